Source: an optimization exercise on an open RTL-to-GDS flow (aim: small area). Production flows keep margins and buffers that such runs may drop. RTL that was checked went through simulation tests only; none was proved equivalent to the original. Order is by start time. A run may have started before the one above it ended, and the first run may already hold edits. Some runs may be left out. An edit can pass the tests and still lose a function that they never use. Function not checked in runs 2 to 4: the RTL went through the layout flow alone. Power and IR drop assume default switching activity.

## config.mk

```make
export PLATFORM = sky130hd
export DESIGN_NAME = mmu_top
export DESIGN_NICKNAME = mmu_top
export VERILOG_FILES = /design/flow/design.v
export SDC_FILE = /design/flow/constraint.sdc
export NUM_CORES = 4
export LEC_CHECK = 0
export CAP_MARGIN = 20
export CORE_MARGIN = 2
export CORE_UTILIZATION = 40
export PLACE_DENSITY = 0.6
export SLEW_MARGIN = 20
```

## design.v

```verilog
package x86_arch_pkg;
    typedef enum logic [2:0] {
        CPU_MODE_REAL = 3'd0,
        CPU_MODE_PROT = 3'd1,
        CPU_MODE_V86  = 3'd2,
        CPU_MODE_LONG = 3'd3   
    } cpu_mode_e;
    localparam logic [32-1:0] REAL_MODE_LIMIT = 32'h000F_FFFF;
    typedef struct packed {
        logic [7:0]  base_hi;    
        logic [3:0]  flags;      
        logic [3:0]  limit_hi;   
        logic        present;
        logic [1:0]  dpl;
        logic        s;          
        logic [3:0]  seg_type;
        logic [7:0]  base_mid;   
        logic [15:0] base_lo;
        logic [15:0] limit_lo;
    } seg_desc_t;
    typedef struct packed {
        logic [32-1:0] linear;
        seg_desc_t              desc;
        logic [1:0]             cpl;
    } xlate_req_t;
    typedef struct packed {
        logic [2:0]             mode;      
        logic [32-1:0] base;
        logic [32-1:0] limit;
        logic [3:0]             seg_type;
        logic                   segment_valid;
        logic                   privilege_violation;
    } seg_info_t;
    typedef struct packed {
        seg_info_t              seg;
        logic [32-1:0] linear;
        logic                   paging;   
    } mid_xlate_t;
    typedef struct packed {
        seg_info_t              seg;
        logic [32-1:0] phys_addr;
        logic                   page_fault;
    } xlate_rsp_t;
    function automatic logic [2:0] mode_decode(input logic pe, input logic vm);
        if (!pe) begin
            mode_decode = x86_arch_pkg::CPU_MODE_REAL;
        end else begin
            mode_decode = vm ? x86_arch_pkg::CPU_MODE_V86 : x86_arch_pkg::CPU_MODE_PROT;
        end
    endfunction
endpackage
package mmu_regs_pkg;
    localparam int APB_DATA_W = 32;
    localparam int VPN_W      = 32 - 12;
    localparam int PFN_W      = 32 - 12;
    localparam logic [8-1:0] REG_CR0         = 'h00;
    localparam logic [8-1:0] REG_CTRL        = 'h04;
    localparam logic [8-1:0] REG_TLB_VPN     = 'h08;
    localparam logic [8-1:0] REG_TLB_PFN     = 'h0C;   
    localparam logic [8-1:0] REG_STATUS      = 'h10;
    localparam logic [8-1:0] REG_HIT_COUNT   = 'h14;
    localparam logic [8-1:0] REG_FAULT_COUNT = 'h18;
    localparam int CR0_PE_BIT     = 0;
    localparam int CR0_PG_BIT     = 31;
    localparam int CTRL_VM_BIT    = 0;
    localparam int CTRL_FLUSH_BIT = 1;    
    localparam int ST_MODE_LSB = 0;       
    localparam int ST_PG_BIT   = 3;
    localparam int ST_PE_BIT   = 4;
    localparam int ST_V86_BIT  = 5;
    typedef struct packed {
        logic pe;
        logic pg;
        logic vm_flag;
    } mmu_ctrl_t;
    typedef struct packed {
        logic             valid;
        logic [VPN_W-1:0] vpn;
        logic [PFN_W-1:0] pfn;
    } tlb_fill_t;
endpackage
module mmu_top
(
    input  logic                       clk,
    input  logic                       rst_n,
    input  logic                       psel,
    input  logic                       penable,
    input  logic                       pwrite,
    input  logic [8-1:0] paddr,
    input  logic [31:0]                pwdata,
    output logic [31:0]                prdata,
    output logic                       pready,
    output logic                       pslverr,
    input  logic                       req_valid,
    input  logic [97:0]                req,
    output logic                       rsp_valid,
    output logic [105:0]               rsp
);
    logic       in_map;    
    logic [2:0] rsel;
    logic       wr;
    assign in_map  = (paddr[7:5] == 3'd0) && (paddr[1:0] == 2'd0);
    assign rsel    = paddr[4:2];
    assign wr      = psel & penable & pwrite & in_map;
    assign pready  = 1'b1;
    assign pslverr = ~(in_map && (rsel != 3'd7));
    logic [31:0] cr0_q;
    logic        vm_q;
    logic [19:0] vpn_q;
    logic [19:0] pfn_q;
    logic [31:0] hit_cnt_q;
    logic [31:0] fault_cnt_q;
    logic wr_cr0, wr_ctrl, wr_vpn, wr_pfn, flush;
    assign wr_cr0  = wr && (rsel == 3'd0);
    assign wr_ctrl = wr && (rsel == 3'd1);
    assign wr_vpn  = wr && (rsel == 3'd2);
    assign wr_pfn  = wr && (rsel == 3'd3);
    assign flush   = wr_ctrl & pwdata[1];
    always_ff @(posedge clk or negedge rst_n) begin
        if (!rst_n) begin
            cr0_q <= '0;
            vm_q  <= 1'b0;
            vpn_q <= '0;
            pfn_q <= '0;
        end else begin
            if (wr_cr0)  cr0_q <= pwdata;
            if (wr_ctrl) vm_q  <= pwdata[0];
            if (wr_vpn)  vpn_q <= pwdata[19:0];
            if (wr_pfn)  pfn_q <= pwdata[19:0];
        end
    end
    logic pe, pg, prot, v86, paging;
    assign pe     = cr0_q[0];
    assign pg     = cr0_q[31];
    assign prot   = pe & ~vm_q;
    assign v86    = pe & vm_q;
    assign paging = prot & pg;
    always_comb begin
        case (rsel)
            3'd0:    prdata = cr0_q;
            3'd1:    prdata = {31'd0, vm_q};
            3'd2:    prdata = {12'd0, vpn_q};
            3'd3:    prdata = {12'd0, pfn_q};
            3'd4:    prdata = {26'd0, v86, pe, pg, 1'b0, v86, prot};
            3'd5:    prdata = hit_cnt_q;
            default: prdata = fault_cnt_q;
        endcase
    end
    logic [15:0] tlb_valid;
    logic [15:0] tlb_tag [16];
    logic [19:0] tlb_pfn [16];
    always_ff @(posedge clk or negedge rst_n) begin
        if (!rst_n) begin
            tlb_valid <= '0;
        end else if (flush) begin
            tlb_valid <= '0;
        end else if (wr_pfn) begin
            tlb_valid[vpn_q[3:0]] <= 1'b1;
        end
    end
    always_ff @(posedge clk) begin
        if (wr_pfn) begin
            tlb_tag[vpn_q[3:0]] <= vpn_q[19:4];
            tlb_pfn[vpn_q[3:0]] <= pwdata[19:0];
        end
    end
    logic [31:0] lin;
    logic [3:0]  idx;
    logic        hit;
    logic [19:0] pfn_sel;
    assign lin     = req[97:66];
    assign idx     = lin[15:12];
    assign hit     = tlb_valid[idx] && (tlb_tag[idx] == lin[31:16]);
    assign pfn_sel = tlb_pfn[idx];
    logic        s1_valid, s2_valid;
    logic [1:0]  s1_mode,  s2_mode;
    logic [31:0] s1_base,  s2_base;
    logic [19:0] s1_limit, s2_limit;
    logic [3:0]  s1_type,  s2_type;
    logic        s1_sv,    s2_sv;
    logic        s1_pv,    s2_pv;
    logic [31:0] s1_pa,    s2_pa;
    logic        s1_pf,    s2_pf;
    logic        s1_hit,   s2_hit;
    always_ff @(posedge clk or negedge rst_n) begin
        if (!rst_n) begin
            s1_valid <= 1'b0;
            s2_valid <= 1'b0;
        end else begin
            s1_valid <= req_valid;
            s2_valid <= s1_valid;
        end
    end
    always_ff @(posedge clk) begin
        s1_mode  <= {v86, prot};
        s1_base  <= prot ? {req[65:58], req[41:34], req[33:18]} : 32'd0;
        s1_limit <= prot ? {req[53:50], req[17:2]} : 20'hFFFFF;
        s1_type  <= prot ? req[45:42] : 4'd0;
        s1_sv    <= prot ? req[49] : 1'b1;
        s1_pv    <= prot & (req[1:0] > req[48:47]);
        s1_pa    <= paging ? (hit ? {pfn_sel, lin[11:0]} : 32'd0) : lin;
        s1_pf    <= paging & ~hit;
        s1_hit   <= paging & hit;
        s2_mode  <= s1_mode;
        s2_base  <= s1_base;
        s2_limit <= s1_limit;
        s2_type  <= s1_type;
        s2_sv    <= s1_sv;
        s2_pv    <= s1_pv;
        s2_pa    <= s1_pa;
        s2_pf    <= s1_pf;
        s2_hit   <= s1_hit;
    end
    assign rsp_valid = s2_valid;
    assign rsp = {1'b0, s2_mode, s2_base, 12'd0, s2_limit, s2_type, s2_sv, s2_pv, s2_pa, s2_pf};
    always_ff @(posedge clk or negedge rst_n) begin
        if (!rst_n) begin
            hit_cnt_q   <= '0;
            fault_cnt_q <= '0;
        end else begin
            hit_cnt_q   <= hit_cnt_q + {31'd0, s2_valid & s2_hit};
            fault_cnt_q <= fault_cnt_q + {31'd0, s2_valid & s2_pf};
        end
    end
endmodule
```

## constraint.sdc

```tcl
create_clock -name core_clock -period 6.0 [get_ports {clk}]
set_input_delay 1.2000 -clock core_clock [delete_from_list [all_inputs] [get_ports {clk}]]
set_output_delay 1.2000 -clock core_clock [all_outputs]
set_load 0.01 [all_outputs]
```

## run.sh

```bash
#!/bin/bash
# synth_recipe.tcl (not shown) runs the flow's synth.tcl, then flattens the netlist and writes it again
# the make line also repeats each setting of config.mk as NAME=value (left out here)
make -C /OpenROAD-flow-scripts/flow DESIGN_CONFIG=/design/flow/config.mk WORK_HOME=/design/flow/orfs CLKGATE_MAP_FILE= SYNTH_SCRIPT=/design/flow/synth_recipe.tcl finish
```

==> results of run 1 <==
[where the power goes]
group | internal (mW) | leakage (nW) | switching, mW
sequential | 6.74 | 9.27 | 0.0233
clock | 3.65 | 1.62 | 2.47
combinational | 0.270 | 4.51 | 0.296
total | 10.7 | 15.4 | 2.79
[cells in the mapped netlist, drive strengths merged, types with 3 or more instances]
cell type	n	area share, %
nor4	5	0.13
nand3	35	0.51
buf	68	1.4
a31oi	4	0.073
nor2	59	0.64
nor2b	6	0.11
ha	11	0.40
o22ai	4	0.073
mux2i	51	1.5
and2	42	0.76
dfrtp	155	11
nand2	172	1.9
and4	5	0.13
xor2	23	0.58
a221oi	22	0.56
o21ai	52	0.75
inv	10	0.11
o211ai	3	0.065
dfxtp	188	11
mux4	160	10
edfxtp	576	50
mux2	65	2.1
nand4	20	0.36
nand2b	25	0.45
xnor2	59	1.5
o31ai	19	0.67
a22oi	25	0.54
a21oi	27	0.39
clkbuf	50	0.54
nor3	15	0.25
and3	13	0.24
[critical path, delay by kind of cell]
| family | cells | cell delay [ns] |
|---|---|---|
| AOI/OAI and AO/OA | 2 | 0.86 |
| buffers and inverters | 3 | 1.72 |
[cells by family after synthesis]
logic type                 after synthesis  synth area share [%]
muxes                                  276                  14.1
xor gates and xnor gates                82                  2.10
AOI/OAI and AO/OA                      164                  3.33
DFF                                    919                  72.3
other                                    2                0.0218
and+or+nand+nor                        407                  5.69
adders and majority gates               11                 0.399
buffers and inverters                  129                  2.08
[area by class of cell]
class | count | area, sq um | area share, %
Clock buffer | 124 | 2720 | 6.49
Antenna cell | 2 | 5.00 | 0.0119
Inverter | 11 | 41.3 | 0.0985
Clock inverter | 56 | 589 | 1.41
Sequential cell | 919 | 24900 | 59.5
Multi-Input combinational cell | 954 | 9020 | 21.5
Tap cell | 1144 | 1430 | 3.41
Timing Repair Buffer | 317 | 3180 | 7.59
[routing by layer]
layer	track usage (%)	vias up
met5	0	-
met4	5.39	0
met3	3.84	108
met2	31.4	679
met1	25.7	9866
li1	-	8191
[final timing paths]
check	startpoint	endpoint	slack [ns]	cells past startpoint
worst max-delay path	paddr[3]	prdata[10]	1.00	5
worst max register to register	tlb_tag[15][15]	s1_pa[14]	2.74	7
worst min register to register	s1_base[5]	s2_base[5]	0.32	0
max in group asynchronous	rst_n	vpn_q[0]	4.22	2
worst min-delay path	s1_base[5]	s2_base[5]	0.32	0
min in group asynchronous	rst_n	cr0_q[22]	0.69	1
[stage by stage]
stage | cells | hold WS, ns
6_report | 3527 | 0.323
5_1_grt | 3527 | 0.328
4_1_cts | 3525 | 0.323
3_5_place_dp | 3345 | 0.312
3_3_place_gp | 3345 | 0.310
2_1_floorplan | 2002 | 0.310
[flip-flops by register name (all words and copies together) (netlist names), 32 cells and up]
signal and cells:
s1_pa 32, fault_cnt_q 32, cr0_q 32, s2_base 32
s1_base 32, tlb_tag 256, s2_pa 32, tlb_pfn 320
hit_cnt_q 32
==> impl_metrics.csv, run 1 <==
group,metric,value,unit
status,status,"no timing/DRC/antenna violations",
clock_network,cts-root-buf,"clkbuf_16",
placement,dpl.hpwl,51.8,mm
setup_path,slowest_stage,"clkdlybuf4s50_1",
sta,hold_violations,0,
routing,wl_met2,41.3,mm
routing,top_layer_used,"met4",
synth,yosys_warnings,1,
sta,slew_headroom,32.6,%
pwr,peakVddDrop,204,uV
finish,area_growth,21.6,%
clock_network,cts-buffers-inserted,97,
routing,drc,0,
setup_path,crit_path_start_kind,"input port",
synth,ys_seq_area_share,72.3,%
placement,routabilityCongestion,0.863,
clock_network,clkLatencyLatePin,0.66,ns
sta,finClkSkew,0.0271,ns
flow_run,cap_violations,0,
routing,routed_wl,84.6,mm
pwr,p_per_area,321,nW/um^2
routing,dr.pass1.iters,5,
placement,post-place-ws,0.945,ns
setup_path,slowest_delay,0.68,ns
setup_path,path_cells,"clkdlybuf4s50_1, buf_4, a221oi_1, o21ai_0, clkdlybuf4s50_1",
pwr,p_leak,15.4,nW
sta,finalSetupViolations,0,
synth,syn_area_per_cell,17.3,sq um
placement,io_buffers,265,
synth,synthFlopType,"edfxtp_1",
clock_network,cts.path.max_buffers,3,
grt,grt_pass1_wl,125,mm
grt,grt_max_degree,119,
min_path,min_path_type,"flip-flop to flip-flop",
clock_network,cts.hold.buffers_added,0,
clock_network,cts_sinks,919,
sta,tns,0,ns
clock_network,postCtsSetupRepairBufs,0,
synth,synth_area,34500,sq um
floorplan,row_count,107,
synth,synth-edff-count,576,
routing,met1_length,35.6,mm
setup_path,end_kind,"output pin",
routing,vias_per_cell,5.34,
setup_path,required,4.80,ns
finish,n_fill_cell,7129,
finish,fin_area,41900,sq um
synth,syn_inst,1990,
floorplan,die_w,298,microns
routing,drtIter0Drc,1723,
sta,worstMarginPinSlew,1.01,ns
finish,layout_common_cells,"edfxtp_1, clkdlybuf4s50_1, dfxtp_1",
placement,place_area,38600,sq um
finish,layout-drive-gt1-share,20.0,%
routing,wl_per_cell,24.0,microns
pwr,total_power,13.4,mW
sta,clock.fmax,200,MHz
synth,async_flop_share,16.9,%
sta,setup_slack,1.00,ns
routing,wl_met3,6.15,mm
floorplan,start_util,40.4,%
clock_network,clkTransAtPathRegs,0.06,ns
floorplan,core,85300,sq um
grt,track_usage,19.0,%
finish,num-nets-final,2455,
grt,grt.overflow.total,0,
grt,antenna_found_initial,6,
routing,route.antenna.remaining_nets,0,
synth,yosysUniqueCellTypes,60,
clock_network,cts_tree,"done",
floorplan,die_area,88600,sq um
setup_path,crit_type,"input port to output pin",
clock_network,htree_num_levels,3,
setup_path,worst_path_most_repeated_cell,"clkdlybuf4s50_1",
floorplan,io_pins,285,
clock_network,ctsResizeCount,0,
routing,vias,18844,
sta,slew_viol_final,0,
sta,timing.final.crit_share,83.3,%
sta,post-route-min-period,5.00,ns
floorplan,die_h,298,microns
synth,synth_seq_cells,919,
grt,grt_pass1_vias,19354,
finish,final_common_cell,"edfxtp_1",
setup_path,crit_fanout,40,
sta,rsz0062_at_grt,"no",
setup_path,worstPathArrival,3.80,ns
finish,fin_util,49.2,%
==> run 2, diff against run 1 <==
--- a/design.v
+++ b/design.v
@@ -172,4 +172,17 @@
     assign idx     = lin[15:12];
-    assign hit     = tlb_valid[idx] && (tlb_tag[idx] == lin[31:16]);
-    assign pfn_sel = tlb_pfn[idx];
+    logic [15:0] isel;
+    logic        v_sel;
+    logic [15:0] tag_sel;
+    always_comb begin
+        v_sel   = 1'b0;
+        tag_sel = '0;
+        pfn_sel = '0;
+        for (int i = 0; i < 16; i++) begin
+            isel[i] = (idx == i[3:0]);
+            v_sel   = v_sel   | (isel[i] & tlb_valid[i]);
+            tag_sel = tag_sel | ({16{isel[i]}} & tlb_tag[i]);
+            pfn_sel = pfn_sel | ({20{isel[i]}} & tlb_pfn[i]);
+        end
+    end
+    assign hit = v_sel && (tag_sel == lin[31:16]);
     logic        s1_valid, s2_valid;
--- a/config.mk
+++ b/config.mk
@@ -9,4 +9,6 @@
 export CORE_MARGIN = 2
-export CORE_UTILIZATION = 40
-export PLACE_DENSITY = 0.6
+export CORE_UTILIZATION = 65
+export CTS_BUF_LIST = sky130_fd_sc_hd__clkbuf_4 sky130_fd_sc_hd__clkbuf_8
+export CTS_CLUSTER_SIZE = 30
+export PLACE_DENSITY = 0.75
 export SLEW_MARGIN = 20
==> run 2 against run 1 <==
Against the previous run: clock power fell by 13%; synthesized area fell by 1.4%; die area fell by 39%; clock skew rose by 0.0047 ns; routed wire length rose by 11%; via count rose by 14%; synthesized cell count rose by 8.6%; sequential share of layout area rose by 2.2 points; power fell by 6.0%.
==> impl_metrics.csv, run 2 <==
group,metric,value,unit
finish,fin_area,40400,sq um
synth,synth_common_cells,"edfxtp_1, dfxtp_1, dfrtp_1, a22o_1, mux2_2",
clock_network,clkLatencyLatePin,0.82,ns
sta,timing.final.crit_share,78.4,%
flow_run,cap_violations,0,
synth,syn_inst,2161,
synth,yosys_warnings,1,
clock_network,cts.hold.buffers_added,0,
grt,use_met2,54.4,%
sta,finalSetupViolations,0,
finish,antenna_cells,0,
clock_network,ctsResizeCount,0,
status,status,"no timing/DRC/antenna violations",
setup_path,required,4.80,ns
setup_path,worstPathArrival,3.50,ns
floorplan,die_w,233,microns
sta,clock.fmax,213,MHz
synth,synth_area,34000,sq um
routing,route.antenna.remaining_nets,0,
grt,grt.overflow.total,0,
setup_path,end_kind,"output pin",
placement,place_area,37500,sq um
min_path,min_path_type,"flip-flop to flip-flop",
clock_network,cts-buffers-inserted,142,
sta,hold_violations,0,
clock_network,cts_tree,"done",
clock_network,htree_num_levels,4,
floorplan,die_h,233,microns
setup_path,crit_fanout,21,
setup_path,slowest_stage,"clkdlybuf4s50_1",
synth,async_flop_share,16.9,%
clock_network,cts-root-buf,"clkbuf_8",
placement,dpl.hpwl,56.2,mm
pwr,peakVddDrop,233,uV
finish,area_growth,18.9,%
pwr,p_leak,15.1,nW
sta,post-route-min-period,4.70,ns
grt,use_met3,10.1,%
setup_path,crit_path_start_kind,"input port",
synth,yosysTopAreaCellShare,50.9,%
floorplan,io_pins,285,
floorplan,die_area,54200,sq um
finish,final_common_cell,"edfxtp_1",
sta,tns,0,ns
synth,syn_area_per_cell,15.7,sq um
synth,synth-edff-count,576,
routing,vias_per_cell,6.55,
setup_path,path_cells,"buf_2, buf_4, mux2_2, a221oi_1, a21oi_1, clkdlybuf4s50_1",
floorplan,start_util,66.0,%
synth,synth_top_cell_by_area,"edfxtp_1",
pwr,p_per_area,313,nW/um^2
grt,grt_pass1_wl,135,mm
synth,synth_seq_cells,919,
synth,synthMostInstantiatedCell,"edfxtp_1",
routing,wl_per_cell,28.6,microns
routing,routed_wl,94.2,mm
finish,layout_common_cells,"edfxtp_1, clkdlybuf4s50_1, dfxtp_1",
setup_path,crit_family,"buffers and inverters",
grt,track_usage,35.0,%
setup_path,cp_num_buf_inv,3,
clock_network,clkTransAtPathRegs,0.06,ns
synth,synthTopCellsByArea,"edfxtp_1, dfrtp_1, dfxtp_1, mux2_2, a22o_1",
floorplan,core,51500,sq um
clock_network,cts.path.max_buffers,3,
placement,routabilityCongestion,0.887,
routing,dr.pass1.iters,6,
setup_path,reg2reg_slack,2.96,ns
finish,num-nets-final,2656,
grt,grt_max_degree,107,
sta,rsz0062_at_grt,"no",
synth,synthFlopType,"edfxtp_1",
sta,slew_headroom,20.8,%
sta,worstMarginPinSlew,1.19,ns
finish,layout-drive-gt1-share,17.8,%
grt,use_met1,47.2,%
setup_path,slowest_delay,0.55,ns
grt,grt_pass1_vias,20983,
setup_path,crit_type,"input port to output pin",
routing,drtIter0Drc,2769,
clock_network,cts_sinks,919,
sta,slew_viol_final,0,
clock_network,postCtsSetupRepairBufs,0,
routing,vias,21566,
finish,largest_reg_flops,320,
synth,ys_seq_area_share,73.3,%
floorplan,row_count,83,
routing,drc,0,
grt,antenna_found_initial,1,
synth,yosysUniqueCellTypes,83,
grt,grt-busiest-layer,"met2",
sta,finClkSkew,0.0319,ns
placement,io_buffers,265,
-- run 2: changes by cell type in the layout (fill, tap and decap cells not counted), sizes merged, moves of 16 or more --
cell	before	now
a22oi	25	91
clkbuf	126	215
mux4	160	2
a22o	1	109
and3	13	37
a31oi	4	42
a221oi	22	84
o31ai	19	2
nor2	59	75
nand2	172	56
o21ai	52	13
mux2	65	114
-- run 2: stage by stage --
step	hold WS [ns]	total power, mW	utilization [%]	std cells	worst slack (ns)
floorplan	0.310	7.13	-	2173	0.382
global placement	0.310	7.42	72.7	3036	1.10
detailed placement	0.312	7.43	72.7	3036	1.07
CTS	0.322	12.7	78.4	3291	1.04
global route	0.319	13.0	78.5	3292	1.22
finish	0.320	12.6	78.5	3292	1.30
-- run 2: routing by layer --
| metal | vias up | wire length, microns |
|---|---|---|
| met5 | - | 12 |
| met4 | 2 | 3290 |
| met3 | 242 | 11200 |
| met2 | 1475 | 45000 |
| met1 | 10758 | 34600 |
| li1 | 9089 | - |
-- run 2: final cells by class --
| cell class | instances | area [sq um] |
|---|---|---|
| inverter | 10 | 37.5 |
| sequential | 919 | 24900 |
| clock inverter | 40 | 272 |
| tap | 680 | 851 |
| multi-input combinational | 1104 | 8530 |
| clock buffer | 215 | 2670 |
| timing repair buffer | 324 | 3120 |
| fill | 2982 | 11100 |
-- run 2: kinds of logic (layout without fill, tap and decap cells) --
kind of cell    count (synthesis)  count (layout)  share of synthesized area, %
flops                         919             919                          73.3
compound gates                464             464                          10.6
simple gates                  386             386                          6.33
mux                           155             155                          5.06
buf+inv                       150             589                          2.30
xor+xnor                       74              74                          1.91
fa+ha+maj                      11              11                         0.405
other cells                     2              14                        0.0221
-- run 2: power by group --
group | internal [mW] | total (mW) | switching (mW)
combinational | 0.227 | 0.548 | 0.321
clock | 2.93 | 5.32 | 2.39
sequential | 6.74 | 6.76 | 0.0242
-- run 2: path summary, 6_finish.rpt --
check / from / endpoint / cells past startpoint
worst max-delay path: paddr[2] / prdata[6] / 6
worst min-delay path: s1_limit[18] / s2_limit[18] / 0
worst max register to register: s2_valid / fault_cnt_q[28] / 11
worst min register to register: s1_limit[18] / s2_limit[18] / 0
max in group asynchronous: rst_n / tlb_valid[15] / 2
min in group asynchronous: rst_n / cr0_q[25] / 1
==> run 3, diff against run 2 <==
--- a/design.v
+++ b/design.v
@@ -118,18 +118,25 @@
     assign flush   = wr_ctrl & pwdata[1];
-    always_ff @(posedge clk or negedge rst_n) begin
-        if (!rst_n) begin
-            cr0_q <= '0;
-            vm_q  <= 1'b0;
-            vpn_q <= '0;
-            pfn_q <= '0;
-        end else begin
-            if (wr_cr0)  cr0_q <= pwdata;
-            if (wr_ctrl) vm_q  <= pwdata[0];
-            if (wr_vpn)  vpn_q <= pwdata[19:0];
-            if (wr_pfn)  pfn_q <= pwdata[19:0];
-        end
-    end
+    logic cr0_wr_q, pfn_wr_q;
+    logic [31:0] cr0;
+    always_ff @(posedge clk or negedge rst_n) begin
+        if (!rst_n) begin
+            cr0_wr_q <= 1'b0;
+            pfn_wr_q <= 1'b0;
+            vm_q     <= 1'b0;
+            vpn_q    <= '0;
+        end else begin
+            if (wr_cr0)  cr0_wr_q <= 1'b1;
+            if (wr_pfn)  pfn_wr_q <= 1'b1;
+            if (wr_ctrl) vm_q     <= pwdata[0];
+            if (wr_vpn)  vpn_q    <= pwdata[19:0];
+        end
+    end
+    always_ff @(posedge clk) begin
+        if (wr_cr0) cr0_q <= pwdata;
+        if (wr_pfn) pfn_q <= pwdata[19:0];
+    end
+    assign cr0 = cr0_q & {32{cr0_wr_q}};
     logic pe, pg, prot, v86, paging;
-    assign pe     = cr0_q[0];
-    assign pg     = cr0_q[31];
+    assign pe     = cr0[0];
+    assign pg     = cr0[31];
     assign prot   = pe & ~vm_q;
@@ -139,6 +146,6 @@
         case (rsel)
-            3'd0:    prdata = cr0_q;
+            3'd0:    prdata = cr0;
             3'd1:    prdata = {31'd0, vm_q};
             3'd2:    prdata = {12'd0, vpn_q};
-            3'd3:    prdata = {12'd0, pfn_q};
+            3'd3:    prdata = {12'd0, pfn_q & {20{pfn_wr_q}}};
             3'd4:    prdata = {26'd0, v86, pe, pg, 1'b0, v86, prot};
@@ -228,2 +235,9 @@
     assign rsp = {1'b0, s2_mode, s2_base, 12'd0, s2_limit, s2_type, s2_sv, s2_pv, s2_pa, s2_pf};
+    logic [32:0] hc, fc;
+    assign hc[0] = s2_valid & s2_hit;
+    assign fc[0] = s2_valid & s2_pf;
+    for (genvar i = 0; i < 32; i++) begin : g_inc
+        assign hc[i+1] = hc[i] & hit_cnt_q[i];
+        assign fc[i+1] = fc[i] & fault_cnt_q[i];
+    end
     always_ff @(posedge clk or negedge rst_n) begin
@@ -233,4 +247,4 @@
         end else begin
-            hit_cnt_q   <= hit_cnt_q + {31'd0, s2_valid & s2_hit};
-            fault_cnt_q <= fault_cnt_q + {31'd0, s2_valid & s2_pf};
+            hit_cnt_q   <= hit_cnt_q ^ hc[31:0];
+            fault_cnt_q <= fault_cnt_q ^ fc[31:0];
         end
==> flow/run.sh (new file) <==
#!/bin/bash
# The standard layout, with the port buffers made from the smallest
# buffer cell instead of the resizer's default pick.
set -euo pipefail
export BUFFER_PORTS_ARGS="-buffer_cell sky130_fd_sc_hd__buf_1"
bash standard.sh > standard_flow.log 2>&1
==> standard.sh (new file) <==
#!/bin/bash
# synth_recipe.tcl (not shown) runs the flow's synth.tcl, then flattens the netlist and writes it again
# the make line also repeats each setting of config.mk as NAME=value (left out here)
make -C /OpenROAD-flow-scripts/flow DESIGN_CONFIG=/design/flow/config.mk WORK_HOME=/design/flow/orfs CLKGATE_MAP_FILE= SYNTH_SCRIPT=/design/flow/synth_recipe.tcl "${@:-finish}"
--- a/config.mk
+++ b/config.mk
@@ -10,3 +10,4 @@
 export CORE_UTILIZATION = 65
-export CTS_BUF_LIST = sky130_fd_sc_hd__clkbuf_4 sky130_fd_sc_hd__clkbuf_8
+export CTS_BUF_LIST = sky130_fd_sc_hd__clkbuf_16
+export CTS_CLUSTER_DIAMETER = 80
 export CTS_CLUSTER_SIZE = 30
removed: run.sh
==> run 3 against run 2 <==
Against the previous run: non-clock buffer count is 17 higher; die area decreased by 1.1%; largest cell class unchanged; synthesized cell count is 1.9% lower.
==> impl_metrics.csv, run 3 <==
group,metric,value,unit
status,status,"no timing/DRC/antenna violations",
routing,dr.pass1.iters,7,
pwr,p_leak,13.4,nW
synth,synth_area,33600,sq um
synth,syn_area_per_cell,15.9,sq um
finish,area_growth,10.6,%
synth,synthTopCellsByArea,"edfxtp_1, dfxtp_1, dfrtp_1, a22oi_1, ha_1",
routing,wl_met3,10.9,mm
routing,vias,20369,
min_path,hp-start,"s1_pa[5]",
clock_network,cts_tree,"done",
placement,dpl.hpwl,53.2,mm
routing,wl_met2,41.3,mm
floorplan,die_w,231,microns
min_path,min_path_type,"flip-flop to flip-flop",
finish,layout-drive-gt1-share,12.6,%
synth,yosys_warnings,1,
grt,track_usage,33.1,%
sta,setup_slack,0.121,ns
sta,timing.final.crit_share,98.0,%
setup_path,reg2reg_slack,0.12,ns
placement,routabilityCongestion,0.868,
setup_path,r2r_cells,33,
sta,slew_headroom,21.6,%
setup_path,r2r_end,"hit_cnt_q[31]",
floorplan,die_area,53600,sq um
synth,synthMostInstantiatedCell,"edfxtp_1",
floorplan,io_pins,285,
clock_network,cts.path.max_buffers,3,
routing,top_layer_used,"met5",
finish,largest_reg_flops,320,
clock_network,clkTransAtPathRegs,0.11,ns
grt,grt_pass1_wl,128,mm
setup_path,crit_type,"flip-flop to flip-flop",
min_path,min_to,"s2_pa[5]",
grt,grt_max_degree,57,
sta,post-route-min-period,5.88,ns
finish,layout_common_cells,"edfxtp_1, buf_1, dfxtp_1",
routing,vias_per_cell,6.60,
floorplan,die_h,231,microns
setup_path,worstPathArrival,6.39,ns
grt,grt_pass1_vias,19656,
setup_path,slowest_delay,0.41,ns
synth,synth-edff-count,628,
synth,ys_seq_area_share,75.1,%
flow_run,cap_violations,0,
pwr,total_power,10.5,mW
setup_path,crit_path_start_kind,"flip-flop",
finish,final_common_cell,"edfxtp_1",
min_path,min_delay_path_depth,0,
routing,routed_wl,88.7,mm
clock_network,clkLatencyLatePin,0.63,ns
grt,antenna_found_initial,4,
synth,yosysTopAreaCellShare,56.1,%
setup_path,r2r_start,"s2_valid",
setup_path,crit_fanout,3,
synth,synthFlopType,"edfxtp_1",
pwr,p_per_area,282,nW/um^2
routing,drc,0,
synth,syn_inst,2119,
finish,num-nets-final,2587,
sta,hold_violations,0,
synth,yosysUniqueCellTypes,90,
sta,finalSetupViolations,0,
sta,slew_viol_final,0,
clock_network,htree_num_levels,2,
sta,clock.fmax,170,MHz
setup_path,required,6.51,ns
placement,dpl.cell_count,3014,
routing,wl_per_cell,28.8,microns
clock_network,cts.hold.buffers_added,0,
routing,met1_length,33.1,mm
setup_path,end_kind,"flip-flop",
grt,grt.overflow.total,0,
synth,synth_top_cell_by_area,"edfxtp_1",
clock_network,cts_sinks,921,
sta,tns,0,ns
placement,io_buffers,265,
synth,synth_common_cells,"edfxtp_1, dfxtp_1, a22oi_1, dfrtp_1, nand2_1",
floorplan,core,51200,sq um
setup_path,worst_path_most_repeated_cell,"ha_2",
setup_path,slowest_stage,"dfrtp_1",
placement,post-place-ws,-0.367,ns
synth,async_flop_share,11.4,%
floorplan,start_util,65.7,%
synth,synth_seq_cells,921,
routing,drtIter0Drc,3107,
finish,finalNonFillerCells,3084,
clock_network,cts-buffers-inserted,38,
routing,route.antenna.remaining_nets,0,
sta,hold-worst-slack,0.324,ns
sta,worstMarginPinSlew,1.17,ns
sta,finClkSkew,0.0300,ns
clock_network,cts-root-buf,"clkbuf_16",
pwr,peakVddDrop,263,uV
clock_network,postCtsSetupRepairBufs,0,
floorplan,row_count,83,
## run 3: power breakdown
group	total, mW	internal [mW]	switching [mW]
combinational	0.457	0.140	0.316
clock	3.23	1.33	1.90
sequential	6.81	6.78	0.0252
total	10.5	8.25	2.25
## run 3: cell families (layout without fill, tap and decap cells)
group / Yosys count / count (layout) / share of synthesized area [%]
adder cells (fa/ha/maj): 69 / 69 / 2.57
AO/OA/AOI/OAI: 464 / 464 / 10.4
buffers and inverters: 163 / 435 / 2.52
multiplexers: 65 / 65 / 2.15
AND/OR/NAND/NOR: 424 / 424 / 6.93
flip-flops: 921 / 921 / 75.1
XOR/XNOR: 11 / 11 / 0.286
other: 2 / 15 / 0.0223
## run 3: critical path: cells and delay by family (launching register included)
kind | cells | cell delay [ns]
XOR/XNOR | 1 | 0.13
adder cells (fa/ha/maj) | 31 | 5.06
flip-flops | 1 | 0.41
AND/OR/NAND/NOR | 1 | 0.14
## run 3: worst max path at each step
| stage | endpoint | cells past startpoint | slack [ns] | start |
|---|---|---|---|---|
| 2_1_floorplan | hit_cnt_q[31] | 33 | 0.0005 | s2_valid |
| 3_3_place_gp | fault_cnt_q[31] | 33 | -0.28 | s2_valid |
| 3_5_place_dp | fault_cnt_q[31] | 33 | -0.37 | s2_valid |
| 4_1_cts | fault_cnt_q[31] | 33 | 0.005 | s2_valid |
| 5_1_grt | hit_cnt_q[31] | 33 | -0.01 | s2_valid |
| 6_report | hit_cnt_q[31] | 33 | 0.12 | s2_valid |
## run 3: routing by layer
| metal | up-vias | global-route usage (%) |
|---|---|---|
| met2 | 1458 | 51.7 |
| met4 | 4 | 12.6 |
| met1 | 10016 | 47.1 |
| li1 | 8691 | - |
| met3 | 200 | 5.81 |
| met5 | - | 0 |
## run 3: cell type report
| type | instances | area (sq um) |
|---|---|---|
| fill | 3240 | 14000 |
| clock buffer | 41 | 1030 |
| sequential | 921 | 25200 |
| timing repair buffer | 341 | 1670 |
| multi-input combinational | 1047 | 8120 |
| tap | 680 | 851 |
| inverter | 25 | 93.8 |
| antenna | 1 | 2.50 |
| clock inverter | 28 | 196 |
## run 3: through the flow
step,util [%],area [sq um]
floorplan,-,33700
global placement,69.7,35700
detailed placement,69.7,35700
CTS,72.3,37000
global route,72.7,37200
finish,72.7,37200
## run 3: timing repair
action                                  4_1_cts  5_1_grt
pin swaps                                     1        0
endpoints found under the setup margin        8        4
gates resized for setup                      41       23
==> run 4, diff against run 3 <==
--- a/config.mk
+++ b/config.mk
@@ -9,3 +9,3 @@
 export CORE_MARGIN = 2
-export CORE_UTILIZATION = 65
+export CORE_UTILIZATION = 75
 export CTS_BUF_LIST = sky130_fd_sc_hd__clkbuf_16
@@ -13,3 +13,3 @@
 export CTS_CLUSTER_SIZE = 30
-export PLACE_DENSITY = 0.75
+export PLACE_DENSITY = 0.85
 export SLEW_MARGIN = 20
==> run 4 against run 3 <==
Against the previous run: maximum frequency fell by 0.69%; sequential power barely moved; cell count fell by 2.8%; setup slack got worse by 0.041 ns; register-to-register slack got worse by 0.04 ns; still clean; via count rose by 5.5%; sequential share of layout area did not move; die area fell by 13%.
==> impl_metrics.csv, run 4 <==
group,metric,value,unit
status,status,"no timing/DRC/antenna violations",
sta,post-route-min-period,5.92,ns
sta,hold_violations,0,
finish,fin_util,84.1,%
setup_path,worst_path_most_repeated_cell,"ha_2",
setup_path,crit_type,"flip-flop to flip-flop",
finish,num-nets-final,2591,
synth,yosysUniqueCellTypes,90,
synth,synth_top_cell_by_area,"edfxtp_1",
finish,layout-drive-gt1-share,12.3,%
synth,syn_inst,2119,
min_path,min_path_type,"flip-flop to flip-flop",
clock_network,htree_num_levels,2,
floorplan,core,44200,sq um
synth,synthMostInstantiatedCell,"edfxtp_1",
floorplan,start_util,76.0,%
setup_path,worstPathArrival,6.41,ns
sta,finalSetupViolations,0,
finish,largest_reg_flops,320,
pwr,total_power,10.4,mW
setup_path,crit_end,"hit_cnt_q[31]",
sta,slew_viol_final,0,
sta,worstMarginPinSlew,1.16,ns
placement,routabilityCongestion,0.955,
grt,grt_pass1_wl,132,mm
setup_path,end_kind,"flip-flop",
clock_network,clkTransAtPathRegs,0.11,ns
pwr,p_leak,13.4,nW
flow_run,cap_violations,0,
setup_path,path_depth,33,
routing,vias,21490,
synth,yosys_warnings,1,
setup_path,crit_family,"adder cells",
setup_path,r2r_end,"hit_cnt_q[31]",
floorplan,io_pins,285,
synth,synth_common_cells,"edfxtp_1, dfxtp_1, a22oi_1, dfrtp_1, nand2_1",
sta,timing.final.crit_share,98.7,%
finish,final_common_cell,"edfxtp_1",
synth,syn_area_per_cell,15.9,sq um
placement,post-place-ws,-0.415,ns
pwr,peakVddDrop,345,uV
clock_network,cts-root-buf,"clkbuf_16",
synth,ys_seq_area_share,75.1,%
sta,setup_slack,0.0798,ns
setup_path,r2r_start,"s2_valid",
routing,wl_met2,42.3,mm
finish,area_growth,10.6,%
floorplan,die_w,216,microns
synth,synthTopCellsByArea,"edfxtp_1, dfxtp_1, dfrtp_1, a22oi_1, ha_1",
clock_network,cts.path.max_buffers,3,
clock_network,cts_tree,"done",
sta,finClkSkew,0.0398,ns
routing,wl_per_cell,30.6,microns
finish,n_fill_cell,2086,
synth,async_flop_share,11.4,%
sta,slew_headroom,22.1,%
floorplan,die_h,216,microns
routing,top_layer_used,"met5",
synth,synth-edff-count,628,
placement,dpl.hpwl,55.6,mm
grt,grt_max_degree,62,
routing,dr.pass1.iters,6,
routing,drtIter0Drc,3803,
synth,yosysTopAreaCellShare,56.1,%
placement,io_buffers,265,
grt,antenna_found_initial,3,
setup_path,crit_path_start_kind,"flip-flop",
sta,clock.fmax,169,MHz
synth,synth_area,33600,sq um
finish,regArea,25200,sq um
routing,drc,0,
routing,vias_per_cell,7.17,
routing,routed_wl,91.7,mm
grt,track_usage,39.0,%
setup_path,slowest_stage,"dfrtp_1",
setup_path,cp_num_buf_inv,0,
routing,met1_length,30.0,mm
grt,grt_pass1_vias,21043,
grt,grt.overflow.total,0,
synth,synthFlopType,"edfxtp_1",
setup_path,crit_fanout,3,
floorplan,die_area,46500,sq um
clock_network,cts-buffers-inserted,37,
setup_path,r2r_cells,33,
finish,layout_common_cells,"edfxtp_1, buf_1, dfxtp_1",
clock_network,clkLatencyLatePin,0.61,ns
setup_path,critPathLaunch,"s2_valid",
setup_path,reg2reg_slack,0.08,ns
floorplan,row_count,77,
routing,route.antenna.remaining_nets,0,
setup_path,required,6.49,ns
clock_network,cts_sinks,921,
routing,wl_met3,14.3,mm
finish,multiInputGateArea,8260,sq um
synth,synth_seq_cells,921,
pwr,p_per_area,279,nW/um^2
clock_network,cts.hold.buffers_added,0,
setup_path,slowest_delay,0.41,ns
==> run 4: cell types whose count changed in the layout (fill, tap and decap cells not counted), moves of 3 or more <==
cell       delta
clkbuf_16     -3
ha_2         -14
nor2_2        -4
ha_4         +15
buf_4         +3
nor2_1        +4
inv_1         +4
==> run 4: stage by stage <==
step | setup TNS (ns) | area (sq um) | hold WS [ns] | instances
2_1_floorplan | 0 | 33700 | 0.310 | 2131
3_3_place_gp | -0.906 | 35600 | 0.310 | 2931
3_5_place_dp | -1.92 | 35600 | 0.312 | 2931
4_1_cts | 0 | 37000 | 0.336 | 2997
5_1_grt | -0.0419 | 37200 | 0.342 | 2997
6_report | 0 | 37200 | 0.335 | 2998
==> run 4: repair_timing <==
item                       CTS  global route
pin swaps                    1             1
setup buffers                0             0
resized for setup           52            27
setup endpoints to repair    8             4
==> run 4: routing by layer <==
metal,vias to the layer above,track usage [%]
met4,4,17.9
li1,8682,-
met5,-,0
met2,2067,61.4
met1,10344,52.0
met3,393,10.3
==> run 4: logic make-up (layout without fill, tap and decap cells) <==
kind of cell,Yosys count,in the layout,share of synthesized area [%]
buffers and inverters,163,437,2.52
AO/OA/AOI/OAI,464,464,10.4
other,2,15,0.0223
flip-flops,921,921,75.1
multiplexers,65,65,2.15
AND/OR/NAND/NOR,424,424,6.93
adder cells (fa/ha/maj),69,69,2.57
XOR/XNOR,11,11,0.286
==> run 4: cell type report <==
type	instances	area share, %
multi-input combinational	1047	22.2
inverter	25	0.252
clock inverter	28	0.478
timing repair buffer	346	4.65
tap	592	1.99
clock buffer	38	2.56
antenna	1	0.00673
sequential	921	67.9
==> run 4: worst min-delay path by stage <==
stage                 start      endpoint  slack, ns  depth (start not counted)
6_report         s1_base[1]    s2_base[1]       0.34                          0
5_1_grt        s1_limit[14]  s2_limit[14]       0.34                          0
4_1_cts            s1_pa[9]      s2_pa[9]       0.34                          0
3_5_place_dp     s1_base[5]    s2_base[5]       0.31                          0
3_3_place_gp     s1_type[3]    s2_type[3]       0.31                          0
2_1_floorplan    s1_base[0]    s2_base[0]       0.31                          0
==> run 4: report_power, final <==
part	total [mW]	internal, mW	switching, mW
sequential	6.81	6.79	0.0243
clock	3.09	1.23	1.85
combinational	0.468	0.140	0.329
total	10.4	8.16	2.21
==> run 5, diff against run 4 <==
--- a/design.v
+++ b/design.v
@@ -236,7 +236,14 @@
     logic [32:0] hc, fc;
-    assign hc[0] = s2_valid & s2_hit;
-    assign fc[0] = s2_valid & s2_pf;
     for (genvar i = 0; i < 32; i++) begin : g_inc
-        assign hc[i+1] = hc[i] & hit_cnt_q[i];
-        assign fc[i+1] = fc[i] & fault_cnt_q[i];
+        if (i == 0) begin : g_first
+            assign hc[i] = s2_valid & s2_hit;
+            assign fc[i] = s2_valid & s2_pf;
+        end else if (i % 8 == 0) begin : g_byte
+            assign hc[i] = hc[0] & (&hit_cnt_q[i-1:0]);
+            assign fc[i] = fc[0] & (&fault_cnt_q[i-1:0]);
+        end
+        if (i % 8 != 7) begin : g_ripple
+            assign hc[i+1] = hc[i] & hit_cnt_q[i];
+            assign fc[i+1] = fc[i] & fault_cnt_q[i];
+        end
     end
--- a/config.mk
+++ b/config.mk
@@ -9,3 +9,3 @@
 export CORE_MARGIN = 2
-export CORE_UTILIZATION = 75
+export CORE_UTILIZATION = 65
 export CTS_BUF_LIST = sky130_fd_sc_hd__clkbuf_16
@@ -13,3 +13,3 @@
 export CTS_CLUSTER_SIZE = 30
-export PLACE_DENSITY = 0.85
+export PLACE_DENSITY = 0.75
 export SLEW_MARGIN = 20
==> run 5 against run 4 <==
Against the previous run: cell count up 2.9%; design area is 1.2% lower; hold slack got worse by 0.0057 ns; register-to-register slack better by 2.8 ns; combinational power decreased by 3%; non-clock buffer count down 22; sequential power about the same; power is 0.79% higher; critical path type is now input port to output pin; highest routed layer is now met4.
==> impl_metrics.csv, run 5 <==
group,metric,value,unit
synth,synth-edff-count,628,
clock_network,cts_sinks,921,
setup_path,r2r_end,"s1_pa[0]",
synth,synth_area,33700,sq um
clock_network,postCtsSetupRepairBufs,0,
setup_path,cp_num_buf_inv,3,
sta,worstMarginPinSlew,1.11,ns
flow_run,cap_violations,0,
min_path,min_to,"s2_base[6]",
grt,grt_max_degree,65,
sta,finClkSkew,0.0217,ns
routing,drc,0,
synth,synthMostInstantiatedCell,"edfxtp_1",
floorplan,start_util,65.6,%
routing,dr.pass1.iters,7,
sta,post-route-min-period,4.57,ns
setup_path,crit_type,"input port to output pin",
synth,yosys_warnings,1,
synth,synth_seq_cells,921,
floorplan,die_h,232,microns
clock_network,cts_tree,"done",
synth,synth_common_cells,"edfxtp_1, dfxtp_1, a22oi_1, dfrtp_1",
clock_network,cts.hold.buffers_added,0,
finish,final_common_cell,"edfxtp_1",
finish,finalNonFillerCells,3085,
sta,slew_viol_final,0,
sta,timing.final.crit_share,76.2,%
finish,layout-drive-gt1-share,9.73,%
routing,vias,20540,
synth,ys_seq_area_share,75.0,%
synth,syn_inst,2130,
synth,yosysTopAreaCellShare,56.0,%
setup_path,r2r_cells,9,
routing,wl_per_cell,28.6,microns
setup_path,slowest_stage,"and3_1",
clock_network,ctsResizeCount,0,
grt,track_usage,32.7,%
synth,syn_area_per_cell,15.8,sq um
finish,antenna_cells,0,
pwr,p_leak,13.5,nW
floorplan,core,51300,sq um
clock_network,clkLatencyLatePin,0.62,ns
clock_network,cts-buffers-inserted,38,
routing,route.antenna.remaining_nets,0,
min_path,hp-start,"s1_base[6]",
synth,synthTopCellsByArea,"edfxtp_1, dfxtp_1, dfrtp_1, a22oi_1, ha_1",
status,status,"no timing/DRC/antenna violations",
placement,dpl.cell_count,3015,
sta,clock.fmax,219,MHz
synth,async_flop_share,11.4,%
grt,antenna_found_initial,0,
synth,synth_top_cell_by_area,"edfxtp_1",
placement,io_buffers,265,
floorplan,row_count,83,
finish,layout_common_cells,"edfxtp_1, buf_1, dfxtp_1",
routing,routed_wl,88.1,mm
finish,largest_reg_flops,320,
placement,dpl.hpwl,53.2,mm
clock_network,cts.path.max_buffers,3,
setup_path,reg2reg_slack,2.89,ns
setup_path,required,4.80,ns
synth,yosysUniqueCellTypes,77,
sta,rsz0062_at_grt,"no",
finish,num-nets-final,2582,
setup_path,worst_path_most_repeated_cell,"buf_1",
floorplan,io_pins,285,
pwr,p_per_area,284,nW/um^2
min_path,min_delay_path_depth,0,
min_path,min_path_type,"flip-flop to flip-flop",
grt,grt_pass1_vias,19680,
sta,slew_headroom,25.7,%
setup_path,path_cells,"buf_1, buf_4, nor2b_1, and3_1, a222oi_1, o21ai_0, o21a_1, buf_1",
synth,synthFlopType,"edfxtp_1",
grt,grt_pass1_wl,127,mm
finish,fin_util,71.6,%
setup_path,crit_path_start_kind,"input port",
clock_network,cts-root-buf,"clkbuf_16",
floorplan,die_area,53600,sq um
setup_path,worstPathArrival,3.37,ns
finish,area_growth,9.19,%
setup_path,slowest_delay,0.81,ns
sta,finalSetupViolations,0,
setup_path,crit_fanout,32,
setup_path,r2r_start,"tlb_tag[9][3]",
sta,hold_violations,0,
setup_path,end_kind,"output pin",
routing,vias_per_cell,6.66,
pwr,peakVddDrop,269,uV
clock_network,clkTransAtPathRegs,0.11,ns
setup_path,crit_family,"simple AND/OR/NAND/NOR gates",
clock_network,htree_num_levels,2,
floorplan,die_w,232,microns
routing,drtIter0Drc,3091,
placement,routabilityCongestion,0.904,
sta,tns,0,ns
grt,grt.overflow.total,0,
run 5: cell count changes in the layout (fill, tap and decap cells not counted), sizes merged, moves of 6 or more:
| cell | delta |
|---|---|
| a22oi | -21 |
| buf | -21 |
| mux2i | +15 |
| nand2 | +15 |
| nand3 | -15 |
| nor2 | +15 |
| a21o | +11 |
| a222oi | +9 |
| nand4 | +9 |
| o21ai | -8 |
| o22ai | +8 |
| xor2 | +7 |
| ha | -6 |
| nand2b | +6 |
run 5: area by class of cell:
cell class | instances | area, sq um
Clock buffer | 41 | 1030
Clock inverter | 29 | 161
Timing Repair Buffer | 324 | 1490
Multi-Input combinational cell | 1072 | 7910
Inverter | 18 | 67.6
Sequential cell | 921 | 25200
Tap cell | 680 | 851
Fill cell | 3332 | 14500
run 5: per-layer routing:
metal	GRT usage (%)	part of all wire, %	vias up	wire (microns)
li1	-	-	8706	-
met1	45.7	37	10301	32700
met2	52.1	48	1327	42000
met3	6.21	12	206	10100
met4	12.2	3.7	0	3270
met5	0	0	-	0
run 5: cells by family after synthesis:
logic type / Yosys count / share of synthesized area (%)
DFF: 921 / 75.0
AOI/OAI and AO/OA: 460 / 10.5
and+or+nand+nor: 441 / 6.91
buffers and inverters: 149 / 2.23
muxes: 78 / 2.60
adders and majority gates: 63 / 2.34
xor gates and xnor gates: 16 / 0.416
other: 2 / 0.0223
run 5: per-stage QoR:
stage	hold slack (ns)	power [mW]	instance area [sq um]	setup slack, ns
detailed placement	0.312	7.40	35600	1.09
global route	0.340	10.7	36800	1.32
floorplan	0.310	7.18	33700	0.312
CTS	0.330	10.5	36800	1.47
finish	0.330	10.4	36800	1.43
global placement	0.310	7.38	35600	1.13
run 5: how the worst max path moves through the flow:
stage | to | slack [ns] | startpoint | depth (start not counted)
after detailed placement | s1_pa[0] | 1.09 | req[80] | 11
final | prdata[4] | 1.43 | paddr[4] | 8
after global placement | s1_pa[0] | 1.13 | req[80] | 11
after global routing | prdata[4] | 1.32 | paddr[4] | 8
after CTS | prdata[4] | 1.47 | paddr[4] | 8
after floorplan | cr0_q[0] | 0.31 | paddr[5] | 4
run 5: power by group:
group / switching, mW / internal (mW)
Combinational: 0.313 / 0.140
Clock: 1.90 / 1.28
Sequential: 0.0255 / 6.78
Total: 2.24 / 8.21
==> run 6, diff against run 5 <==
--- a/design.v
+++ b/design.v
@@ -81,2 +81,59 @@
 endpackage
+module mmu_ao22n (
+    input  logic a1, a2, b1, b2,
+    output logic y
+);
+    assign y = ~((a1 & a2) | (b1 & b2));
+endmodule
+module mmu_ao222n (
+    input  logic a1, a2, b1, b2, c1, c2,
+    output logic y
+);
+    assign y = ~((a1 & a2) | (b1 & b2) | (c1 & c2));
+endmodule
+module mmu_sel16 (
+    input  logic [15:0] sel,
+    input  logic [15:0] d,
+    output logic        y
+);
+    logic [5:0] p;
+    mmu_ao222n u_p0 (sel[0],  d[0],  sel[1],  d[1],  sel[2],  d[2],  p[0]);
+    mmu_ao222n u_p1 (sel[3],  d[3],  sel[4],  d[4],  sel[5],  d[5],  p[1]);
+    mmu_ao222n u_p2 (sel[6],  d[6],  sel[7],  d[7],  sel[8],  d[8],  p[2]);
+    mmu_ao222n u_p3 (sel[9],  d[9],  sel[10], d[10], sel[11], d[11], p[3]);
+    mmu_ao222n u_p4 (sel[12], d[12], sel[13], d[13], sel[14], d[14], p[4]);
+    mmu_nand2  u_p5 (sel[15], d[15], p[5]);
+    assign y = ~&p;
+endmodule
+module mmu_nand2 (
+    input  logic a, b,
+    output logic y
+);
+    assign y = ~(a & b);
+endmodule
+module mmu_nor2 (
+    input  logic a, b,
+    output logic y
+);
+    assign y = ~(a | b);
+endmodule
+module mmu_dec4n (
+    input  logic [1:0] a,
+    output logic [3:0] yn
+);
+    for (genvar i = 0; i < 4; i++) begin : g_y
+        assign yn[i] = (a != i[1:0]);
+    end
+endmodule
+module mmu_dec16 (
+    input  logic [3:0]  a,
+    output logic [15:0] y
+);
+    logic [3:0] lo_n, hi_n;
+    mmu_dec4n u_lo (.a(a[1:0]), .yn(lo_n));
+    mmu_dec4n u_hi (.a(a[3:2]), .yn(hi_n));
+    for (genvar i = 0; i < 16; i++) begin : g_y
+        mmu_nor2 u_y (hi_n[i / 4], lo_n[i % 4], y[i]);
+    end
+endmodule
 module mmu_top
@@ -182,12 +239,17 @@
     logic [15:0] tag_sel;
-    always_comb begin
-        v_sel   = 1'b0;
-        tag_sel = '0;
-        pfn_sel = '0;
-        for (int i = 0; i < 16; i++) begin
-            isel[i] = (idx == i[3:0]);
-            v_sel   = v_sel   | (isel[i] & tlb_valid[i]);
-            tag_sel = tag_sel | ({16{isel[i]}} & tlb_tag[i]);
-            pfn_sel = pfn_sel | ({20{isel[i]}} & tlb_pfn[i]);
-        end
+    mmu_dec16 u_dec (.a(idx), .y(isel));
+    mmu_sel16 u_v_sel (.sel(isel), .d(tlb_valid), .y(v_sel));
+    for (genvar b = 0; b < 16; b++) begin : g_tag_rd
+        logic [15:0] col;
+        for (genvar i = 0; i < 16; i++) begin : g_col
+            assign col[i] = tlb_tag[i][b];
+        end
+        mmu_sel16 u_sel (.sel(isel), .d(col), .y(tag_sel[b]));
+    end
+    for (genvar b = 0; b < 20; b++) begin : g_pfn_rd
+        logic [15:0] col;
+        for (genvar i = 0; i < 16; i++) begin : g_col
+            assign col[i] = tlb_pfn[i][b];
+        end
+        mmu_sel16 u_sel (.sel(isel), .d(col), .y(pfn_sel[b]));
     end
--- a/config.mk
+++ b/config.mk
@@ -15 +15,2 @@
 export SLEW_MARGIN = 20
+export SYNTH_HIERARCHICAL = 1
==> run 6 against run 5 <==
Against the previous run: hold slack lost 0.0088 ns; global-route usage shrank 1.4 points; die area shrank 5.8%; routed wire length shrank 10%; power shrank 0.75%; synthesized area shrank 5.9%; sequential cell count is the same; largest power group unchanged; sequential power is essentially flat; maximum frequency shrank 0.80%; largest cell class unchanged; synthesized cell count shrank 15%.
==> impl_metrics.csv, run 6 <==
group,metric,value,unit
status,status,"no timing/DRC/antenna violations",
finish,final_common_cell,"edfxtp_1",
floorplan,die_w,225,microns
clock_network,cts-root-buf,"clkbuf_16",
pwr,p_leak,12.8,nW
setup_path,r2r_start,"fault_cnt_q[7]",
setup_path,required,4.80,ns
sta,hold-worst-slack,0.321,ns
routing,drtIter0Drc,3454,
min_path,min_path_type,"flip-flop to flip-flop",
clock_network,clkTransAtPathRegs,0.11,ns
synth,ys_seq_area_share,79.7,%
grt,grt_pass1_wl,115,mm
flow_run,cap_violations,0,
finish,n_fill_cell,2860,
placement,io_buffers,265,
routing,wl_per_cell,28.4,microns
grt,grt_pass1_vias,18561,
routing,vias,18754,
sta,slew_headroom,30.4,%
sta,timing.final.crit_share,76.8,%
routing,dr.pass1.iters,9,
clock_network,clkLatencyLatePin,0.61,ns
synth,yosysTopAreaCellShare,59.5,%
clock_network,htree_num_levels,2,
synth,synthTopCellsByArea,"edfxtp_1, dfxtp_1, dfrtp_1, a222oi_1, ha_1",
floorplan,core,47900,sq um
sta,finalSetupViolations,0,
synth,synth_common_cells,"edfxtp_1, a222oi_1, dfxtp_1, nand2_1, dfrtp_1",
grt,grt_max_degree,70,
setup_path,r2r_cells,13,
pwr,p_seq_share,65.6,%
grt,antenna_found_initial,0,
routing,vias_per_cell,6.75,
pwr,clockPowerShare,30.9,%
sta,tns,0,ns
finish,layout-drive-gt1-share,8.60,%
pwr,power_frac_comb,3.5,%
setup_path,worstPathArrival,3.41,ns
setup_path,r2r_end,"fault_cnt_q[31]",
routing,route.antenna.remaining_nets,0,
setup_path,crit_fanout,16,
clock_network,cts.hold.buffers_added,0,
routing,routed_wl,79.0,mm
clock_network,cts-buffers-inserted,38,
setup_path,critPathLaunch,"paddr[2]",
synth,syn_area_per_cell,17.6,sq um
pwr,switching_share,20.6,%
finish,num-nets-final,2341,
synth,synth_area,31700,sq um
grt,grt.overflow.total,0,
clock_network,cts.path.max_buffers,3,
placement,dpl.hpwl,48.6,mm
sta,finClkSkew,0.0224,ns
sta,clock.fmax,217,MHz
min_path,hp-start,"s1_pa[16]",
synth,synthFlopType,"edfxtp_1",
finish,largest_reg_flops,320,
placement,routabilityCongestion,0.867,
pwr,p_per_area,294,nW/um^2
sta,post-route-min-period,4.61,ns
floorplan,io_pins,285,
setup_path,end_kind,"output pin",
synth,synth_top_cell_by_area,"edfxtp_1",
sta,worstMarginPinSlew,1.04,ns
sta,setup_slack,1.39,ns
setup_path,reg2reg_slack,2.72,ns
synth,synthMostInstantiatedCell,"edfxtp_1",
sta,slew_viol_final,0,
finish,area_growth,11.3,%
synth,yosys_warnings,7,
floorplan,die_area,50500,sq um
floorplan,die_h,225,microns
finish,antenna_cells,0,
placement,post-place-ws,1.24,ns
grt,track_usage,31.4,%
synth,yosysUniqueCellTypes,54,
clock_network,ctsResizeCount,0,
synth,synth-edff-count,628,
floorplan,row_count,80,
pwr,power_switching,2.13,mW
synth,syn_inst,1805,
floorplan,start_util,66.1,%
setup_path,crit_type,"input port to output pin",
clock_network,cts_sinks,921,
pwr,peakVddDrop,239,uV
synth,synth_seq_cells,921,
clock_network,postCtsSetupRepairBufs,0,
setup_path,crit_end,"prdata[9]",
routing,drc,0,
synth,async_flop_share,11.4,%
setup_path,crit_path_start_kind,"input port",
sta,rsz0062_at_grt,"no",
clock_network,cts_tree,"done",
finish,layout_common_cells,"edfxtp_1, buf_1, a222oi_1",
pwr,p_int,8.24,mW
sta,hold_violations,0,
run 6: per-stage QoR:
stage               power (mW)  instances  util (%)  cell area, sq um
floorplan                 7.10       1817         -             31700
global placement          7.29       2709      71.1             34100
detailed placement        7.30       2709      71.1             34100
CTS                       10.4       2777      73.6             35300
global route              10.6       2777      73.6             35300
finish                    10.4       2777      73.6             35300
run 6: layer usage:
metal	global-route usage (%)	wire length, microns	vias to the layer above
met2	51.9	38900	1260
met1	42.8	28300	9365
met3	5.60	9370	170
met4	10.7	2410	0
li1	-	-	7959
met5	0	0	-
run 6: critical path, cell delays in order:
cell and delay, ns:
buf_1 0.57, nand3b_1 0.31, nor2_1 0.33, buf_4 0.26
nand2_1 0.07, a31oi_1 0.46, buf_1 0.20
run 6: cell families (layout without fill, tap and decap cells):
logic type                 count (synthesis)  after routing  share of synthesized area, %
AOI/OAI and AO/OA                        284            284                          8.17
xor gates and xnor gates                  24             24                         0.663
adders and majority gates                 63             63                          2.49
buffers and inverters                     86            431                          1.36
DFF                                      921            921                          79.7
muxes                                     18             18                         0.806
other                                      2             14                        0.0237
and+or+nand+nor                          407            407                          6.81
run 6: worst min path at each step:
stage | depth (start not counted) | endpoint | slack, ns
after floorplan | 0 | s2_base[0] | 0.31
after global placement | 0 | s2_limit[2] | 0.31
after detailed placement | 0 | s2_base[1] | 0.31
after CTS | 0 | s2_pa[16] | 0.31
after global routing | 0 | s2_pa[16] | 0.33
final | 0 | s2_pa[16] | 0.32
run 6: per-module statistics from Yosys (local to each module, per instance), excerpt:
module      cells  flip-flops and latches
mmu_dec4n       4                       0
mmu_nor2        1                       0
mmu_sel16       2                       0
mmu_top      1485                     921
mmu_ao222n      1                       0
mmu_nand2       1                       0
run 6: power by group through the flow:
| stage | clock network, mW | registers [mW] | logic [mW] |
|---|---|---|---|
| 5_1_grt | 3.43 | 6.81 | 0.386 |
| 4_1_cts | 3.22 | 6.80 | 0.358 |
| 3_3_place_gp | 0 | 6.94 | 0.347 |
| 3_5_place_dp | 0 | 6.95 | 0.356 |
| 2_1_floorplan | 0 | 6.95 | 0.148 |
| 6_report | 3.20 | 6.80 | 0.362 |
run 6: layout make-up:
cell class | instances | area (sq um) | share of cell area (%)
clock buffers | 40 | 1000 | 2.84
clock inverters | 28 | 208 | 0.589
inverters | 25 | 93.8 | 0.266
multi-input cells | 810 | 6310 | 17.9
flip-flops and latches | 921 | 25200 | 71.6
well taps | 615 | 769 | 2.18
repair buffers | 338 | 1650 | 4.67
==> run 7, diff against run 6 <==
--- a/design.v
+++ b/design.v
@@ -105,3 +105,17 @@
     mmu_nand2  u_p5 (sel[15], d[15], p[5]);
-    assign y = ~&p;
+    logic p012;
+    mmu_and3   u_a3 (p[0], p[1], p[2], p012);
+    mmu_nand4  u_y  (p012, p[3], p[4], p[5], y);
+endmodule
+module mmu_and3 (
+    input  logic a, b, c,
+    output logic y
+);
+    assign y = a & b & c;
+endmodule
+module mmu_nand4 (
+    input  logic a, b, c, d,
+    output logic y
+);
+    assign y = ~(a & b & c & d);
 endmodule
@@ -138,2 +152,8 @@
 endmodule
+module mmu_ao22 (
+    input  logic a1, a2, b1, b2,
+    output logic y
+);
+    assign y = (a1 & a2) | (b1 & b2);
+endmodule
 module mmu_top
@@ -187,5 +207,11 @@
             if (wr_ctrl) vm_q     <= pwdata[0];
-            if (wr_vpn)  vpn_q    <= pwdata[19:0];
+            vpn_q    <= vpn_d;
         end
     end
+    logic        wr_vpn_n;
+    logic [19:0] vpn_d;
+    assign wr_vpn_n = ~wr_vpn;
+    for (genvar b = 0; b < 20; b++) begin : g_vpn_d
+        mmu_ao22 u_mux (wr_vpn, pwdata[b], wr_vpn_n, vpn_q[b], vpn_d[b]);
+    end
     always_ff @(posedge clk) begin
@@ -215,2 +241,11 @@
     logic [19:0] tlb_pfn [16];
+    logic [3:0]  we_lo_n, we_hi_n;
+    logic [15:0] we;
+    mmu_dec4n u_we_lo (.a(vpn_q[1:0]), .yn(we_lo_n));
+    for (genvar h = 0; h < 4; h++) begin : g_we_hi
+        assign we_hi_n[h] = ~(wr_pfn & (vpn_q[3:2] == h[1:0]));
+    end
+    for (genvar i = 0; i < 16; i++) begin : g_we
+        mmu_nor2 u_we (we_hi_n[i / 4], we_lo_n[i % 4], we[i]);
+    end
     always_ff @(posedge clk or negedge rst_n) begin
@@ -218,12 +253,12 @@
             tlb_valid <= '0;
-        end else if (flush) begin
-            tlb_valid <= '0;
-        end else if (wr_pfn) begin
-            tlb_valid[vpn_q[3:0]] <= 1'b1;
+        end else begin
+            tlb_valid <= ~{16{flush}} & (tlb_valid | we);
         end
     end
-    always_ff @(posedge clk) begin
-        if (wr_pfn) begin
-            tlb_tag[vpn_q[3:0]] <= vpn_q[19:4];
-            tlb_pfn[vpn_q[3:0]] <= pwdata[19:0];
+    for (genvar i = 0; i < 16; i++) begin : g_tlb_wr
+        always_ff @(posedge clk) begin
+            if (we[i]) begin
+                tlb_tag[i] <= vpn_q[19:4];
+                tlb_pfn[i] <= pwdata[19:0];
+            end
         end
==> run 7 against run 6 <==
Against the previous run: count of clock-buffer cells in the layout decreased by 3; first-iteration DRC count decreased by 13%; setup slack improved by 0.13 ns; core utilization decreased by 0.55 points; register-to-register slack improved by 0.19 ns; critical path depth increased by 5; non-clock buffer count decreased by 13; routed wire length decreased by 3.6%; die area decreased by 0.32%.
==> impl_metrics.csv, run 7 <==
group,metric,value,unit
setup_path,crit_type,"input port to flip-flop",
clock_network,cts_tree,"done",
clock_network,clkTransAtPathRegs,0.11,ns
synth,synth_seq_cells,921,
grt,antenna_found_initial,1,
setup_path,r2r_start,"tlb_tag[6][1]",
finish,area_growth,10.6,%
sta,finalSetupViolations,0,
sta,rsz0062_at_grt,"no",
sta,worstMarginPinSlew,1.14,ns
synth,synth_common_cells,"edfxtp_1, a222oi_1, dfxtp_1, nand2_1, dfrtp_1",
synth,synth_top_cell_by_area,"edfxtp_1",
finish,layout-drive-gt1-share,6.82,%
floorplan,core,47800,sq um
clock_network,cts_sinks,921,
finish,layout_common_cells,"edfxtp_1, buf_1, a222oi_1",
grt,grt_pass1_vias,18059,
placement,place_area,33800,sq um
sta,slew_viol_final,0,
synth,synth_area,31600,sq um
pwr,peakVddDrop,255,uV
clock_network,cts.path.max_buffers,3,
setup_path,worstPathArrival,4.97,ns
floorplan,start_util,66.0,%
setup_path,end_kind,"flip-flop",
clock_network,cts-root-buf,"clkbuf_16",
sta,clock.fmax,224,MHz
pwr,power_frac_comb,3.6,%
placement,post-place-ws,1.06,ns
clock_network,htree_num_levels,2,
min_path,min_path_type,"flip-flop to flip-flop",
pwr,switching_share,20.7,%
pwr,p_per_area,293,nW/um^2
sta,hold_violations,0,
grt,grt.overflow.total,0,
floorplan,die_h,224,microns
placement,io_buffers,265,
routing,routed_wl,76.2,mm
placement,routabilityCongestion,0.827,
routing,vias_per_cell,6.66,
setup_path,critPathLaunch,"req[81]",
pwr,clockPowerShare,30.0,%
pwr,total_power,10.3,mW
floorplan,row_count,80,
floorplan,io_pins,285,
synth,yosysUniqueCellTypes,51,
clock_network,clkLatencyLatePin,0.61,ns
finish,fin_util,73.0,%
routing,route.antenna.remaining_nets,0,
routing,drc,0,
sta,slew_headroom,24.2,%
synth,synthFlopType,"edfxtp_1",
clock_network,cts.hold.buffers_added,0,
synth,synth-edff-count,628,
pwr,p_seq_share,66.4,%
routing,wl_per_cell,27.3,microns
finish,final_common_cell,"edfxtp_1",
sta,hold-worst-slack,0.325,ns
synth,async_flop_share,11.4,%
synth,yosys_warnings,9,
synth,syn_inst,1829,
finish,fin_area,34900,sq um
sta,setup_slack,1.53,ns
setup_path,crit_path_start_kind,"input port",
clock_network,ctsResizeCount,0,
pwr,power_switching,2.13,mW
synth,syn_area_per_cell,17.3,sq um
placement,dpl.hpwl,49.3,mm
clock_network,postCtsSetupRepairBufs,0,
synth,ys_seq_area_share,79.9,%
routing,vias,18568,
sta,post-route-min-period,4.47,ns
floorplan,die_w,224,microns
finish,num-nets-final,2345,
placement,dpl.cell_count,2719,
grt,track_usage,30.2,%
status,status,"no timing/DRC/antenna violations",
clock_network,cts-buffers-inserted,37,
pwr,p_int,8.13,mW
setup_path,required,6.50,ns
finish,finalNonFillerCells,2787,
synth,yosysTopAreaCellShare,59.7,%
sta,finClkSkew,0.0313,ns
grt,grt_pass1_wl,111,mm
synth,synthMostInstantiatedCell,"edfxtp_1",
finish,largest_reg_flops,320,
routing,dr.pass1.iters,9,
sta,tns,0,ns
setup_path,crit_fanout,25,
routing,drtIter0Drc,3002,
floorplan,die_area,50400,sq um
pwr,p_leak,12.8,nW
sta,timing.final.crit_share,74.6,%
grt,grt_max_degree,72,
synth,synthTopCellsByArea,"edfxtp_1, dfxtp_1, dfrtp_1, a222oi_1, ha_1",
flow_run,cap_violations,0,
min_path,hp-start,"s1_limit[13]",
-- run 7: final cells by class --
type / instances / area [sq um]
repair buffers: 325 / 1450
clock inverters: 30 / 211
diodes: 1 / 2.50
flip-flops and latches: 921 / 25200
fillers: 2952 / 12900
well taps: 615 / 769
multi-input cells: 839 / 6260
inverters: 19 / 71.3
clock buffers: 37 / 926
-- run 7: Yosys stat by module, one instance, submodules excluded, excerpt --
| module | times used | cells inside | cell area [sq um] | flops+latches |
|---|---|---|---|---|
| mmu_and3 | 37 | 1 | 6.26 | 0 |
| mmu_ao22 | 20 | 1 | 8.76 | 0 |
| mmu_ao222n | 185 | 1 | 10.0 | 0 |
| mmu_nand2 | 37 | 1 | 3.75 | 0 |
| mmu_nor2 | 32 | 1 | 3.75 | 0 |
| mmu_top | 1 | 1469 | 28800 | 921 |
-- run 7: cell families (layout without fill, tap and decap cells) --
family                   Yosys count  after routing  synth area share [%]
AO/OA/AOI/OAI                    337            337                  9.35
buffers and inverters             81            411                  1.20
multiplexers                       1              1                0.0356
flip-flops                       921            921                  79.9
AND/OR/NAND/NOR                  405            405                  6.49
other                              2             15                0.0238
XOR/XNOR                          24             24                 0.665
adder cells (fa/ha/maj)           58             58                  2.30
-- run 7: final timing paths --
check,depth (start not counted),slack [ns],end
worst max-delay path,12,1.53,s1_pa[24]
worst min-delay path,0,0.32,s2_limit[13]
worst max register to register,8,2.91,s1_pa[24]
worst min register to register,0,0.32,s2_limit[13]
max in group asynchronous,2,4.13,fault_cnt_q[6]
min in group asynchronous,1,0.57,cr0_wr_q
-- run 7: power groups by stage --
| stage | Clock [mW] | Sequential, mW | Combinational [mW] |
|---|---|---|---|
| after floorplan | 0 | 6.95 | 0.155 |
| after global placement | 0 | 6.95 | 0.356 |
| after detailed placement | 0 | 6.95 | 0.364 |
| after CTS | 3.10 | 6.81 | 0.366 |
| after global routing | 3.30 | 6.81 | 0.398 |
| final | 3.08 | 6.81 | 0.368 |
-- run 7: critical path: stages --
cell	delay [ns]
buf_1	0.14
or2_1	0.39
nor2_4	0.56
buf_4	0.41
a222oi_1	0.15
and3_1	0.21
nand4_1	0.14
xor2_1	0.09
nor4_1	0.43
nand3_1	0.50
buf_4	0.42
o31ai_1	0.31
-- run 7: metal layers --
metal	part of all wire (%)	vias to the layer above	GRT usage (%)
li1	-	8001	-
met1	38	9408	41.7
met2	49	1034	49.0
met3	10	125	6.15
met4	2.9	0	9.96
met5	0	-	0
==> run 8, diff against run 7 <==
--- a/design.v
+++ b/design.v
@@ -158,2 +158,8 @@
 endmodule
+module mmu_andn (
+    input  logic a, bn,
+    output logic y
+);
+    assign y = a & ~bn;
+endmodule
 module mmu_top
@@ -301,2 +307,13 @@
     logic        s1_hit,   s2_hit;
+    logic        ph_d, np_d, pf_d;
+    logic [31:0] pa_d;
+    assign ph_d = paging & hit;
+    assign np_d = ~paging;
+    assign pf_d = paging & ~hit;
+    for (genvar b = 0; b < 20; b++) begin : g_pa_hi
+        mmu_ao22 u_pa (ph_d, pfn_sel[b], np_d, lin[12 + b], pa_d[12 + b]);
+    end
+    for (genvar b = 0; b < 12; b++) begin : g_pa_lo
+        mmu_andn u_pa (lin[b], pf_d, pa_d[b]);
+    end
     always_ff @(posedge clk or negedge rst_n) begin
@@ -317,5 +334,5 @@
         s1_pv    <= prot & (req[1:0] > req[48:47]);
-        s1_pa    <= paging ? (hit ? {pfn_sel, lin[11:0]} : 32'd0) : lin;
-        s1_pf    <= paging & ~hit;
-        s1_hit   <= paging & hit;
+        s1_pa    <= pa_d;
+        s1_pf    <= pf_d;
+        s1_hit   <= ph_d;
         s2_mode  <= s1_mode;
==> run 8 against run 7 <==
Against the previous run: still clean; power rose by 0.57%; clock skew fell by 0.00062 ns; count of clock-buffer cells in the layout rose by 4; cell count fell by 1.7%; critical path type is now input port to output pin; critical endpoint is now prdata[31]; largest cell class unchanged; largest power group unchanged.
==> impl_metrics.csv, run 8 <==
group,metric,value,unit
finish,antenna_cells,0,
synth,ys_seq_area_share,80.4,%
floorplan,start_util,65.8,%
finish,area_growth,11.2,%
setup_path,crit_path_start_kind,"input port",
clock_network,clkLatencyLatePin,0.62,ns
sta,rsz0062_at_grt,"no",
floorplan,core,47700,sq um
setup_path,slowest_stage,"and2_1",
placement,io_buffers,265,
sta,timing.final.crit_share,77.3,%
clock_network,ctsResizeCount,0,
clock_network,cts_sinks,921,
setup_path,crit_type,"input port to output pin",
setup_path,slowest_delay,0.68,ns
pwr,p_leak,12.8,nW
pwr,peakVddDrop,263,uV
finish,layout_common_cells,"edfxtp_1, buf_1, a222oi_1",
synth,synth_top_cell_by_area,"edfxtp_1",
synth,synthMostInstantiatedCell,"edfxtp_1",
sta,finalSetupViolations,0,
floorplan,io_pins,285,
setup_path,end_kind,"output pin",
synth,syn_inst,1760,
setup_path,worstPathArrival,3.44,ns
routing,dr.pass1.iters,7,
placement,dpl.hpwl,47.4,mm
floorplan,die_area,50100,sq um
clock_network,clkTransAtPathRegs,0.10,ns
finish,final_common_cell,"edfxtp_1",
setup_path,required,4.80,ns
sta,clock.fmax,216,MHz
setup_path,path_cells,"buf_1, and2_1, and2_1, a22oi_1, nand2_1, buf_1",
sta,tns,0,ns
sta,hold-worst-slack,0.333,ns
synth,async_flop_share,11.4,%
routing,drtIter0Drc,2978,
routing,routed_wl,74.3,mm
finish,largest_reg_flops,320,
sta,slew_headroom,24.1,%
clock_network,cts.path.max_buffers,3,
synth,synth_common_cells,"edfxtp_1, a222oi_1, dfxtp_1, dfrtp_1, nor2_1",
clock_network,htree_num_levels,2,
synth,synth_area,31400,sq um
clock_network,cts.hold.buffers_added,0,
clock_network,postCtsSetupRepairBufs,0,
routing,vias,18279,
placement,routabilityCongestion,0.806,
synth,syn_area_per_cell,17.8,sq um
grt,track_usage,29.8,%
clock_network,cts_tree,"done",
synth,synthTopCellsByArea,"edfxtp_1, dfxtp_1, dfrtp_1, a222oi_1, ha_1",
grt,grt_pass1_wl,109,mm
routing,drc,0,
sta,post-route-min-period,4.64,ns
sta,worstMarginPinSlew,1.14,ns
synth,yosysTopAreaCellShare,60.1,%
setup_path,crit_family,"simple AND/OR/NAND/NOR gates",
setup_path,crit_fanout,18,
synth,synth-edff-count,628,
floorplan,row_count,80,
status,status,"no timing/DRC/antenna violations",
routing,wl_per_cell,27.1,microns
flow_run,cap_violations,0,
synth,yosys_warnings,9,
grt,antenna_found_initial,0,
clock_network,cts-buffers-inserted,38,
sta,slew_viol_final,0,
synth,synthFlopType,"edfxtp_1",
routing,vias_per_cell,6.67,
routing,route.antenna.remaining_nets,0,
finish,num-nets-final,2297,
min_path,min_path_type,"flip-flop to flip-flop",
floorplan,die_h,224,microns
sta,finClkSkew,0.0307,ns
sta,hold_violations,0,
synth,yosysUniqueCellTypes,53,
grt,grt_max_degree,62,
floorplan,die_w,224,microns
pwr,p_per_area,295,nW/um^2
synth,synth_seq_cells,921,
grt,grt.overflow.total,0,
clock_network,cts-root-buf,"clkbuf_16",
grt,grt_pass1_vias,17991,
setup_path,cp_num_buf_inv,2,
finish,layout-drive-gt1-share,8.28,%
run 8: cell count changes after synthesis, sizes merged, moves of 20 or more:
cell and change:
a22oi -21, a22o +21, o31ai -20, nand2 -29
or3 -21, nand2b +21
run 8: cells by family after synthesis:
group / synth area share [%]
compound gates: 8.80
xor+xnor: 0.669
fa+ha+maj: 2.31
buf+inv: 1.01
flops: 80.4
mux: 0.0677
other cells: 0.0239
simple gates: 6.71
run 8: metrics by stage:
stage | utilization (%) | cells | area, sq um | worst slack [ns] | power, mW
floorplan | - | 1772 | 31400 | 0.840 | 7.10
global placement | 70.6 | 2670 | 33700 | 1.07 | 7.29
detailed placement | 70.6 | 2670 | 33700 | 1.00 | 7.30
CTS | 73.1 | 2740 | 34900 | 1.41 | 10.3
global route | 73.1 | 2740 | 34900 | 1.20 | 10.6
finish | 73.1 | 2740 | 34900 | 1.36 | 10.3
run 8: path summary, 6_finish.rpt:
check	startpoint	to	slack, ns	cells after the start
worst max-delay path	paddr[2]	prdata[31]	1.36	6
worst min-delay path	s1_base[24]	s2_base[24]	0.33	0
worst max register to register	tlb_tag[0][1]	s1_pa[25]	2.83	9
worst min register to register	s1_base[24]	s2_base[24]	0.33	0
max in group asynchronous	rst_n	hit_cnt_q[28]	4.15	2
min in group asynchronous	rst_n	fault_cnt_q[12]	0.65	1
run 8: power breakdown:
group / total [mW] / internal, mW / switching, mW / leakage, nW
registers: 6.80 / 6.78 / 0.0198 / 9.05
clock network: 3.15 / 1.28 / 1.87 / 0.662
logic: 0.358 / 0.113 / 0.245 / 3.12
run 8: layout make-up:
class | count | area [sq um]
sequential | 921 | 25200
fill | 2891 | 12800
multi-input combinational | 792 | 6130
timing repair buffer | 332 | 1530
clock buffer | 41 | 1030
tap | 615 | 769
clock inverter | 29 | 170
inverter | 10 | 37.5
run 8: routing by layer:
layer	global-route usage (%)	vias to the layer above	share of wire, %
li1	-	7796	-
met1	40.1	9149	36
met2	49.6	1190	49
met3	6.48	144	12
met4	9.42	0	3.2
met5	0	-	0
run 8: Yosys stat by module, one instance, submodules excluded, excerpt:
module | flip-flops and latches | area, sq um | copies in the design
mmu_nand4 | 0 | 6.26 | 37
mmu_nor2 | 0 | 3.75 | 32
mmu_top | 921 | 28200 | 1
mmu_nand2 | 0 | 3.75 | 37
mmu_andn | 0 | 13.8 | 12
mmu_ao222n | 0 | 10.0 | 185
mmu_and3 | 0 | 6.26 | 37
mmu_ao22 | 0 | 8.76 | 40
mmu_dec4n | 0 | 22.5 | 3
==> run 9, diff against run 8 <==
--- a/design.v
+++ b/design.v
@@ -81,2 +81,43 @@
 endpackage
+module mmu_rd3 (
+    input  logic [2:0] s,
+    input  logic [2:0] d,
+    output logic       y
+);
+    logic p;
+    mmu_ao222n u_p (s[0], d[0], s[1], d[1], s[2], d[2], p);
+    assign y = ~p;
+endmodule
+module mmu_rd5 (
+    input  logic [4:0] s,
+    input  logic [4:0] d,
+    output logic       y
+);
+    logic [2:0] p;
+    mmu_ao222n u_p0 (s[0], d[0], s[1], d[1], s[2], d[2], p[0]);
+    mmu_nand2  u_p1 (s[3], d[3], p[1]);
+    mmu_nand2  u_p2 (s[4], d[4], p[2]);
+    assign y = ~&p;
+endmodule
+module mmu_rd6 (
+    input  logic [5:0] s,
+    input  logic [5:0] d,
+    output logic       y
+);
+    logic [1:0] p;
+    mmu_ao222n u_p0 (s[0], d[0], s[1], d[1], s[2], d[2], p[0]);
+    mmu_ao222n u_p1 (s[3], d[3], s[4], d[4], s[5], d[5], p[1]);
+    assign y = ~&p;
+endmodule
+module mmu_rd7 (
+    input  logic [6:0] s,
+    input  logic [6:0] d,
+    output logic       y
+);
+    logic [2:0] p;
+    mmu_ao222n u_p0 (s[0], d[0], s[1], d[1], s[2], d[2], p[0]);
+    mmu_ao222n u_p1 (s[3], d[3], s[4], d[4], s[5], d[5], p[1]);
+    mmu_nand2  u_p2 (s[6], d[6], p[2]);
+    assign y = ~&p;
+endmodule
 module mmu_ao22n (
@@ -202,3 +243,2 @@
     logic cr0_wr_q, pfn_wr_q;
-    logic [31:0] cr0;
     always_ff @(posedge clk or negedge rst_n) begin
@@ -226,6 +266,5 @@
     end
-    assign cr0 = cr0_q & {32{cr0_wr_q}};
     logic pe, pg, prot, v86, paging;
-    assign pe     = cr0[0];
-    assign pg     = cr0[31];
+    assign pe     = cr0_q[0] & cr0_wr_q;
+    assign pg     = cr0_q[31] & cr0_wr_q;
     assign prot   = pe & ~vm_q;
@@ -233,12 +272,37 @@
     assign paging = prot & pg;
-    always_comb begin
-        case (rsel)
-            3'd0:    prdata = cr0;
-            3'd1:    prdata = {31'd0, vm_q};
-            3'd2:    prdata = {12'd0, vpn_q};
-            3'd3:    prdata = {12'd0, pfn_q & {20{pfn_wr_q}}};
-            3'd4:    prdata = {26'd0, v86, pe, pg, 1'b0, v86, prot};
-            3'd5:    prdata = hit_cnt_q;
-            default: prdata = fault_cnt_q;
-        endcase
+    logic sel_cr0, sel_vm, sel_vpn, sel_pfn, sel_st, sel_hc, sel_fc;
+    assign sel_cr0 = (rsel == 3'd0) & cr0_wr_q;
+    assign sel_vm  = (rsel == 3'd1);
+    assign sel_vpn = (rsel == 3'd2);
+    assign sel_pfn = (rsel == 3'd3) & pfn_wr_q;
+    assign sel_st  = (rsel == 3'd4);
+    assign sel_hc  = (rsel == 3'd5);
+    assign sel_fc  = (rsel[2:1] == 2'd3);
+    mmu_rd7 u_rd0 (.s({sel_cr0, sel_vpn, sel_pfn, sel_hc, sel_fc, sel_st, sel_vm}),
+                   .d({cr0_q[0], vpn_q[0], pfn_q[0], hit_cnt_q[0], fault_cnt_q[0], prot, vm_q}),
+                   .y(prdata[0]));
+    mmu_rd6 u_rd1 (.s({sel_cr0, sel_vpn, sel_pfn, sel_hc, sel_fc, sel_st}),
+                   .d({cr0_q[1], vpn_q[1], pfn_q[1], hit_cnt_q[1], fault_cnt_q[1], v86}),
+                   .y(prdata[1]));
+    mmu_rd5 u_rd2 (.s({sel_cr0, sel_vpn, sel_pfn, sel_hc, sel_fc}),
+                   .d({cr0_q[2], vpn_q[2], pfn_q[2], hit_cnt_q[2], fault_cnt_q[2]}),
+                   .y(prdata[2]));
+    mmu_rd6 u_rd3 (.s({sel_cr0, sel_vpn, sel_pfn, sel_hc, sel_fc, sel_st}),
+                   .d({cr0_q[3], vpn_q[3], pfn_q[3], hit_cnt_q[3], fault_cnt_q[3], pg}),
+                   .y(prdata[3]));
+    mmu_rd6 u_rd4 (.s({sel_cr0, sel_vpn, sel_pfn, sel_hc, sel_fc, sel_st}),
+                   .d({cr0_q[4], vpn_q[4], pfn_q[4], hit_cnt_q[4], fault_cnt_q[4], pe}),
+                   .y(prdata[4]));
+    mmu_rd6 u_rd5 (.s({sel_cr0, sel_vpn, sel_pfn, sel_hc, sel_fc, sel_st}),
+                   .d({cr0_q[5], vpn_q[5], pfn_q[5], hit_cnt_q[5], fault_cnt_q[5], v86}),
+                   .y(prdata[5]));
+    for (genvar b = 6; b < 20; b++) begin : g_rd_lo
+        mmu_rd5 u_rd (.s({sel_cr0, sel_vpn, sel_pfn, sel_hc, sel_fc}),
+                      .d({cr0_q[b], vpn_q[b], pfn_q[b], hit_cnt_q[b], fault_cnt_q[b]}),
+                      .y(prdata[b]));
+    end
+    for (genvar b = 20; b < 32; b++) begin : g_rd_hi
+        mmu_rd3 u_rd (.s({sel_cr0, sel_hc, sel_fc}),
+                      .d({cr0_q[b], hit_cnt_q[b], fault_cnt_q[b]}),
+                      .y(prdata[b]));
     end
==> run 9 against run 8 <==
Against the previous run: cell count is 2.4% lower; design area decreased by 0.68%; via count shrank 2.1%; critical endpoint is now s1_pa[17].
==> impl_metrics.csv, run 9 <==
group,metric,value,unit
grt,antenna_found_initial,2,
placement,place_area,33500,sq um
setup_path,end_kind,"flip-flop",
synth,synth_area,31000,sq um
pwr,peakVddDrop,315,uV
clock_network,clkLatencyLatePin,0.61,ns
sta,timing.final.crit_share,75.7,%
min_path,hp-start,"s1_limit[4]",
sta,post-route-min-period,4.54,ns
synth,synth_common_cells,"edfxtp_1, a222oi_1, dfxtp_1, dfrtp_1, nand2_1",
synth,synthFlopType,"edfxtp_1",
placement,post-place-ws,0.934,ns
synth,synth_seq_cells,921,
finish,largest_reg_flops,320,
synth,synth_comb_area_leader,"compound AO/OA/AOI/OAI gates",
floorplan,core,47400,sq um
synth,async_flop_share,11.4,%
setup_path,required,6.55,ns
floorplan,die_h,223,microns
synth,synthMostInstantiatedCell,"edfxtp_1",
sta,hold_violations,0,
grt,track_usage,30.5,%
finish,final_common_cell,"edfxtp_1",
finish,layout_common_cells,"edfxtp_1, buf_1, a222oi_1",
synth,synth_top_cell_by_area,"edfxtp_1",
sta,rsz0062_at_grt,"no",
setup_path,crit_fanout,37,
routing,vias_per_cell,6.69,
setup_path,crit_type,"input port to flip-flop",
grt,use_met1,41.0,%
placement,io_buffers,265,
routing,wl_per_cell,28.3,microns
grt,use_met2,50.7,%
pwr,p_leak,12.8,nW
synth,syn_inst,1667,
setup_path,worstPathArrival,5.09,ns
synth,synth-edff-count,628,
sta,finClkSkew,0.0164,ns
pwr,p_per_area,294,nW/um^2
sta,clock.fmax,220,MHz
synth,synth-simple-area-share,6.03,%
routing,dr.pass1.iters,9,
setup_path,r2r_start,"tlb_tag[3][11]",
min_path,min_path_type,"flip-flop to flip-flop",
clock_network,cts.path.max_buffers,3,
finish,num-nets-final,2232,
clock_network,cts-root-buf,"clkbuf_16",
sta,tns,0,ns
sta,finalSetupViolations,0,
status,status,"no timing/DRC/antenna violations",
floorplan,io_pins,285,
synth,yosysUniqueCellTypes,41,
finish,n_fill_cell,2943,
synth,synthTopCellsByArea,"edfxtp_1, dfxtp_1, dfrtp_1, a222oi_1, ha_1",
finish,multiInputGateArea,5850,sq um
finish,regArea,25200,sq um
setup_path,crit_path_start_kind,"input port",
placement,dpl.hpwl,47.6,mm
clock_network,cts_sinks,921,
finish,area_growth,11.7,%
routing,route.antenna.remaining_nets,0,
synth,yosysTopAreaCellShare,60.8,%
synth,synth-xor-area-share,0.677,%
synth,yosys.area_share.adder,2.34,%
finish,fin_area,34700,sq um
clock_network,cts-buffers-inserted,37,
grt,grt_pass1_vias,17809,
setup_path,critPathLaunch,"req[79]",
sta,setup_slack,1.46,ns
routing,routed_wl,75.6,mm
floorplan,die_w,223,microns
setup_path,reg2reg_slack,2.72,ns
floorplan,start_util,65.4,%
grt,grt-busiest-layer,"met2",
routing,drtIter0Drc,3008,
clock_network,postCtsSetupRepairBufs,0,
grt,grt.overflow.total,0,
synth,synthMuxAreaShare,0.0363,%
clock_network,cts_tree,"done",
grt,use_met3,5.63,%
flow_run,cap_violations,0,
synth,synth_compound_area_share,8.77,%
placement,dpl.cell_count,2606,
finish,layout-drive-gt1-share,8.55,%
grt,grt_pass1_wl,110,mm
synth,yosys_warnings,9,
synth,syn_area_per_cell,18.6,sq um
finish,finalNonFillerCells,2675,
clock_network,cts.hold.buffers_added,0,
sta,worstMarginPinSlew,1.13,ns
floorplan,row_count,80,
clock_network,clkTransAtPathRegs,0.11,ns
min_path,min_to,"s2_limit[4]",
routing,vias,17900,
placement,routabilityCongestion,0.825,
clock_network,htree_num_levels,2,
synth,ys_seq_area_share,81.3,%
setup_path,r2r_cells,9,
routing,drc,0,
clock_network,ctsResizeCount,0,
setup_path,r2r_end,"s1_pa[17]",
min_path,min_delay_path_depth,0,
sta,slew_viol_final,0,
floorplan,die_area,49500,sq um
grt,grt_max_degree,69,
sta,slew_headroom,24.6,%
## run 9: worst max-delay path: stages
cell and delay (ns):
buf_1 0.20, or2_1 0.39, nor2_4 0.07, buf_4 0.34
a222oi_1 0.38, and3_1 0.23, nand4_1 0.11, xor2_1 0.18
nor4_1 0.75, nand4_1 0.41, nor3_2 0.28, buf_4 0.33
a22o_1 0.20
## run 9: where the power goes
group          switching, mW  internal (mW)
Sequential            0.0181           6.78
Clock                   1.83           1.24
Combinational          0.225          0.104
Total                   2.07           8.13
## run 9: logic make-up (layout without fill, tap and decap cells)
kind of cell,count (synthesis),count (layout)
xor gates and xnor gates,24,24
buffers and inverters,47,427
adders and majority gates,58,58
muxes,1,1
AOI/OAI and AO/OA,282,282
DFF,921,921
and+or+nand+nor,332,332
other,2,15
## run 9: Yosys stat by module, one instance, submodules excluded, a selection
module / times used / cells inside / flip-flops and latches
mmu_rd6: 4 / 1 / 0
mmu_dec4n: 3 / 4 / 0
mmu_top: 1 / 1175 / 921
mmu_nand2: 68 / 1 / 0
mmu_ao222n: 222 / 1 / 0
mmu_andn: 12 / 1 / 0
mmu_rd5: 15 / 1 / 0
mmu_and3: 37 / 1 / 0
mmu_rd7: 1 / 1 / 0
mmu_rd3: 12 / 1 / 0
mmu_nand4: 37 / 1 / 0
mmu_nor2: 32 / 1 / 0
## run 9: worst max path at each step
stage / to / slack (ns) / cells past startpoint
floorplan: s1_pa[12] / 0.84 / 10
global placement: s1_pa[10] / 1.06 / 12
detailed placement: s1_pa[24] / 0.93 / 13
CTS: s1_pa[17] / 1.48 / 13
global route: s1_pa[20] / 1.42 / 13
finish: s1_pa[17] / 1.46 / 13
## run 9: area by class of cell
cell class | count | area share [%]
Clock buffer | 39 | 2.81
Antenna cell | 1 | 0.00722
Multi-Input combinational cell | 711 | 16.9
Clock inverter | 29 | 0.447
Sequential cell | 921 | 72.8
Inverter | 20 | 0.217
Tap cell | 615 | 2.22
Timing Repair Buffer | 339 | 4.59
## run 9: routing by layer
layer	share of wire, %	up-vias
li1	-	7617
met1	37	9014
met2	49	1088
met3	11	179
met4	3.8	2
met5	0.017	-
## run 9: metrics by stage
stage / utilization, % / hold WS (ns) / total power, mW
3_3_place_gp: 70.7 / 0.310 / 7.26
6_report: 73.1 / 0.318 / 10.2
3_5_place_dp: 70.7 / 0.312 / 7.27
2_1_floorplan: - / 0.310 / 7.07
5_1_grt: 73.1 / 0.315 / 10.5
4_1_cts: 73.1 / 0.318 / 10.2
==> run 10, diff against run 9 <==
==> flow/run.sh (replaced) <==
#!/bin/bash
# The standard layout, with two changes: the port buffers are made from the
# smallest buffer cell instead of the resizer's default pick, and after
# global routing's repair the resizer downsizes gates on paths with slack
# (ORFS's RECOVER_POWER step).
set -euo pipefail
export BUFFER_PORTS_ARGS="-buffer_cell sky130_fd_sc_hd__buf_1"
export RECOVER_POWER=100
bash standard.sh > standard_flow.log 2>&1
==> run 10 against run 9 <==
Against the previous run: sequential cell count is the same; the layout now fails its checks (capacitance limit, slew limit); count of clock-buffer cells in the layout unchanged; die area unchanged; non-clock buffer count did not move.
==> impl_metrics.csv, run 10 <==
group,metric,value,unit
floorplan,row_count,80,
synth,ys_seq_area_share,81.3,%
sta,setup_slack,0.810,ns
pwr,p_leak,12.7,nW
setup_path,r2r_cells,9,
synth,syn_area_per_cell,18.6,sq um
floorplan,start_util,65.4,%
clock_network,cts_tree,"done",
sta,timing.final.crit_share,86.5,%
clock_network,cts-root-buf,"clkbuf_16",
setup_path,slowest_delay,1.55,ns
clock_network,clkLatencyLatePin,0.61,ns
sta,finalSetupViolations,0,
clock_network,cts.hold.buffers_added,0,
setup_path,crit_path_start_kind,"input port",
synth,synthTopCellsByArea,"edfxtp_1, dfxtp_1, dfrtp_1, a222oi_1, ha_1",
clock_network,cts.path.max_buffers,3,
setup_path,slowest_stage,"nor2_1",
setup_path,critPathLaunch,"paddr[5]",
clock_network,htree_num_levels,2,
sta,tns,0,ns
routing,drtIter0Drc,2951,
finish,layout_common_cells,"edfxtp_1, buf_1, a222oi_1",
placement,dpl.hpwl,47.6,mm
setup_path,crit_fanout,22,
floorplan,die_w,223,microns
sta,hold_violations,0,
pwr,total_power,10.2,mW
routing,dr.pass1.iters,10,
placement,post-place-ws,0.934,ns
finish,final_common_cell,"edfxtp_1",
grt,grt.overflow.total,0,
setup_path,required,6.30,ns
floorplan,die_h,223,microns
synth,synth-xor-area-share,0.677,%
routing,route.antenna.remaining_nets,0,
floorplan,die_area,49500,sq um
grt,track_usage,30.5,%
synth,yosys.area_share.adder,2.34,%
grt,antenna_found_initial,2,
pwr,p_per_area,296,nW/um^2
synth,yosys_warnings,9,
clock_network,cts_sinks,921,
sta,rsz0062_at_grt,"no",
synth,synth_compound_area_share,8.77,%
flow_run,cap_violations,9,
grt,grt_max_degree,69,
synth,synthMostInstantiatedCell,"edfxtp_1",
placement,routabilityCongestion,0.825,
placement,io_buffers,265,
status,status,"finished with violations",
finish,fin_util,72.7,%
routing,routed_wl,75.6,mm
synth,syn_inst,1667,
clock_network,cts-buffers-inserted,37,
synth,synth_area,31000,sq um
synth,synth-edff-count,628,
setup_path,crit_type,"input port to flip-flop",
synth,yosysTopAreaCellShare,60.8,%
synth,synthMuxAreaShare,0.0363,%
setup_path,r2r_end,"s1_pa[29]",
status,violatedChecks,"capacitance limit, slew limit",
finish,layout-drive-gt1-share,7.24,%
finish,area_growth,11.2,%
routing,vias,17938,
routing,wl_per_cell,28.3,microns
clock_network,ctsResizeCount,0,
synth,async_flop_share,11.4,%
routing,vias_per_cell,6.71,
setup_path,path_cells,"buf_1, or4_1, nor3_1, and4b_1, or3b_1, nor2_1, buf_12",
sta,post-route-min-period,5.19,ns
synth,synthFlopType,"edfxtp_1",
setup_path,worstPathArrival,5.49,ns
setup_path,r2r_start,"tlb_tag[3][11]",
finish,num-nets-final,2232,
floorplan,core,47400,sq um
sta,finClkSkew,0.0190,ns
finish,n_fill_cell,2979,
grt,grt_pass1_vias,17809,
pwr,peakVddDrop,314,uV
synth,synth_seq_cells,921,
sta,worstMarginPinSlew,3.57,ns
setup_path,crit_end,"tlb_pfn[0][11]",
setup_path,reg2reg_slack,2.65,ns
grt,grt_pass1_wl,110,mm
routing,drc,0,
setup_path,end_kind,"flip-flop",
finish,largest_reg_flops,320,
synth,yosysUniqueCellTypes,41,
floorplan,io_pins,285,
clock_network,postCtsSetupRepairBufs,0,
synth,synth_top_cell_by_area,"edfxtp_1",
sta,slew_headroom,-138,%
synth,synth-simple-area-share,6.03,%
sta,slew_viol_final,223,
min_path,min_path_type,"flip-flop to flip-flop",
sta,clock.fmax,193,MHz
synth,synth_common_cells,"edfxtp_1, a222oi_1, dfxtp_1, dfrtp_1, nand2_1",
synth,synth_comb_area_leader,"compound AO/OA/AOI/OAI gates",
clock_network,clkTransAtPathRegs,0.10,ns
[run 10: cell counts after synthesis]
No cell type changed its count.
[run 10: per-layer routing]
| layer | share of wire (%) | vias to the layer above | global-route usage (%) |
|---|---|---|---|
| met3 | 11 | 169 | 5.63 |
| met2 | 49 | 1128 | 50.7 |
| met1 | 36 | 9016 | 41.0 |
| li1 | - | 7623 | - |
| met5 | 0.017 | - | 0 |
| met4 | 3.7 | 2 | 11.0 |
[run 10: critical path, delay by kind of cell]
family,cells,cell delay [ns]
AND/OR/NAND/NOR,5,3.87
buffers and inverters,2,0.39
[run 10: per-module statistics from Yosys, one instance, submodules excluded, a selection]
module	cells inside	cell area, sq um	copies in the design	flip-flops and latches
mmu_nand2	1	3.75	68	0
mmu_ao22	1	8.76	40	0
mmu_rd7	1	5.00	1	0
mmu_and3	1	6.26	37	0
mmu_ao222n	1	10.0	222	0
mmu_nor2	1	3.75	32	0
mmu_andn	1	13.8	12	0
mmu_rd3	1	3.75	12	0
mmu_rd5	1	5.00	15	0
mmu_top	1175	27300	1	921
mmu_dec4n	4	22.5	3	0
mmu_rd6	1	3.75	4	0
[run 10: worst min-delay path by stage]
stage	start	endpoint	slack, ns	cells after the start
final	s1_limit[4]	s2_limit[4]	0.32	0
after global routing	s1_limit[5]	s2_limit[5]	0.31	0
after CTS	s1_limit[4]	s2_limit[4]	0.32	0
after detailed placement	s1_base[10]	s2_base[10]	0.31	0
after global placement	s1_base[1]	s2_base[1]	0.31	0
after floorplan	s1_base[0]	s2_base[0]	0.31	0
[run 10: per-stage QoR]
| step | area [sq um] | cells | hold WS, ns |
|---|---|---|---|
| 2_1_floorplan | 31100 | 1679 | 0.310 |
| 3_3_place_gp | 33500 | 2606 | 0.310 |
| 3_5_place_dp | 33500 | 2606 | 0.312 |
| 4_1_cts | 34700 | 2674 | 0.318 |
| 5_1_grt | 34500 | 2675 | 0.315 |
| 6_report | 34500 | 2675 | 0.318 |
[run 10: cells by family (layout without fill, tap and decap cells)]
| family | Yosys count | after routing |
|---|---|---|
| flip-flops | 921 | 921 |
| buffers and inverters | 47 | 427 |
| other | 2 | 15 |
| adder cells (fa/ha/maj) | 58 | 58 |
| XOR/XNOR | 24 | 24 |
| AND/OR/NAND/NOR | 332 | 332 |
| multiplexers | 1 | 1 |
| AO/OA/AOI/OAI | 282 | 282 |
[run 10: area by class of cell]
type	count	area, sq um	area share, %
well taps	615	769	2.23
inverters	20	75.1	0.218
multi-input cells	711	5740	16.6
repair buffers	339	1530	4.45
clock buffers	39	976	2.83
clock inverters	29	155	0.450
flip-flops and latches	921	25200	73.2
diodes	1	2.50	0.00725
[run 10: power by group]
| part | total (mW) | switching, mW | internal, mW |
|---|---|---|---|
| logic | 0.327 | 0.225 | 0.102 |
| clock network | 3.07 | 1.83 | 1.24 |
| registers | 6.80 | 0.0180 | 6.78 |
| total | 10.2 | 2.07 | 8.12 |
==> run 11, diff against run 10 <==
--- a/design.v
+++ b/design.v
@@ -199,7 +199,7 @@
 endmodule
-module mmu_andn (
-    input  logic a, bn,
+module mmu_and2 (
+    input  logic a, b,
     output logic y
 );
-    assign y = a & ~bn;
+    assign y = a & b;
 endmodule
@@ -242,2 +242,8 @@
     assign flush   = wr_ctrl & pwdata[1];
+    logic        wr_vpn_n;
+    logic [19:0] vpn_d;
+    assign wr_vpn_n = ~wr_vpn;
+    for (genvar b = 0; b < 20; b++) begin : g_vpn_d
+        mmu_ao22 u_mux (wr_vpn, pwdata[b], wr_vpn_n, vpn_q[b], vpn_d[b]);
+    end
     logic cr0_wr_q, pfn_wr_q;
@@ -256,8 +262,2 @@
     end
-    logic        wr_vpn_n;
-    logic [19:0] vpn_d;
-    assign wr_vpn_n = ~wr_vpn;
-    for (genvar b = 0; b < 20; b++) begin : g_vpn_d
-        mmu_ao22 u_mux (wr_vpn, pwdata[b], wr_vpn_n, vpn_q[b], vpn_d[b]);
-    end
     always_ff @(posedge clk) begin
@@ -371,3 +371,3 @@
     logic        s1_hit,   s2_hit;
-    logic        ph_d, np_d, pf_d;
+    logic        ph_d, np_d, pf_d, nf_d;
     logic [31:0] pa_d;
@@ -376,2 +376,3 @@
     assign pf_d = paging & ~hit;
+    assign nf_d = ~pf_d;
     for (genvar b = 0; b < 20; b++) begin : g_pa_hi
@@ -380,3 +381,3 @@
     for (genvar b = 0; b < 12; b++) begin : g_pa_lo
-        mmu_andn u_pa (lin[b], pf_d, pa_d[b]);
+        mmu_and2 u_pa (lin[b], nf_d, pa_d[b]);
     end
@@ -413,3 +414,3 @@
     assign rsp = {1'b0, s2_mode, s2_base, 12'd0, s2_limit, s2_type, s2_sv, s2_pv, s2_pa, s2_pf};
-    logic [32:0] hc, fc;
+    logic [31:0] hc, fc;
     for (genvar i = 0; i < 32; i++) begin : g_inc
==> flow/run.sh (replaced) <==
#!/bin/bash
# The standard layout, with the port buffers made from the smallest
# buffer cell instead of the resizer's default pick.
set -euo pipefail
export BUFFER_PORTS_ARGS="-buffer_cell sky130_fd_sc_hd__buf_1"
bash standard.sh > standard_flow.log 2>&1
==> run 11 against run 10 <==
Against the previous run: now clean on timing, DRC and antenna; global-route usage increased by 0.42 points; routed wire length up 0.92%; clock skew up 0.0089 ns; first-iteration DRC count grew 15%; cell count down 0.34%; die area down 0.26%.
==> impl_metrics.csv, run 11 <==
group,metric,value,unit
min_path,min_delay_path_depth,0,
synth,yosysTopAreaCellShare,60.9,%
placement,io_buffers,265,
grt,track_usage,30.9,%
pwr,p_leak,12.7,nW
routing,dr.pass1.iters,10,
synth,ys_seq_area_share,81.6,%
synth,synthMuxAreaShare,0.0364,%
sta,rsz0062_at_grt,"no",
min_path,min_to,"s2_pa[28]",
synth,synth_seq_cells,921,
finish,fin_util,74.0,%
synth,synth_top_cell_by_area,"edfxtp_1",
finish,regArea,25200,sq um
sta,finalSetupViolations,0,
sta,post-route-min-period,4.53,ns
placement,post-place-ws,1.04,ns
finish,multiInputGateArea,5760,sq um
synth,synth-edff-count,628,
sta,slew_headroom,26.9,%
synth,synthTopCellsByArea,"edfxtp_1, dfxtp_1, dfrtp_1, a222oi_1, ha_1",
synth,yosys_warnings,9,
pwr,p_seq_share,66.2,%
finish,n_fill_cell,2776,
grt,grt.overflow.total,0,
setup_path,reg2reg_slack,2.87,ns
synth,yosys.area_share.adder,2.34,%
setup_path,cp_num_buf_inv,3,
clock_network,postCtsSetupRepairBufs,0,
clock_network,cts_sinks,921,
grt,grt_max_degree,56,
setup_path,worstPathArrival,5.08,ns
floorplan,die_h,222,microns
min_path,hp-start,"s1_pa[28]",
finish,finalNonFillerCells,2666,
pwr,total_power,10.3,mW
sta,hold-worst-slack,0.326,ns
finish,layout-drive-gt1-share,8.21,%
grt,grt_pass1_vias,17695,
setup_path,required,6.55,ns
flow_run,cap_violations,0,
min_path,min_path_type,"flip-flop to flip-flop",
routing,drc,0,
setup_path,slowest_delay,0.58,ns
floorplan,die_w,222,microns
routing,routed_wl,76.3,mm
synth,synthMostInstantiatedCell,"edfxtp_1",
sta,clock.fmax,221,MHz
sta,setup_slack,1.47,ns
floorplan,io_pins,285,
routing,drtIter0Drc,3381,
pwr,p_int,8.19,mW
setup_path,crit_type,"input port to flip-flop",
pwr,switching_share,20.2,%
finish,layout_common_cells,"edfxtp_1, buf_1, a222oi_1",
finish,antenna_cells,0,
floorplan,die_area,49400,sq um
routing,vias,18143,
pwr,power_switching,2.08,mW
synth,syn_inst,1668,
finish,largest_reg_flops,320,
sta,tns,0,ns
sta,slew_viol_final,0,
clock_network,cts_tree,"done",
finish,num-nets-final,2233,
synth,synth_comb_area_leader,"compound AO/OA/AOI/OAI gates",
setup_path,r2r_cells,9,
floorplan,row_count,79,
finish,fin_area,34600,sq um
clock_network,clkLatencyLatePin,0.61,ns
setup_path,r2r_start,"tlb_tag[3][12]",
setup_path,slowest_stage,"nor2_4",
clock_network,cts.hold.buffers_added,0,
pwr,p_per_area,297,nW/um^2
routing,wl_per_cell,28.6,microns
finish,area_growth,11.8,%
synth,synth_compound_area_share,8.82,%
pwr,peakVddDrop,232,uV
synth,async_flop_share,11.4,%
synth,synth-xor-area-share,0.679,%
routing,route.antenna.remaining_nets,0,
setup_path,path_cells,"buf_1, nand2b_1, nor2_4, buf_4, a222oi_1, and3_1, nand4_1, xor2_1, nor4_1, nand4_1, nor3_2, buf_4, a22o_1",
sta,hold_violations,0,
synth,synth-simple-area-share,5.76,%
clock_network,cts-buffers-inserted,38,
placement,place_area,33400,sq um
routing,vias_per_cell,6.81,
sta,worstMarginPinSlew,1.10,ns
pwr,clockPowerShare,30.7,%
pwr,power_frac_comb,3.1,%
status,status,"no timing/DRC/antenna violations",
sta,finClkSkew,0.0279,ns
grt,grt_pass1_wl,112,mm
clock_network,htree_num_levels,2,
synth,synth_area,31000,sq um
placement,routabilityCongestion,0.858,
setup_path,crit_family,"simple AND/OR/NAND/NOR gates",
floorplan,core,46800,sq um
synth,syn_area_per_cell,18.6,sq um
finish,final_common_cell,"edfxtp_1",
clock_network,cts.path.max_buffers,3,
setup_path,crit_path_start_kind,"input port",
synth,synthFlopType,"edfxtp_1",
synth,yosysUniqueCellTypes,41,
setup_path,r2r_end,"s1_pa[29]",
clock_network,clkTransAtPathRegs,0.11,ns
sta,timing.final.crit_share,75.6,%
setup_path,end_kind,"flip-flop",
clock_network,cts-root-buf,"clkbuf_16",
synth,synth_common_cells,"edfxtp_1, a222oi_1, dfxtp_1, dfrtp_1, nand2_1",
setup_path,crit_fanout,22,
grt,antenna_found_initial,0,
placement,dpl.cell_count,2598,
placement,dpl.hpwl,48.3,mm
floorplan,start_util,66.2,%
clock_network,ctsResizeCount,0,
-- run 11: cell types whose count changed after synthesis --
cell | previous run | this run
and2_1 | 39 | 51
nor2b_4 | 12 | 0
o21bai_1 | 0 | 1
-- run 11: layer usage --
layer / global-route usage (%) / share of wire, %
met1: 43.3 / 37
met3: 4.95 / 11
met5: 0 / 0
met2: 50.7 / 49
met4: 9.81 / 3.1
-- run 11: area by class of cell --
type | instances | area share (%)
clock buffers | 39 | 2.82
clock inverters | 29 | 0.611
inverters | 20 | 0.217
multi-input cells | 712 | 16.6
flip-flops and latches | 921 | 72.9
well taps | 607 | 2.19
repair buffers | 338 | 4.58
-- run 11: worst max-delay path by stage --
stage,start,end,cells past startpoint,slack [ns]
2_1_floorplan,req[79],s1_pa[12],10,0.81
6_report,req[80],s1_pa[29],13,1.47
3_3_place_gp,req[79],s1_pa[30],13,1.11
4_1_cts,req[79],s1_pa[29],13,1.65
5_1_grt,req[79],s1_pa[29],13,1.37
3_5_place_dp,req[79],s1_pa[21],13,1.04
-- run 11: Yosys stat by module, one instance, submodules excluded, excerpt --
module,flops+latches,cells inside
mmu_top,921,1176
mmu_rd5,0,1
mmu_nand4,0,1
mmu_nand2,0,1
mmu_dec4n,0,4
mmu_rd6,0,1
mmu_ao222n,0,1
mmu_rd3,0,1
mmu_and3,0,1
mmu_and2,0,1
-- run 11: cell families after synthesis --
| group | count (synthesis) |
|---|---|
| flip-flops | 921 |
| AND/OR/NAND/NOR | 332 |
| AO/OA/AOI/OAI | 283 |
| adder cells (fa/ha/maj) | 58 |
| buffers and inverters | 47 |
| XOR/XNOR | 24 |
| other | 2 |
| multiplexers | 1 |
-- run 11: power groups by stage --
stage / sequential (mW) / clock [mW] / combinational, mW
after detailed placement: 6.95 / 0 / 0.314
after global placement: 6.95 / 0 / 0.306
after floorplan: 6.95 / 0 / 0.124
final: 6.80 / 3.15 / 0.319
after CTS: 6.80 / 3.19 / 0.317
after global routing: 6.81 / 3.40 / 0.343

## afterwards: timing with drivers on the ports
The results above use ideal ports. As a check the final layouts listed here were re-extracted and re-timed, cells and wires unchanged.
Step 1 sets driving cells, clkbuf_16 on the clock port and buf_2 on the other inputs (assumed; they add their load-dependent delay and slew).
Step 2 also shifts input and output timing later by t, the mid clock arrival at the registers, as if the neighbouring blocks saw the same clock.
a / b / c = no drivers / after step 1 / after step 2; a / b = the first two.
run	t, ns	setup WS [ns]	worst register clock-pin slew, ns	worst slew at a driven data input, ns
run 1	0.708	1.005 / 0.983 / 0.983	0.07 / 0.07	0.09
run 2	0.863	1.298 / 1.273 / 1.068	0.07 / 0.07	0.07
run 3	0.672	0.121 / 0.121 / 0.121	0.12 / 0.12	0.11
run 4	0.656	0.080 / 0.080 / 0.080	0.12 / 0.12	0.11
run 5	0.667	1.429 / 1.408 / 0.972	0.12 / 0.12	0.07
run 6	0.659	1.392 / 1.366 / 1.124	0.11 / 0.11	0.06
run 7	0.652	1.526 / 1.525 / 0.900	0.11 / 0.11	0.07
run 8	0.662	1.363 / 1.337 / 0.941	0.12 / 0.12	0.06
run 9	0.661	1.458 / 1.489 / 0.829	0.11 / 0.11	0.08
run 10	0.662	0.810 / 0.845 / 0.183	0.11 / 0.11	0.08
run 11	0.656	1.467 / 1.453 / 0.797	0.11 / 0.11	0.07
The setup slack of run 11, which loses most, moves by -0.014 ns with the drivers and by -0.670 ns with both steps.
